From an optimization exercise on the open Yosys and OpenROAD flow, aimed at small area, a short achievable clock period and few clock cycles; shortcuts taken in it are not production practice.
In this exercise RTL edits were held to simulation tests only and were not proved equivalent to the original.
Runs are listed by start time; runs that overlapped did not see each other's results, and the first one shown may already differ from the original design.
The series may have gaps, and a smaller design here may also do less where the tests do not look.
Power figures rest on the tool's default switching activity, not on a simulated workload.

`flow/run.sh`:
```
#!/bin/bash
# synth_recipe.tcl (not shown) runs the flow's synth.tcl, then flattens the netlist and writes it again
# the make line also repeats each setting of config.mk as NAME=value (left out here)
make -C /OpenROAD-flow-scripts/flow DESIGN_CONFIG=/design/flow/config.mk WORK_HOME=/design/flow/orfs CLKGATE_MAP_FILE= SYNTH_SCRIPT=/design/flow/synth_recipe.tcl finish
```
`flow/config.mk`:
```
export PLATFORM = sky130hd
export DESIGN_NAME = raycaster_sprite_projection_core
export DESIGN_NICKNAME = raycaster_sprite_projection_core
export VERILOG_FILES = /design/flow/design.v
export SDC_FILE = /design/flow/constraint.sdc
export NUM_CORES = 4
export LEC_CHECK = 0
export CAP_MARGIN = 20
export CORE_MARGIN = 2
export CORE_UTILIZATION = 40
export SLEW_MARGIN = 20
```
`flow/constraint.sdc`:
```
create_clock -name core_clock -period 12.0 [get_ports {clock}]
set_input_delay 2.4000 -clock core_clock [delete_from_list [all_inputs] [get_ports {clock}]]
set_output_delay 2.4000 -clock core_clock [all_outputs]
set_load 0.01 [all_outputs]
```
`flow/design.v`:
```
`timescale 1ns / 1ps
`default_nettype none
module raycaster_sprite_projection_core (
   input  wire                 clock,
   input  wire                 reset,
   input  wire                 req_valid,
   output wire                 req_ready,
   input  wire [5:0]           req_cell_row,
   input  wire [5:0]           req_cell_col,
   input  wire                 req_cell_valid,
   input  wire                 req_frame_last,
   output wire                 rsp_valid,
   input  wire                 rsp_ready,
   output wire [4:0]           rsp_sprite_index,
   output wire [4:0]           rsp_rank,
   output wire [31:0]          rsp_depth,
   output wire [15:0]          rsp_screen_x,
   output wire [15:0]          rsp_sprite_size,
   output wire [10:0]          rsp_draw_start_y,
   output wire [10:0]          rsp_draw_end_y,
   output wire [14:0]          rsp_draw_start_x,
   output wire [15:0]          rsp_draw_end_x,
   output wire                 rsp_not_drawable,
   output wire                 rsp_last,
   input  wire                 csr_valid,
   output wire                 csr_ready,
   input  wire [2:0]           csr_reg_index,
   input  wire [15:0]          csr_wr_data
);
   localparam int MAX_SPRITES = 32;
   localparam int IDX_W       = 5;
   localparam int CNT_W       = 6;
   localparam int CSR_IDX_W   = 3;
   localparam int DIV_NW      = 56;
   localparam int DIV_DW      = 33;
   localparam logic [CSR_IDX_W-1:0] CSR_CAM_X   = 3'd0;
   localparam logic [CSR_IDX_W-1:0] CSR_CAM_Y   = 3'd1;
   localparam logic [CSR_IDX_W-1:0] CSR_DIR_X   = 3'd2;
   localparam logic [CSR_IDX_W-1:0] CSR_DIR_Y   = 3'd3;
   localparam logic [CSR_IDX_W-1:0] CSR_PLANE_X = 3'd4;
   localparam logic [CSR_IDX_W-1:0] CSR_PLANE_Y = 3'd5;
   localparam logic [CSR_IDX_W-1:0] CSR_SCR_W   = 3'd6;
   localparam logic [CSR_IDX_W-1:0] CSR_SCR_H   = 3'd7;
   typedef struct packed {
      logic [IDX_W-1:0]   sprite_index;
      logic [IDX_W-1:0]   rank;
      logic signed [31:0] depth;
      logic signed [15:0] screen_x;
      logic [15:0]        sprite_size;
      logic [10:0]        draw_start_y;
      logic [10:0]        draw_end_y;
      logic [14:0]        draw_start_x;
      logic signed [15:0] draw_end_x;
      logic               not_drawable;
      logic               last;
   } rsp_payload_type;
   typedef enum logic [4:0] {
      ST_IDLE, ST_SLD, ST_SQ1, ST_SQ2, ST_SQ3, ST_INS,
      ST_PLD, ST_P1, ST_P2, ST_P3, ST_P4, ST_P5, ST_P6, ST_P7,
      ST_DDIV, ST_DCHK, ST_SXM, ST_XDIV, ST_XCHK, ST_ZDIV, ST_BND, ST_OUT
   } state_type;
   state_type state_ff;
   logic [15:0]        cam_x_ff, cam_y_ff;
   logic signed [15:0] dir_x_ff, dir_y_ff, pl_x_ff, pl_y_ff;
   logic [11:0]        scr_w_ff, scr_h_ff;
   logic [5:0]  row_mem_ff  [MAX_SPRITES];
   logic [5:0]  col_mem_ff  [MAX_SPRITES];
   logic [IDX_W-1:0] ord_mem_ff [MAX_SPRITES];
   logic [31:0] dist_mem_ff [MAX_SPRITES];
   logic [CNT_W-1:0] cnt_ff;
   logic [IDX_W-1:0] i_ff, j_ff, r_ff, idx_ff;
   logic signed [17:0] dx_ff, dy_ff;
   logic signed [52:0] prod_ff, t_ff;
   logic [31:0]        kd_ff;
   logic signed [33:0] numx_ff, numy_ff;
   logic [30:0]        depth_ff;
   logic signed [47:0] sx_ff;
   logic [DIV_NW-1:0] div_num_ff;
   logic [DIV_DW-1:0] div_den_ff;
   logic [DIV_DW:0]   div_rem_ff;
   logic              div_neg_ff;
   logic [5:0]        div_cnt_ff;
   rsp_payload_type rsp_ff;
   logic            rsp_valid_ff;
   logic [CNT_W-1:0]   cnt_in;
   logic               cell_add;
   logic [IDX_W-1:0]   sel_idx, jm1;
   logic [17:0]        px, py;
   logic signed [17:0] dx_sel, dy_sel;
   logic signed [34:0] mul_a;
   logic signed [17:0] mul_b;
   logic signed [52:0] prod_in, det_w, det_mag, numy_mag, prod_mag, sq_sum;
   logic [DIV_DW:0]    rem_sh, div_rem_in;
   logic               div_ge;
   logic [DIV_NW-1:0]  div_num_in;
   logic signed [56:0] div_q;
   logic               is_last;
   logic [27:0]        size_w;
   logic signed [47:0] hs_s, h2_s, h_s, w_s, dsy_s, dey_s, dey_c, dsx_s, dex_s, dex_c;
   rsp_payload_type    nd_pl, bnd_pl;
   assign req_ready        = (state_ff == ST_IDLE);
   assign csr_ready        = 1'b1;
   assign rsp_valid        = rsp_valid_ff;
   assign rsp_sprite_index = rsp_ff.sprite_index;
   assign rsp_rank         = rsp_ff.rank;
   assign rsp_depth        = rsp_ff.depth;
   assign rsp_screen_x     = rsp_ff.screen_x;
   assign rsp_sprite_size  = rsp_ff.sprite_size;
   assign rsp_draw_start_y = rsp_ff.draw_start_y;
   assign rsp_draw_end_y   = rsp_ff.draw_end_y;
   assign rsp_draw_start_x = rsp_ff.draw_start_x;
   assign rsp_draw_end_x   = rsp_ff.draw_end_x;
   assign rsp_not_drawable = rsp_ff.not_drawable;
   assign rsp_last         = rsp_ff.last;
   assign cell_add = req_cell_valid && (cnt_ff < CNT_W'(MAX_SPRITES));
   assign cnt_in   = cnt_ff + CNT_W'(cell_add);
   assign is_last  = ({1'b0, r_ff} == (cnt_ff - CNT_W'(1)));
   assign jm1      = j_ff - IDX_W'(1);
   assign sel_idx = (state_ff == ST_SLD) ? i_ff : ord_mem_ff[r_ff];
   assign px      = {2'b00, col_mem_ff[sel_idx], 10'd512};
   assign py      = {2'b00, row_mem_ff[sel_idx], 10'd512};
   assign dx_sel  = $signed(px - {2'b00, cam_x_ff});
   assign dy_sel  = $signed(py - {2'b00, cam_y_ff});
   always_comb begin
      mul_a = '0;
      mul_b = '0;
      unique case (state_ff)
         ST_SQ1: begin mul_a = 35'(dx_ff);    mul_b = dx_ff; end
         ST_SQ2: begin mul_a = 35'(dy_ff);    mul_b = dy_ff; end
         ST_P1:  begin mul_a = 35'(dir_y_ff); mul_b = dx_ff; end
         ST_P2:  begin mul_a = 35'(dir_x_ff); mul_b = dy_ff; end
         ST_P3:  begin mul_a = 35'(pl_x_ff);  mul_b = dy_ff; end
         ST_P4:  begin mul_a = 35'(pl_y_ff);  mul_b = dx_ff; end
         ST_P5:  begin mul_a = 35'(pl_x_ff);  mul_b = 18'(dir_y_ff); end
         ST_P6:  begin mul_a = 35'(dir_x_ff); mul_b = 18'(pl_y_ff); end
         ST_DCHK: begin
            mul_a = 35'(numy_ff) + 35'(numx_ff);
            mul_b = $signed({7'b0, scr_w_ff[11:1]});
         end
         default: begin mul_a = '0; mul_b = '0; end
      endcase
   end
   assign prod_in  = 53'(mul_a) * 53'(mul_b);
   assign sq_sum   = t_ff + prod_ff;
   assign det_w    = t_ff - prod_ff;
   assign det_mag  = det_w[52] ? -det_w : det_w;
   assign numy_mag = numy_ff[33] ? -(53'(numy_ff)) : 53'(numy_ff);
   assign prod_mag = prod_ff[52] ? -prod_ff : prod_ff;
   assign rem_sh     = {div_rem_ff[DIV_DW-1:0], div_num_ff[DIV_NW-1]};
   assign div_ge     = (rem_sh >= {1'b0, div_den_ff});
   assign div_rem_in = div_ge ? (rem_sh - {1'b0, div_den_ff}) : rem_sh;
   assign div_num_in = {div_num_ff[DIV_NW-2:0], div_ge};
   assign div_q      = div_neg_ff ? -$signed({1'b0, div_num_ff}) : $signed({1'b0, div_num_ff});
   always_comb begin
      nd_pl              = '0;
      nd_pl.sprite_index = idx_ff;
      nd_pl.rank         = r_ff;
      nd_pl.not_drawable = 1'b1;
      nd_pl.last         = is_last;
   end
   always_comb begin
      size_w = div_num_ff[27:0];
      hs_s   = $signed(48'(size_w[27:1]));
      h2_s   = $signed(48'(scr_h_ff[11:1]));
      h_s    = $signed(48'(scr_h_ff));
      w_s    = $signed(48'(scr_w_ff));
      dsy_s  = h2_s - hs_s;
      dey_s  = hs_s + h2_s;
      dsx_s  = sx_ff - hs_s;
      dex_s  = hs_s + sx_ff;
      if (dey_s >= h_s) begin
         dey_c = (scr_h_ff != 12'd0) ? (h_s - 48'sd1) : 48'sd0;
      end else begin
         dey_c = dey_s;
      end
      if (dex_s >= w_s) begin
         dex_c = w_s - 48'sd1;
      end else begin
         dex_c = dex_s;
      end
      bnd_pl              = '0;
      bnd_pl.sprite_index = idx_ff;
      bnd_pl.rank         = r_ff;
      bnd_pl.last         = is_last;
      bnd_pl.depth        = $signed({1'b0, depth_ff});
      if (sx_ff > 48'sd32767) begin
         bnd_pl.screen_x = 16'sd32767;
      end else if (sx_ff < -48'sd32768) begin
         bnd_pl.screen_x = -16'sd32768;
      end else begin
         bnd_pl.screen_x = sx_ff[15:0];
      end
      bnd_pl.sprite_size  = (size_w > 28'd65535) ? 16'hFFFF : size_w[15:0];
      bnd_pl.draw_start_y = (dsy_s < 48'sd0) ? 11'd0 : dsy_s[10:0];
      bnd_pl.draw_end_y   = (dey_c > 48'sd2047) ? 11'd2047 : dey_c[10:0];
      if (dsx_s < 48'sd0) begin
         bnd_pl.draw_start_x = 15'd0;
      end else if (dsx_s > 48'sd32767) begin
         bnd_pl.draw_start_x = 15'd32767;
      end else begin
         bnd_pl.draw_start_x = dsx_s[14:0];
      end
      if (dex_c > 48'sd32767) begin
         bnd_pl.draw_end_x = 16'sd32767;
      end else if (dex_c < -48'sd32768) begin
         bnd_pl.draw_end_x = -16'sd32768;
      end else begin
         bnd_pl.draw_end_x = dex_c[15:0];
      end
      bnd_pl.not_drawable = 1'b0;
   end
   always_ff @(posedge clock) begin
      if (reset) begin
         state_ff     <= ST_IDLE;
         cnt_ff       <= '0;
         rsp_valid_ff <= 1'b0;
         cam_x_ff     <= 16'd0;
         cam_y_ff     <= 16'd0;
         dir_x_ff     <= 16'sd16384;
         dir_y_ff     <= 16'sd0;
         pl_x_ff      <= 16'sd0;
         pl_y_ff      <= 16'sd10813;
         scr_w_ff     <= 12'd640;
         scr_h_ff     <= 12'd480;
      end else begin
         prod_ff <= prod_in;
         if (csr_valid) begin
            unique case (csr_reg_index)
               CSR_CAM_X:   cam_x_ff <= csr_wr_data;
               CSR_CAM_Y:   cam_y_ff <= csr_wr_data;
               CSR_DIR_X:   dir_x_ff <= $signed(csr_wr_data);
               CSR_DIR_Y:   dir_y_ff <= $signed(csr_wr_data);
               CSR_PLANE_X: pl_x_ff  <= $signed(csr_wr_data);
               CSR_PLANE_Y: pl_y_ff  <= $signed(csr_wr_data);
               CSR_SCR_W:   scr_w_ff <= csr_wr_data[11:0];
               CSR_SCR_H:   scr_h_ff <= csr_wr_data[11:0];
            endcase
         end
         unique case (state_ff)
            ST_IDLE: begin
               if (req_valid) begin
                  if (cell_add) begin
                     row_mem_ff[cnt_ff[IDX_W-1:0]] <= req_cell_row;
                     col_mem_ff[cnt_ff[IDX_W-1:0]] <= req_cell_col;
                  end
                  cnt_ff <= cnt_in;
                  i_ff   <= '0;
                  if (req_frame_last && (cnt_in != '0)) begin
                     state_ff <= ST_SLD;
                  end
               end
            end
            ST_SLD: begin
               dx_ff    <= dx_sel;
               dy_ff    <= dy_sel;
               j_ff     <= i_ff;
               state_ff <= ST_SQ1;
            end
            ST_SQ1: state_ff <= ST_SQ2;
            ST_SQ2: begin
               t_ff     <= prod_ff;
               state_ff <= ST_SQ3;
            end
            ST_SQ3: begin
               kd_ff    <= sq_sum[33:2];
               state_ff <= ST_INS;
            end
            ST_INS: begin
               if ((j_ff != '0) && (dist_mem_ff[jm1] < kd_ff)) begin
                  dist_mem_ff[j_ff] <= dist_mem_ff[jm1];
                  ord_mem_ff[j_ff]  <= ord_mem_ff[jm1];
                  j_ff              <= jm1;
               end else begin
                  dist_mem_ff[j_ff] <= kd_ff;
                  ord_mem_ff[j_ff]  <= i_ff;
                  if ({1'b0, i_ff} == (cnt_ff - CNT_W'(1))) begin
                     r_ff     <= '0;
                     state_ff <= ST_PLD;
                  end else begin
                     i_ff     <= i_ff + IDX_W'(1);
                     state_ff <= ST_SLD;
                  end
               end
            end
            ST_PLD: begin
               idx_ff   <= sel_idx;
               dx_ff    <= dx_sel;
               dy_ff    <= dy_sel;
               state_ff <= ST_P1;
            end
            ST_P1: state_ff <= ST_P2;
            ST_P2: begin
               t_ff     <= prod_ff;
               state_ff <= ST_P3;
            end
            ST_P3: begin
               numx_ff  <= det_w[33:0];
               state_ff <= ST_P4;
            end
            ST_P4: begin
               t_ff     <= prod_ff;
               state_ff <= ST_P5;
            end
            ST_P5: begin
               numy_ff  <= det_w[33:0];
               state_ff <= ST_P6;
            end
            ST_P6: begin
               t_ff     <= prod_ff;
               state_ff <= ST_P7;
            end
            ST_P7: begin
               if (det_w == '0) begin
                  rsp_ff       <= nd_pl;
                  rsp_valid_ff <= 1'b1;
                  state_ff     <= ST_OUT;
               end else begin
                  div_num_ff <= {3'b000, numy_mag[32:0], 20'd0};
                  div_den_ff <= det_mag[DIV_DW-1:0];
                  div_neg_ff <= numy_ff[33] ^ det_w[52];
                  div_rem_ff <= '0;
                  div_cnt_ff <= '0;
                  state_ff   <= ST_DDIV;
               end
            end
            ST_DDIV, ST_XDIV, ST_ZDIV: begin
               div_num_ff <= div_num_in;
               div_rem_ff <= div_rem_in;
               div_cnt_ff <= div_cnt_ff + 6'd1;
               if (div_cnt_ff == 6'(DIV_NW - 1)) begin
                  priority case (state_ff)
                     ST_DDIV: state_ff <= ST_DCHK;
                     ST_XDIV: state_ff <= ST_XCHK;
                     default: state_ff <= ST_BND;
                  endcase
               end
            end
            ST_DCHK: begin
               if (div_q <= 57'sd0) begin
                  rsp_ff       <= nd_pl;
                  rsp_valid_ff <= 1'b1;
                  state_ff     <= ST_OUT;
               end else begin
                  depth_ff <= (div_q > 57'sd2147483647) ? 31'h7FFF_FFFF : div_q[30:0];
                  state_ff <= ST_SXM;
               end
            end
            ST_SXM: begin
               div_num_ff <= {3'b000, prod_mag};
               div_den_ff <= numy_mag[DIV_DW-1:0];
               div_neg_ff <= prod_ff[52] ^ numy_ff[33];
               div_rem_ff <= '0;
               div_cnt_ff <= '0;
               state_ff   <= ST_XDIV;
            end
            ST_XCHK: begin
               sx_ff      <= div_q[47:0];
               div_num_ff <= {28'd0, scr_h_ff, 16'd0};
               div_den_ff <= {2'b00, depth_ff};
               div_neg_ff <= 1'b0;
               div_rem_ff <= '0;
               div_cnt_ff <= '0;
               state_ff   <= ST_ZDIV;
            end
            ST_BND: begin
               rsp_ff       <= bnd_pl;
               rsp_valid_ff <= 1'b1;
               state_ff     <= ST_OUT;
            end
            ST_OUT: begin
               if (rsp_ready) begin
                  rsp_valid_ff <= 1'b0;
                  if (is_last) begin
                     cnt_ff   <= '0;
                     state_ff <= ST_IDLE;
                  end else begin
                     r_ff     <= r_ff + IDX_W'(1);
                     state_ff <= ST_PLD;
                  end
               end
            end
            default: state_ff <= ST_IDLE;
         endcase
      end
   end
endmodule
`default_nettype wire
```
==> results.toml, run 1 <==
[power]
irDropWorstVdd_mv = 0.144
p_total_mw = 26.0
p_per_area_nw_per_um2 = 177
cellLeakagePower_nw = 53.2

[cells_and_area]
n_fill_cell = 29601
drive_gt1_share_pct = 12.2
fin_nets = 11518
area_growth_pct = 11.6
final_common_cell = "edfxtp_1"
fin_area_um2 = 147000
stdcell_count = 14978
layout_common_cells = "2164 x edfxtp_1, 1028 x inv_1, 938 x nand2_1"

[critical_path]
crit_buf_inv = 5
worstSetupEndpointType = "flop"
critPathMaxStageDelay_ps = 760
path_class = "reg2reg"
arrival_ps = 11460
crit_family = "adder cells"
cp_slowest_cell = "nor4_1"
startpoint_type = "flop"
required_ps = 12550
crit_top_cell = "fa_1"
path_max_fanout = 17

[route]
dr.max_layer_used = "met5"
wl_um = 420000
vias = 87384
drc = 0
wl_per_cell_um = 28.1
viasPerCell = 5.83
met2_length_um = 203000
first_pass_iters = 7
met3_length_um = 27200
wl_met1_um = 171000
drtIter0Drc = 9420
drtAntennaViolNets = 0

[synth]
synth-seq-cells = 2301
syn-cell-area_um2 = 132000
synth_ff_type = "edfxtp_1"
async_flop_share_pct = 0
synth_cell_types = 108
ys_warn_count = 1
synth-edff-count = 2164
syn_inst = 10304
ys_seq_area_share_pct = 51.5
avgSynthCellArea_um2 = 12.8
syn-num-nets = 11394

[clock_tree]
cts_resized = 0
clockBufferDepth = 4
clockRootBuffer = "clkbuf_16"
cts_hold_buf = 0
cts_made_buffers = 240
clock_latency_ps = 960
clock_sink_count = 2301
clkTransAtPathRegs_ps = 60
cts_setup_buffers = 0
cts_tree = "built"
htree_num_levels = 4

[timing]
drv_slew = 0
worst_pin_slew_ps = 1150
fin_crit_ps = 10910
rsz0062_at_grt = "no"
finalCritPeriodShare_pct = 90.9
hold_ws_ps = 454
fin_setup_tns_ps = 0
max_slew_margin_pct = 22.8
hold_violations = 0
setup_viol_count_final = 0
fmaxAchievable_mhz = 91.7
worst_clock_skew_ps = 126

[place]
port_buffers = 167
place_inst = 14531
place_congestion = 0.948
post-dp-hpwl_um = 298000
place_area_um2 = 139000

[global_route]
grt_pass1_wl_um = 613000
antenna_found_initial = 15
track_usage_pct = 25.0
grt_pass1_vias = 88021
grt_max_degree = 118
grt_remaining_overflow = 0

[floorplan]
dieArea_um2 = 333000
ios = 170
initial_core_util_pct = 40.2
die_x_um = 577
fp.dieH_um = 577
row_count = 210
core_area_um2 = 327000

[hold_path]
hold_path_class = "reg2reg"

[job]
drv_cap = 0

[status]
status = "finished clean"
-- through the flow --
step                      util (%)  setup slack [ps]
after CTS                     44.8              1330
after detailed placement      42.5              1410
after global placement        42.5              1330
after floorplan                  -              1040
final                         44.8              1090
after global routing          44.8               469
-- worst register-to-register path, delay by kind of cell (launching register included) --
kind / cells / cell delay, ps
xor gates and xnor gates: 2 / 360
AOI/OAI and AO/OA: 13 / 3620
and+or+nand+nor: 8 / 2140
buffers and inverters: 5 / 350
DFF: 1 / 370
adders and majority gates: 9 / 3820
-- layer usage --
layer | track usage (%) | up-vias
met3 | 3.34 | 746
met1 | 33.0 | 45251
met2 | 41.7 | 3557
met4 | 10.2 | 6
met5 | 0 | -
li1 | - | 37824
-- path summary, 6_finish.rpt --
kind | startpoint | end | slack [ps] | cells past startpoint
min reg2reg | cam_y_ff[12] | cam_y_ff[12] | 450 | 2
max | numy_ff[0] | prod_ff[52] | 1090 | 37
max reg2reg | numy_ff[0] | prod_ff[52] | 1090 | 37
min | cam_y_ff[12] | cam_y_ff[12] | 450 | 2
-- final cells by class --
type,instances,area [µm²],share of cell area (%)
Clock buffer,295,6310,4.30
Multi-Input combinational cell,6470,58700,40.0
Antenna cell,5,12.5,0.00852
Sequential cell,2301,67700,46.1
Inverter,1034,3880,2.64
Tap cell,4346,5440,3.70
Timing Repair Buffer,381,3370,2.30
Clock inverter,146,1410,0.961
-- sequential cells by signal (all words and copies together) (netlist names), 48 cells and up, named ones only --
name	flops
col_mem_ff	192
dist_mem_ff	1024
div_num_ff	56
ord_mem_ff	160
prod_ff	53
row_mem_ff	192
rsp_ff	128
sx_ff	48
t_ff	53
-- cells in the mapped netlist, types with 41 or more instances --
library cell	count	area share, %
o21bai_1	46	0.26
nand4_1	82	0.39
nand2b_1	92	0.44
a211oi_1	72	0.41
ha_1	443	4.2
inv_1	1028	2.9
nand2_1	939	2.7
or3_1	60	0.29
nor2_1	755	2.2
o21ai_0	255	0.97
fa_1	609	9.3
nor4_1	63	0.30
nand3_1	134	0.51
buf_1	63	0.18
o31ai_1	72	0.41
o22ai_1	47	0.22
o21a_1	55	0.31
o221ai_1	61	0.41
nor3_1	145	0.55
a22oi_1	61	0.35
edfxtp_1	2164	49
a21o_1	106	0.60
clkbuf_1	398	1.1
nor2b_1	89	0.42
mux2i_1	89	0.68
and3_1	44	0.21
mux4_2	494	8.5
mux2_2	75	0.64
a221oi_1	41	0.27
a31oi_1	50	0.24
dfxtp_1	137	2.1
a21oi_1	474	1.8
and2_1	80	0.38
xnor2_1	320	2.1
xor2_1	148	0.99
-- logic make-up (layout without fill, tap and decap cells) --
kind of cell,Yosys count,count (layout),share of synthesized area [%]
adders and majority gates,1052,1052,13.5
DFF,2301,2301,51.5
and+or+nand+nor,2627,2627,9.19
xor gates and xnor gates,469,469,3.13
muxes,658,658,9.78
buffers and inverters,1533,1856,4.48
AOI/OAI and AO/OA,1662,1662,8.46
other,2,7,0.00571
-- power by group --
group	internal (mW)	switching (mW)	leakage [nW]
Clock	4.12	3.24	3.71
Combinational	2.77	5.41	28.4
Sequential	10.2	0.277	21.1
Testbench counts, summed over its fixed seeds: cycles 451,470.
==> run 2: changes to the inputs <==
==> flow/design.v (replaced) <==
`timescale 1ns / 1ps
`default_nettype none
module rcsp_csa #(parameter int N = 3, parameter int W = 8) (
   input  wire [N*W-1:0] in,
   output wire [W-1:0]   out
);
   generate
      if (N == 1) begin : g1
         assign out = in[W-1:0];
      end else if (N == 2) begin : g2
         assign out = in[W-1:0] + in[2*W-1:W];
      end else begin : gn
         localparam int G = N / 3;
         localparam int R = N - 3 * G;
         localparam int M = 2 * G + R;
         wire [M*W-1:0] nxt;
         for (genvar g = 0; g < G; g++) begin : grp
            wire [W-1:0] a, b, c;
            assign a = in[(3*g)*W +: W];
            assign b = in[(3*g+1)*W +: W];
            assign c = in[(3*g+2)*W +: W];
            assign nxt[(2*g)*W +: W]   = a ^ b ^ c;
            assign nxt[(2*g+1)*W +: W] = {(a[W-2:0] & b[W-2:0]) | (a[W-2:0] & c[W-2:0]) | (b[W-2:0] & c[W-2:0]), 1'b0};
         end
         if (R > 0) begin : rest
            assign nxt[(2*G)*W +: R*W] = in[(3*G)*W +: R*W];
         end
         rcsp_csa #(.N(M), .W(W)) u (.in(nxt), .out(out));
      end
   endgenerate
endmodule
module raycaster_sprite_projection_core (
   input  wire                 clock,
   input  wire                 reset,
   input  wire                 req_valid,
   output wire                 req_ready,
   input  wire [5:0]           req_cell_row,
   input  wire [5:0]           req_cell_col,
   input  wire                 req_cell_valid,
   input  wire                 req_frame_last,
   output wire                 rsp_valid,
   input  wire                 rsp_ready,
   output wire [4:0]           rsp_sprite_index,
   output wire [4:0]           rsp_rank,
   output wire [31:0]          rsp_depth,
   output wire [15:0]          rsp_screen_x,
   output wire [15:0]          rsp_sprite_size,
   output wire [10:0]          rsp_draw_start_y,
   output wire [10:0]          rsp_draw_end_y,
   output wire [14:0]          rsp_draw_start_x,
   output wire [15:0]          rsp_draw_end_x,
   output wire                 rsp_not_drawable,
   output wire                 rsp_last,
   input  wire                 csr_valid,
   output wire                 csr_ready,
   input  wire [2:0]           csr_reg_index,
   input  wire [15:0]          csr_wr_data
);
   localparam int NS  = 32;        
   localparam int K   = 2;         
   localparam int N12 = 16 / K;    
   localparam int N3  = 14 / K;    
   function automatic logic slt24(input logic [23:0] a, input logic [23:0] b);
      logic [31:0] l, e;
      logic [23:0] ua, ub;
      ua = {~a[23], a[22:0]};
      ub = {~b[23], b[22:0]};
      l = '0;
      e = '1;
      for (int i = 0; i < 24; i++) begin
         l[i] = ~ua[i] & ub[i];
         e[i] = ~(ua[i] ^ ub[i]);
      end
      for (int v = 0; v < 5; v++) begin
         for (int i = 0; i < (16 >> v); i++) begin
            l[i] = l[2*i+1] | (e[2*i+1] & l[2*i]);
            e[i] = e[2*i+1] & e[2*i];
         end
      end
      slt24 = l[0];
   endfunction
   logic [15:0]        cam_x_ff, cam_y_ff;
   logic signed [15:0] dir_x_ff, dir_y_ff, pl_x_ff, pl_y_ff;
   logic [11:0]        scr_w_ff, scr_h_ff;
   logic               dirty_ff;
   assign csr_ready = 1'b1;
   logic signed [16:0] cx, cy;
   always_ff @(posedge clock) begin
      cx <= 17'sd512 - $signed({1'b0, cam_x_ff});
      cy <= 17'sd512 - $signed({1'b0, cam_y_ff});
   end
   logic       rdy_ff;
   logic [5:0] cnt_ff;
   logic       acc, add;
   logic [5:0] cnt_in;
   assign req_ready = rdy_ff;
   assign acc    = req_valid & rdy_ff;
   assign add    = req_cell_valid & (cnt_ff != 6'd32);
   assign cnt_in = cnt_ff + {5'd0, add};
   logic       l0_v, l0_close;
   logic [4:0] l0_slot;
   logic [5:0] l0_row, l0_col, l0_n;
   logic       l1_v, l1_close;
   logic [4:0] l1_slot;
   logic [5:0] l1_row, l1_col, l1_n;
   logic signed [23:0] l1_key;
   logic signed [23:0] key_in;
   logic signed [17:0] xc, yr;
   logic [12*24-1:0]   key_ops;
   assign xc = 18'(cx) + $signed({3'd0, l0_col, 9'd0});
   assign yr = 18'(cy) + $signed({3'd0, l0_row, 9'd0});
   always_comb begin
      for (int k = 0; k < 6; k++) begin
         key_ops[k*24 +: 24]     = l0_col[k] ? (24'(xc) << k) : 24'd0;
         key_ops[(k+6)*24 +: 24] = l0_row[k] ? (24'(yr) << k) : 24'd0;
      end
   end
   rcsp_csa #(.N(12), .W(24)) u_key (.in(key_ops), .out(key_in));
   logic signed [23:0] key_mem [NS];
   logic [11:0]        rc_mem  [NS];
   logic [4:0]         rank_mem[NS];
   logic [NS-1:0] lt, vld, ge;
   logic [5:0]    ge_cnt;
   logic          l2_v, l2_close;
   logic [4:0]    l2_slot;
   logic [5:0]    l2_n;
   logic [NS-1:0] l2_ge, l2_inc;
   logic [1:0]    pc2 [16];
   logic [2:0]    pc4 [8];
   logic [3:0]    pc8 [4];
   logic [4:0]    pc16[2];
   always_comb begin
      for (int j = 0; j < NS; j++) begin
         vld[j] = (5'(j) < l1_slot);
         lt[j]  = slt24(key_mem[j], l1_key);
         ge[j]  = vld[j] & ~lt[j];
      end
      for (int j = 0; j < 16; j++) pc2[j]  = {1'b0, l2_ge[2*j]} + {1'b0, l2_ge[2*j+1]};
      for (int j = 0; j < 8; j++)  pc4[j]  = {1'b0, pc2[2*j]} + {1'b0, pc2[2*j+1]};
      for (int j = 0; j < 4; j++)  pc8[j]  = {1'b0, pc4[2*j]} + {1'b0, pc4[2*j+1]};
      for (int j = 0; j < 2; j++)  pc16[j] = {1'b0, pc8[2*j]} + {1'b0, pc8[2*j+1]};
      ge_cnt = {1'b0, pc16[0]} + {1'b0, pc16[1]};
   end
   logic       fr_ready_ff;
   logic [5:0] fr_n_ff;
   logic [4:0] r_ff;
   logic f0_v, f1_v, f2_v, dv_v, bd_v, out_v;
   logic f0_mv, f1_mv, f2_mv, dv_mv, bd_mv;
   logic f2_done, dv_done, bd_done;
   logic issue, issue_last;
   logic cbusy_ff;
   logic [4:0] cst_ff;
   logic pipe_empty;
   assign bd_mv = bd_v & bd_done & ~out_v;
   assign dv_mv = dv_v & dv_done & (~bd_v | bd_mv);
   assign f2_mv = f2_v & f2_done & (~dv_v | dv_mv);
   assign f1_mv = f1_v & (~f2_v | f2_mv);
   assign f0_mv = f0_v & (~f1_v | f1_mv);
   assign issue = fr_ready_ff & ~dirty_ff & ~cbusy_ff & (~f0_v | f0_mv);
   assign issue_last = issue & ({1'b0, r_ff} == fr_n_ff - 6'd1);
   assign pipe_empty = ~(f0_v | f1_v | f2_v | dv_v | bd_v);
   logic [11:0] sel_rc;
   logic [4:0]  sel_idx;
   always_comb begin
      sel_rc  = '0;
      sel_idx = '0;
      for (int j = 0; j < NS; j++) begin
         if ((rank_mem[j] == r_ff) && (6'(j) < fr_n_ff)) begin
            sel_rc  = sel_rc | rc_mem[j];
            sel_idx = sel_idx | 5'(j);
         end
      end
   end
   logic [5:0] f0_row, f0_col;
   logic [4:0] f0_idx, f0_rank;
   logic       f0_last;
   logic signed [33:0] cnx_ff, cny_ff, cdt_ff;
   logic [30:0]        det_abs_ff;
   logic [32:0]        det3_ff;       
   logic               det_neg_ff, det_zero_ff;
   logic [4:0]  cbit;
   logic        cfirst;
   logic [16:0] dir_y17, pl_y17;
   logic [5:0]  cb_ff;    
   assign cbit    = 5'd16 - cst_ff;
   assign cfirst  = (cst_ff == 5'd1);
   assign dir_y17 = 17'(dir_y_ff);
   assign pl_y17  = 17'(pl_y_ff);
   function automatic logic [33:0] cstep(input logic [33:0] accv, input logic first,
                                         input logic a, input logic signed [15:0] x,
                                         input logic b, input logic signed [15:0] y);
      logic [33:0] t1, t2, u, v, p, s, c;
      t1 = a ? 34'(x) : 34'd0;
      t2 = b ? 34'(y) : 34'd0;
      u  = first ? t2 : t1;
      v  = first ? t1 : t2;
      p  = first ? 34'd0 : {accv[32:0], 1'b0};
      s  = p ^ u ^ ~v;
      c  = {(p[32:0] & u[32:0]) | (p[32:0] & ~v[32:0]) | (u[32:0] & ~v[32:0]), 1'b1};
      cstep = s + c;
   endfunction
   logic [14*34-1:0] nx_ops, ny_ops;
   logic [33:0]      nx_w, ny_w;
   always_comb begin
      for (int k = 0; k < 6; k++) begin
         nx_ops[k*34 +: 34]     = f0_col[k] ? (34'(dir_y_ff) << (k + 10)) : 34'd0;
         nx_ops[(k+6)*34 +: 34] = f0_row[k] ? (~(34'(dir_x_ff)) << (k + 10)) : 34'd0;
         ny_ops[k*34 +: 34]     = f0_row[k] ? (34'(pl_x_ff) << (k + 10)) : 34'd0;
         ny_ops[(k+6)*34 +: 34] = f0_col[k] ? (~(34'(pl_y_ff)) << (k + 10)) : 34'd0;
      end
      nx_ops[12*34 +: 34] = {18'd0, f0_row, 10'd0};
      nx_ops[13*34 +: 34] = cnx_ff;
      ny_ops[12*34 +: 34] = {18'd0, f0_col, 10'd0};
      ny_ops[13*34 +: 34] = cny_ff;
   end
   rcsp_csa #(.N(14), .W(34)) u_nx (.in(nx_ops), .out(nx_w));
   rcsp_csa #(.N(14), .W(34)) u_ny (.in(ny_ops), .out(ny_w));
   logic signed [32:0] f1_nx, f1_ny;
   logic [4:0] f1_idx, f1_rank;
   logic       f1_last;
   logic signed [33:0] s_w;
   logic [32:0] s_abs_w;
   logic [31:0] ny_abs_w;
   logic        ny_neg_w;
   assign s_w      = 34'(f1_nx) + 34'(f1_ny);
   assign s_abs_w  = s_w[33] ? 33'(-s_w) : s_w[32:0];
   assign ny_neg_w = f1_ny[32];
   assign ny_abs_w = ny_neg_w ? 32'(-f1_ny) : f1_ny[31:0];
   logic [32:0] f2_sabs;
   logic [43:0] f2_p;
   logic [31:0] f2_nyabs;
   logic [2:0]  f2_cnt;
   logic        f2_sneg, f2_nd, f2_ovf1;
   logic [4:0]  f2_idx, f2_rank;
   logic        f2_last;
   logic [11:0]  w2;
   logic [1:0]   wd;
   logic [43:0]  p_n;
   logic [3*44-1:0] p_ops;
   assign w2 = {1'b0, scr_w_ff[11:1]};
   always_comb begin
      unique case (f2_cnt)
         3'd6: wd = w2[11:10];
         3'd5: wd = w2[9:8];
         3'd4: wd = w2[7:6];
         3'd3: wd = w2[5:4];
         3'd2: wd = w2[3:2];
         default: wd = w2[1:0];
      endcase
      p_ops[0 +: 44]  = {f2_p[41:0], 2'b00};
      p_ops[44 +: 44] = wd[1] ? {10'd0, f2_sabs, 1'b0} : 44'd0;
      p_ops[88 +: 44] = wd[0] ? {11'd0, f2_sabs} : 44'd0;
   end
   rcsp_csa #(.N(3), .W(44)) u_p (.in(p_ops), .out(p_n));
   assign f2_done = f2_nd | (f2_cnt == 3'd0);
   function automatic logic [35:0] r4step(input logic [31:0] r, input logic [1:0] nb,
                                          input logic [31:0] d, input logic [33:0] d3);
      logic [33:0] t;
      logic [34:0] e1, e2, e3;
      t  = {r, nb};
      e1 = {1'b0, t} - {3'b000, d};
      e2 = {1'b0, t} - {2'b00, d, 1'b0};
      e3 = {1'b0, t} - {1'b0, d3};
      if (!e3[34])      r4step = {2'd3, e3[33:0]};
      else if (!e2[34]) r4step = {2'd2, e2[33:0]};
      else if (!e1[34]) r4step = {2'd1, e1[33:0]};
      else              r4step = {2'd0, t};
   endfunction
   logic [31:0] dv_r1;
   logic [31:0] dv_q1;
   logic [31:0] dv_r2, dv_d2;
   logic [33:0] dv_d23;
   logic [31:0] dv_q2;
   logic [3:0]  dv_cnt;
   logic        dv_first, dv_ovf2, dv_ovf1, dv_sneg, dv_nd;
   logic [4:0]  dv_idx, dv_rank;
   logic        dv_last;
   logic [31:0] r1_n, q1_n, r2_n, q2_n;
   always_comb begin
      logic [35:0] o1, o2;
      r1_n = dv_r1;
      q1_n = dv_q1;
      r2_n = dv_r2;
      q2_n = dv_q2;
      for (int s = 0; s < K; s++) begin
         o1 = r4step(r1_n, q1_n[31:30], {1'b0, det_abs_ff}, {1'b0, det3_ff});
         r1_n = o1[31:0];
         q1_n = {q1_n[29:0], o1[35:34]};
         o2 = r4step(r2_n, q2_n[31:30], dv_d2, dv_d23);
         r2_n = o2[31:0];
         q2_n = {q2_n[29:0], o2[35:34]};
      end
   end
   assign dv_done = (dv_cnt == 4'd0);
   logic [30:0] dv_depth;
   logic        dv_ndf;
   logic [28:0] sx_mag;
   logic signed [29:0] dv_sx;
   logic        ovf2_w;
   assign ovf2_w   = dv_ovf2 | (dv_q2[31:28] != 4'd0);
   assign dv_depth = (dv_ovf1 | dv_q1[31]) ? 31'h7FFF_FFFF : dv_q1[30:0];
   assign dv_ndf   = dv_nd | (~dv_ovf1 & (dv_q1 == 32'd0));
   assign sx_mag   = ovf2_w ? 29'h1000_0000 : {1'b0, dv_q2[27:0]};
   assign dv_sx    = dv_sneg ? -$signed({1'b0, sx_mag}) : $signed({1'b0, sx_mag});
   logic [31:0] bd_r3;
   logic [30:0] bd_depth;
   logic [32:0] bd_d3;
   logic [27:0] bd_q3;
   logic [2:0]  bd_cnt;
   logic signed [29:0] bd_sx;
   logic        bd_nd;
   logic [4:0]  bd_idx, bd_rank;
   logic        bd_last;
   logic [31:0] r3_n;
   logic [27:0] q3_n;
   always_comb begin
      logic [35:0] o3;
      r3_n = bd_r3;
      q3_n = bd_q3;
      for (int s = 0; s < K; s++) begin
         o3 = r4step(r3_n, q3_n[27:26], {1'b0, bd_depth}, {1'b0, bd_d3});
         r3_n = o3[31:0];
         q3_n = {q3_n[25:0], o3[35:34]};
      end
   end
   assign bd_done = bd_nd | (bd_cnt == 3'd0);
   logic [15:0] o_size;
   logic [10:0] o_dsy, o_dey;
   logic [14:0] o_dsx;
   logic [15:0] o_dex, o_sx;
   always_comb begin
      logic [26:0] hs;
      logic signed [31:0] hs_s, h2_s, h_s, w_s, sx_s, dsy, dey, dsx, dex;
      hs   = bd_q3[27:1];
      hs_s = $signed({5'd0, hs});
      h2_s = $signed({21'd0, scr_h_ff[11:1]});
      h_s  = $signed({20'd0, scr_h_ff});
      w_s  = $signed({20'd0, scr_w_ff});
      sx_s = 32'(bd_sx);
      dsy  = h2_s - hs_s;
      dey  = hs_s + h2_s;
      dsx  = sx_s - hs_s;
      dex  = hs_s + sx_s;
      if (dey >= h_s) dey = (scr_h_ff != 12'd0) ? (h_s - 32'sd1) : 32'sd0;
      if (dex >= w_s) dex = w_s - 32'sd1;
      o_size = (bd_q3 > 28'd65535) ? 16'hFFFF : bd_q3[15:0];
      o_dsy  = (dsy < 32'sd0) ? 11'd0 : dsy[10:0];
      o_dey  = (dey > 32'sd2047) ? 11'd2047 : dey[10:0];
      if (dsx < 32'sd0)           o_dsx = 15'd0;
      else if (dsx > 32'sd32767)  o_dsx = 15'd32767;
      else                        o_dsx = dsx[14:0];
      if (dex > 32'sd32767)       o_dex = 16'h7FFF;
      else if (dex < -32'sd32768) o_dex = 16'h8000;
      else                        o_dex = dex[15:0];
      if (sx_s > 32'sd32767)      o_sx = 16'h7FFF;
      else if (sx_s < -32'sd32768) o_sx = 16'h8000;
      else                        o_sx = sx_s[15:0];
   end
   logic [4:0]  o_idx_ff, o_rank_ff;
   logic [31:0] o_depth_ff;
   logic [15:0] o_sx_ff, o_size_ff;
   logic [10:0] o_dsy_ff, o_dey_ff;
   logic [14:0] o_dsx_ff;
   logic [15:0] o_dex_ff;
   logic        o_nd_ff, o_last_ff;
   assign rsp_valid        = out_v;
   assign rsp_sprite_index = o_idx_ff;
   assign rsp_rank         = o_rank_ff;
   assign rsp_depth        = o_depth_ff;
   assign rsp_screen_x     = o_sx_ff;
   assign rsp_sprite_size  = o_size_ff;
   assign rsp_draw_start_y = o_dsy_ff;
   assign rsp_draw_end_y   = o_dey_ff;
   assign rsp_draw_start_x = o_dsx_ff;
   assign rsp_draw_end_x   = o_dex_ff;
   assign rsp_not_drawable = o_nd_ff;
   assign rsp_last         = o_last_ff;
   always_ff @(posedge clock) begin
      if (reset) begin
         cam_x_ff    <= 16'd0;
         cam_y_ff    <= 16'd0;
         dir_x_ff    <= 16'sd16384;
         dir_y_ff    <= 16'sd0;
         pl_x_ff     <= 16'sd0;
         pl_y_ff     <= 16'sd10813;
         scr_w_ff    <= 12'd640;
         scr_h_ff    <= 12'd480;
         dirty_ff    <= 1'b1;
         cbusy_ff    <= 1'b0;
         cst_ff      <= 5'd0;
         rdy_ff      <= 1'b1;
         cnt_ff      <= 6'd0;
         l0_v        <= 1'b0;
         l0_close    <= 1'b0;
         l1_v        <= 1'b0;
         l1_close    <= 1'b0;
         l2_v        <= 1'b0;
         l2_close    <= 1'b0;
         fr_ready_ff <= 1'b0;
         r_ff        <= 5'd0;
         f0_v        <= 1'b0;
         f1_v        <= 1'b0;
         f2_v        <= 1'b0;
         dv_v        <= 1'b0;
         bd_v        <= 1'b0;
         out_v       <= 1'b0;
      end else begin
         if (csr_valid) begin
            dirty_ff <= 1'b1;
            unique case (csr_reg_index)
               3'd0: cam_x_ff <= csr_wr_data;
               3'd1: cam_y_ff <= csr_wr_data;
               3'd2: dir_x_ff <= $signed(csr_wr_data);
               3'd3: dir_y_ff <= $signed(csr_wr_data);
               3'd4: pl_x_ff  <= $signed(csr_wr_data);
               3'd5: pl_y_ff  <= $signed(csr_wr_data);
               3'd6: scr_w_ff <= csr_wr_data[11:0];
               3'd7: scr_h_ff <= csr_wr_data[11:0];
            endcase
         end
         if (!cbusy_ff) begin
            if (dirty_ff && pipe_empty) begin
               cbusy_ff <= 1'b1;
               cst_ff   <= 5'd0;
               if (!csr_valid) dirty_ff <= 1'b0;
            end
         end else begin
            cst_ff <= cst_ff + 5'd1;
            if (cst_ff == 5'd19) cbusy_ff <= 1'b0;
         end
         l0_v     <= acc & add;
         l0_close <= acc & req_frame_last & (cnt_in != 6'd0);
         l1_v     <= l0_v;
         l1_close <= l0_close;
         l2_v     <= l1_v;
         l2_close <= l1_close;
         if (acc) cnt_ff <= req_frame_last ? 6'd0 : cnt_in;
         if (acc && req_frame_last && (cnt_in != 6'd0)) rdy_ff <= 1'b0;
         else if (issue_last) rdy_ff <= 1'b1;
         if (l2_close) begin
            fr_ready_ff <= 1'b1;
            r_ff        <= 5'd0;
         end else if (issue) begin
            r_ff <= r_ff + 5'd1;
            if (issue_last) fr_ready_ff <= 1'b0;
         end
         if (issue) f0_v <= 1'b1; else if (f0_mv) f0_v <= 1'b0;
         if (f0_mv) f1_v <= 1'b1; else if (f1_mv) f1_v <= 1'b0;
         if (f1_mv) f2_v <= 1'b1; else if (f2_mv) f2_v <= 1'b0;
         if (f2_mv) dv_v <= 1'b1; else if (dv_mv) dv_v <= 1'b0;
         if (dv_mv) bd_v <= 1'b1; else if (bd_mv) bd_v <= 1'b0;
         if (bd_mv) out_v <= 1'b1; else if (rsp_ready) out_v <= 1'b0;
      end
   end
   always_ff @(posedge clock) begin
      l0_slot <= cnt_ff[4:0];
      l0_row  <= req_cell_row;
      l0_col  <= req_cell_col;
      l0_n    <= cnt_in;
      l1_slot <= l0_slot;
      l1_row  <= l0_row;
      l1_col  <= l0_col;
      l1_n    <= l0_n;
      l1_key  <= key_in;
      if (l1_v) begin
         key_mem[l1_slot] <= l1_key;
         rc_mem[l1_slot]  <= {l1_row, l1_col};
      end
      l2_slot <= l1_slot;
      l2_n    <= l1_n;
      l2_ge   <= ge;
      l2_inc  <= vld & lt;
      if (l2_v) begin
         for (int j = 0; j < NS; j++) begin
            if (l2_inc[j]) rank_mem[j] <= rank_mem[j] + 5'd1;
         end
         rank_mem[l2_slot] <= ge_cnt[4:0];
      end
      if (l2_close) fr_n_ff <= l2_n;
      if (cbit <= 5'd16) cb_ff <= {cx[cbit], cy[cbit], dir_y17[cbit], pl_y17[cbit], 2'b00};
      if (cbusy_ff) begin
         if (cst_ff == 5'd18) begin
            det_abs_ff  <= cdt_ff[31] ? 31'(-cdt_ff) : cdt_ff[30:0];
            det_neg_ff  <= cdt_ff[31];
            det_zero_ff <= (cdt_ff[31:0] == 32'd0);
         end else if (cst_ff != 5'd0 && cst_ff != 5'd19) begin
            cnx_ff <= cstep(cnx_ff, cfirst, cb_ff[5], dir_y_ff, cb_ff[4], dir_x_ff);
            cny_ff <= cstep(cny_ff, cfirst, cb_ff[4], pl_x_ff,  cb_ff[5], pl_y_ff);
            cdt_ff <= cstep(cdt_ff, cfirst, cb_ff[3], pl_x_ff,  cb_ff[2], dir_x_ff);
         end
      end
      if (cbusy_ff && cst_ff == 5'd19) det3_ff <= 33'(det_abs_ff) + {1'b0, det_abs_ff, 1'b0};
      if (issue) begin
         f0_row  <= sel_rc[11:6];
         f0_col  <= sel_rc[5:0];
         f0_idx  <= sel_idx;
         f0_rank <= r_ff;
         f0_last <= ({1'b0, r_ff} == fr_n_ff - 6'd1);
      end
      if (f0_mv) begin
         f1_nx   <= nx_w[32:0];
         f1_ny   <= ny_w[32:0];
         f1_idx  <= f0_idx;
         f1_rank <= f0_rank;
         f1_last <= f0_last;
      end
      if (f1_mv) begin
         f2_sabs  <= s_abs_w;
         f2_nyabs <= ny_abs_w;
         f2_p     <= 44'd0;
         f2_cnt   <= 3'd6;
         f2_sneg  <= s_w[33] ^ ny_neg_w;
         f2_nd    <= det_zero_ff | (f1_ny == 33'sd0) | (ny_neg_w ^ det_neg_ff);
         f2_ovf1  <= ({11'd0, ny_abs_w[31:12]} >= det_abs_ff);
         f2_idx   <= f1_idx;
         f2_rank  <= f1_rank;
         f2_last  <= f1_last;
      end else if (f2_v && !f2_done) begin
         f2_p   <= p_n;
         f2_cnt <= f2_cnt - 3'd1;
      end
      if (f2_mv) begin
         dv_r1    <= {12'd0, f2_nyabs[31:12]};
         dv_q1    <= {f2_nyabs[11:0], 20'd0};
         dv_r2    <= {20'd0, f2_p[43:32]};
         dv_q2    <= f2_p[31:0];
         dv_d2    <= f2_nyabs;
         dv_d23   <= 34'(f2_nyabs) + {1'b0, f2_nyabs, 1'b0};
         dv_cnt   <= f2_nd ? 4'd0 : 4'(N12);
         dv_first <= 1'b1;
         dv_ovf2  <= 1'b0;
         dv_ovf1  <= f2_ovf1;
         dv_sneg  <= f2_sneg;
         dv_nd    <= f2_nd;
         dv_idx   <= f2_idx;
         dv_rank  <= f2_rank;
         dv_last  <= f2_last;
      end else if (dv_v && !dv_done) begin
         dv_r1    <= r1_n;
         dv_q1    <= q1_n;
         dv_r2    <= r2_n;
         dv_q2    <= q2_n;
         dv_cnt   <= dv_cnt - 4'd1;
         dv_first <= 1'b0;
         if (dv_first) dv_ovf2 <= (dv_r2 >= dv_d2);
      end
      if (dv_mv) begin
         bd_r3    <= 32'd0;
         bd_q3    <= {scr_h_ff, 16'd0};
         bd_depth <= dv_depth;
         bd_d3    <= 33'(dv_depth) + {1'b0, dv_depth, 1'b0};
         bd_cnt   <= 3'(N3);
         bd_sx    <= dv_sx;
         bd_nd    <= dv_ndf;
         bd_idx   <= dv_idx;
         bd_rank  <= dv_rank;
         bd_last  <= dv_last;
      end else if (bd_v && !bd_done) begin
         bd_r3  <= r3_n;
         bd_q3  <= q3_n;
         bd_cnt <= bd_cnt - 3'd1;
      end
      if (bd_mv) begin
         o_idx_ff  <= bd_idx;
         o_rank_ff <= bd_rank;
         o_last_ff <= bd_last;
         o_nd_ff   <= bd_nd;
         if (bd_nd) begin
            o_depth_ff <= 32'd0;
            o_sx_ff    <= 16'd0;
            o_size_ff  <= 16'd0;
            o_dsy_ff   <= 11'd0;
            o_dey_ff   <= 11'd0;
            o_dsx_ff   <= 15'd0;
            o_dex_ff   <= 16'd0;
         end else begin
            o_depth_ff <= {1'b0, bd_depth};
            o_sx_ff    <= o_sx;
            o_size_ff  <= o_size;
            o_dsy_ff   <= o_dsy;
            o_dey_ff   <= o_dey;
            o_dsx_ff   <= o_dsx;
            o_dex_ff   <= o_dex;
         end
      end
   end
endmodule
`default_nettype wire
--- a/flow/config.mk
+++ b/flow/config.mk
@@ -5,7 +5,9 @@
 export SDC_FILE = /design/flow/constraint.sdc
 export NUM_CORES = 4
 export LEC_CHECK = 0
+export ABC_CLOCK_PERIOD_IN_PS = 5000
 export CAP_MARGIN = 20
 export CORE_MARGIN = 2
 export CORE_UTILIZATION = 40
+export SETUP_SLACK_MARGIN = 5
 export SLEW_MARGIN = 20
==> run 2 against run 1 <==
Net effect:
- combinational power rose to 2.8 times the previous value
- synthesized cell count up 83%
- critical path type unchanged
- still clean
- non-clock buffer count up 360
- global-route usage down 1.4 points
- highest routed layer unchanged
==> results.toml, run 2 <==
[status]
status = "finished clean"

[power]
power.internal_mw = 25.4
irDropWorstVdd_mv = 0.246
cellLeakagePower_nw = 87.6
p_clk_share_pct = 21.4
p_per_area_nw_per_um2 = 203
p_seq_share_pct = 25.1
power.share.combinational_pct = 53.6
netSwitchingPower_mw = 17.8
sw_frac_of_total_pct = 41.2

[timing]
rsz0062_at_grt = "yes"
worst_clock_skew_ps = 106
fin_setup_tns_ps = 0
max_slew_margin_pct = 23.7
setup_viol_count_final = 0
fmaxAchievable_mhz = 136
fin_crit_ps = 7330
worst_pin_slew_ps = 1130
hold_violations = 0
finalCritPeriodShare_pct = 61.1
drv_slew = 0

[synth]
synth_top_area_share_pct = 32.8
synthXorXnorAreaFrac_pct = 5.88
async_flop_share_pct = 0
synth_area_leaders = "edfxtp_1 33%, ha_1 13%, fa_1 8.1%"
syn-cell-area_um2 = 187000
synth_most_common_cell = "inv_1"
syn_inst = 18849
synth-seq-cells = 2526
synth-edff-count = 2045
avgSynthCellArea_um2 = 9.92
synth_top_cell_by_area = "edfxtp_1"
ys_warn_count = 5
syn-num-nets = 21581
synth-compound-area-share_pct = 15.4
synth_ff_type = "edfxtp_1"
muxShareOfSynthArea_pct = 0.994
ys_seq_area_share_pct = 38.0
synth_fa_ha_area_share_pct = 21.1
ys_top_cells_by_count = "2147 x inv_1, 2045 x edfxtp_1, 1934 x ha_1"
synth_cell_types = 99
synth_comb_area_leader = "adder cells"
synth_simple_gate_area_share_pct = 13.2

[cells_and_area]
layout_common_cells = "2122 x inv_1, 2045 x edfxtp_1, 1903 x ha_1"
largest-register = "key_mem"
final_common_cell = "inv_1"
area_growth_pct = 13.7
drive_gt1_share_pct = 8.81
largest_reg_flops = 744
fin_area_um2 = 213000
fin_nets = 22085

[clock_tree]
clock_latency_ps = 1010
cts_tree = "built"
clock_sink_count = 2526
clockRootBuffer = "clkbuf_16"
clockBufferDepth = 4
cts_hold_buf = 0
htree_num_levels = 5
clkTransAtPathRegs_ps = 60
cts_made_buffers = 305

[route]
drtAntennaViolNets = 0
met3_length_um = 36800
dr.max_layer_used = "met5"
drtIter0Drc = 12373
drc = 0
met2_length_um = 265000
wl_um = 577000
vias = 144375
viasPerCell = 5.59
first_pass_iters = 6
wl_met1_um = 250000
wl_per_cell_um = 22.4

[critical_path]
crit_top_cell = "o31a_1"
path_max_fanout = 34
cp_slowest_cell = "edfxtp_1"
required_ps = 12700
critPathMaxStageDelay_ps = 400
arrival_ps = 8030
worstSetupEndpointType = "flop"
startpoint_type = "flop"
path_class = "reg2reg"

[hold_path]
hold_path_class = "reg2reg"

[global_route]
grt_max_degree = 180
track_usage_pct = 23.6
grt_pass1_wl_um = 859000
grt_remaining_overflow = 0
antenna_found_initial = 20
grt_pass1_vias = 138906

[floorplan]
row_count = 251
ios = 170
initial_core_util_pct = 40.1
core_area_um2 = 466000
die_x_um = 688
dieArea_um2 = 473000
fp.dieH_um = 688

[place]
post-dp-hpwl_um = 421000
port_buffers = 167
place_area_um2 = 197000
place_congestion = 0.965

[job]
drv_cap = 0
[run 2: cell types whose count changed after synthesis, sizes merged, moves of 394 or more]
cell   delta
mux4    -478
ha     +1491
a21oi   +747
xnor2   +470
nand2   +534
inv    +1119
nor2    +394
o21ai   +602
[run 2: through the flow]
step | util, % | power (mW) | hold slack (ps) | setup slack, ps | cells
2_1_floorplan | - | 24.9 | 310 | 5020 | 18849
3_3_place_gp | 42.2 | 30.5 | 311 | 1860 | 24932
3_5_place_dp | 42.3 | 30.7 | 312 | 1900 | 24933
4_1_cts | 45.0 | 41.7 | 326 | 4730 | 25653
5_1_grt | 45.6 | 45.8 | 327 | 4500 | 25803
6_report | 45.6 | 43.2 | 323 | 4670 | 25808
[run 2: power groups by stage]
| stage | combinational, mW | clock [mW] | sequential, mW |
|---|---|---|---|
| global route | 25.2 | 9.72 | 10.9 |
| floorplan | 13.8 | 0 | 11.0 |
| global placement | 19.5 | 0 | 11.0 |
| CTS | 21.5 | 9.41 | 10.8 |
| detailed placement | 19.7 | 0 | 11.0 |
| finish | 23.2 | 9.23 | 10.8 |
[run 2: area by class of cell]
cell class / instances / area, µm²
diodes: 7 / 17.5
well taps: 6198 / 7750
repair buffers: 741 / 6790
inverters: 2155 / 8150
clock buffers: 398 / 8330
multi-input cells: 13624 / 109000
clock inverters: 159 / 1500
flip-flops and latches: 2526 / 71100
fillers: 43544 / 254000
[run 2: path summary, 6_finish.rpt]
kind / cells after the start / to / slack (ps) / from
setup reg to reg: 30 / dv_r2[6] / 4670 / dv_q2[30]
setup / recovery: 30 / dv_r2[6] / 4670 / dv_q2[30]
hold / removal: 0 / l1_n[1] / 320 / l0_n[1]
hold reg to reg: 0 / l1_n[1] / 320 / l0_n[1]
[run 2: per-layer routing]
| layer | global-route usage (%) | vias up |
|---|---|---|
| met5 | 0 | - |
| met4 | 9.03 | 6 |
| met3 | 2.83 | 991 |
| met2 | 38.6 | 4585 |
| met1 | 32.1 | 70975 |
| li1 | - | 67818 |
[run 2: kinds of logic (layout without fill, tap and decap cells)]
kind of cell               count (synthesis)  count (layout)
DFF                                     2526            2526
and+or+nand+nor                         5076            5077
AOI/OAI and AO/OA                       4436            4438
xor gates and xnor gates                1256            1256
buffers and inverters                   2702            3453
adders and majority gates               2694            2694
other                                      2               9
muxes                                    157             157
[run 2: repair_timing]
item,CTS,global route
setup endpoints to repair,125,113
setup buffers,152,135
pin swaps,119,153
gates cloned,11,11
gates resized for setup,370,289
[run 2: worst max-delay path: cells and delay by family, from the launching register on]
family | cells | cell delay, ps
fa+ha+maj | 3 | 760
mux | 2 | 610
simple gates | 4 | 760
compound gates | 16 | 3820
flops | 1 | 400
buf+inv | 5 | 650
Testbench counts for the RTL of run 2, summed over its fixed seeds: cycles 24,901.
==> run 3: changes to the inputs <==
--- a/flow/design.v
+++ b/flow/design.v
@@ -151,7 +151,7 @@
    logic cbusy_ff;
    logic [4:0] cst_ff;
    logic pipe_empty;
-   assign bd_mv = bd_v & bd_done & ~out_v;
+   assign bd_mv = bd_v & bd_done & (~out_v | rsp_ready);
    assign dv_mv = dv_v & dv_done & (~bd_v | bd_mv);
    assign f2_mv = f2_v & f2_done & (~dv_v | dv_mv);
    assign f1_mv = f1_v & (~f2_v | f2_mv);
@@ -229,6 +229,7 @@
    logic [32:0] f2_sabs;
    logic [43:0] f2_p;
    logic [31:0] f2_nyabs;
+   logic [33:0] f2_ny3;
    logic [2:0]  f2_cnt;
    logic        f2_sneg, f2_nd, f2_ovf1;
    logic [4:0]  f2_idx, f2_rank;
@@ -272,21 +273,33 @@
    logic [33:0] dv_d23;
    logic [31:0] dv_q2;
    logic [3:0]  dv_cnt;
-   logic        dv_first, dv_ovf2, dv_ovf1, dv_sneg, dv_nd;
+   logic        dv_ovf2, dv_ovf1, dv_sneg, dv_nd;
    logic [4:0]  dv_idx, dv_rank;
    logic        dv_last;
-   logic [31:0] r1_n, q1_n, r2_n, q2_n;
+   logic [31:0] r1_n, q1_n, r2_n, q2_n, d2_s;
+   logic [33:0] d23_s;
    always_comb begin
       logic [35:0] o1, o2;
-      r1_n = dv_r1;
-      q1_n = dv_q1;
-      r2_n = dv_r2;
-      q2_n = dv_q2;
+      if (f2_mv) begin
+         r1_n  = {12'd0, f2_nyabs[31:12]};
+         q1_n  = {f2_nyabs[11:0], 20'd0};
+         r2_n  = {20'd0, f2_p[43:32]};
+         q2_n  = f2_p[31:0];
+         d2_s  = f2_nyabs;
+         d23_s = f2_ny3;
+      end else begin
+         r1_n  = dv_r1;
+         q1_n  = dv_q1;
+         r2_n  = dv_r2;
+         q2_n  = dv_q2;
+         d2_s  = dv_d2;
+         d23_s = dv_d23;
+      end
       for (int s = 0; s < K; s++) begin
          o1 = r4step(r1_n, q1_n[31:30], {1'b0, det_abs_ff}, {1'b0, det3_ff});
          r1_n = o1[31:0];
          q1_n = {q1_n[29:0], o1[35:34]};
-         o2 = r4step(r2_n, q2_n[31:30], dv_d2, dv_d23);
+         o2 = r4step(r2_n, q2_n[31:30], d2_s, d23_s);
          r2_n = o2[31:0];
          q2_n = {q2_n[29:0], o2[35:34]};
       end
@@ -518,17 +531,17 @@
       end else if (f2_v && !f2_done) begin
          f2_p   <= p_n;
          f2_cnt <= f2_cnt - 3'd1;
+         f2_ny3 <= 34'(f2_nyabs) + {1'b0, f2_nyabs, 1'b0};
       end
       if (f2_mv) begin
-         dv_r1    <= {12'd0, f2_nyabs[31:12]};
-         dv_q1    <= {f2_nyabs[11:0], 20'd0};
-         dv_r2    <= {20'd0, f2_p[43:32]};
-         dv_q2    <= f2_p[31:0];
+         dv_r1    <= r1_n;
+         dv_q1    <= q1_n;
+         dv_r2    <= r2_n;
+         dv_q2    <= q2_n;
          dv_d2    <= f2_nyabs;
-         dv_d23   <= 34'(f2_nyabs) + {1'b0, f2_nyabs, 1'b0};
-         dv_cnt   <= f2_nd ? 4'd0 : 4'(N12);
-         dv_first <= 1'b1;
-         dv_ovf2  <= 1'b0;
+         dv_d23   <= f2_ny3;
+         dv_cnt   <= f2_nd ? 4'd0 : 4'(N12 - 1);
+         dv_ovf2  <= ({20'd0, f2_p[43:32]} >= f2_nyabs);
          dv_ovf1  <= f2_ovf1;
          dv_sneg  <= f2_sneg;
          dv_nd    <= f2_nd;
@@ -541,8 +554,6 @@
          dv_r2    <= r2_n;
          dv_q2    <= q2_n;
          dv_cnt   <= dv_cnt - 4'd1;
-         dv_first <= 1'b0;
-         if (dv_first) dv_ovf2 <= (dv_r2 >= dv_d2);
       end
       if (dv_mv) begin
          bd_r3    <= 32'd0;
--- a/flow/config.mk
+++ b/flow/config.mk
@@ -9,5 +9,4 @@
 export CAP_MARGIN = 20
 export CORE_MARGIN = 2
 export CORE_UTILIZATION = 40
-export SETUP_SLACK_MARGIN = 5
 export SLEW_MARGIN = 20
==> run 3 against run 2 <==
Net effect:
- cell area fell by 1.0%
- critical path depth rose by 10
- non-clock buffer count decreased by 61
- wire length increased by 0.39%
- die area up 0.68%
- clock power rose by 2%
- cell count increased by 0.25%
- first-iteration DRC count is 4.8% lower
- largest power group is now sequential cells
- hold slack better by 1.5 ps
- still clean on timing, DRC and antenna
- power is 29% lower
==> results.toml, run 3 <==
[synth]
ys_warn_count = 5
syn_inst = 18977
syn-num-nets = 21701
ys_top_cells_by_count = "2164 x inv_1, 2067 x edfxtp_1, 1926 x ha_1"
synth_ff_type = "edfxtp_1"
synth_area_leaders = "edfxtp_1 33%, ha_1 13%, fa_1 8.1%"
synth_cell_types = 107
ys_seq_area_share_pct = 38.2
synth_top_area_share_pct = 33.0
async_flop_share_pct = 0
syn-cell-area_um2 = 188000
synth-seq-cells = 2560
synth_top_cell_by_area = "edfxtp_1"
synth-edff-count = 2067
avgSynthCellArea_um2 = 9.92
synth_most_common_cell = "inv_1"

[power]
netSwitchingPower_mw = 10.8
sw_frac_of_total_pct = 35.4
p_clk_share_pct = 30.8
p_seq_share_pct = 35.1
p_per_area_nw_per_um2 = 146
power.internal_mw = 19.8
cellLeakagePower_nw = 87.1
power.share.combinational_pct = 34.1
irDropWorstVdd_mv = 0.354

[clock_tree]
clock_sink_count = 2560
cts_hold_buf = 0
htree_num_levels = 5
clockRootBuffer = "clkbuf_16"
clockBufferDepth = 4
cts_setup_buffers = 0
cts_tree = "built"
clock_latency_ps = 1050
cts_resized = 0
clkTransAtPathRegs_ps = 60
cts_made_buffers = 301

[critical_path]
critPathMaxStageDelay_ps = 580
reg2reg_slack_ps = 1840
required_ps = 12770
startpoint_type = "primary input"
worstSetupEndpointType = "flop"
arrival_ps = 11870
r2r_end = "dv_r1[3]"
path_class = "in2reg"
cp_slowest_cell = "nor2b_1"
r2r_cells = 40
rr_startpoint = "f2_cnt[0]"
path_max_fanout = 17

[timing]
max_slew_margin_pct = 21.1
setup_viol_count_final = 0
fmaxAchievable_mhz = 90.1
hold_violations = 0
worst_pin_slew_ps = 1180
drv_slew = 0
fin_crit_ps = 11100
rsz0062_at_grt = "no"
worst_clock_skew_ps = 138
finalCritPeriodShare_pct = 92.5
fin_setup_tns_ps = 0

[cells_and_area]
n_fill_cell = 44335
post-route-util_pct = 45.0
drive_gt1_share_pct = 6.61
fin_nets = 22135
area_growth_pct = 11.8
final_common_cell = "inv_1"
largest_reg_flops = 744
largest-register = "key_mem"
layout_common_cells = "2162 x inv_1, 2067 x edfxtp_1, 1926 x ha_1"

[place]
place_congestion = 0.959
port_buffers = 167
post-dp-hpwl_um = 435000

[floorplan]
die_x_um = 690
initial_core_util_pct = 40.2
dieArea_um2 = 476000
core_area_um2 = 468000
ios = 170
fp.dieH_um = 690
row_count = 251

[route]
dr.max_layer_used = "met4"
wl_um = 580000
drtAntennaViolNets = 0
drc = 0
viasPerCell = 5.56
wl_met1_um = 253000
drtIter0Drc = 11782
met2_length_um = 267000
met3_length_um = 37400
vias = 143818
first_pass_iters = 10
wl_per_cell_um = 22.4

[hold_path]
hold_path_class = "reg2reg"
holdPathEnd = "l2_n[3]"
hp-start = "l1_n[3]"
whs_path_depth = 0

[job]
drv_cap = 0

[global_route]
grt_pass1_vias = 140044
grt_remaining_overflow = 0
antenna_found_initial = 18
track_usage_pct = 23.7
grt_max_degree = 94
grt_pass1_wl_um = 874000

[status]
status = "finished clean"
-- run 3: cell types whose count changed in the layout (fill, tap and decap cells not counted), sizes merged, moves of 26 or more --
cell,delta
buf,-49
a211oi,-59
o211ai,+65
nand2,+122
o211a,-28
and2,+57
mux2i,+45
a21oi,-54
o221ai,+32
nand2b,-37
inv,+34
nand3,-34
nor2b,+26
-- run 3: worst max-delay path: cells and delay by family --
family                   cells  cell delay, ps
AO/OA/AOI/OAI               18            4170
AND/OR/NAND/NOR             11            2630
buffers and inverters        8            1550
adder cells (fa/ha/maj)      3            1080
-- run 3: metal layers --
| metal | GRT usage (%) | vias up |
|---|---|---|
| li1 | - | 67995 |
| met4 | 7.84 | 0 |
| met5 | 0 | - |
| met3 | 3.02 | 858 |
| met2 | 39.0 | 4394 |
| met1 | 32.3 | 70571 |
-- run 3: metrics by stage --
stage	hold slack, ps	cell area, µm²	worst slack (ps)	total power [mW]	cells
6_report	325	210000	897	30.6	25873
5_1_grt	330	210000	292	32.5	25866
4_1_cts	328	210000	1130	31.0	25864
3_5_place_dp	312	200000	136	21.5	25306
3_3_place_gp	311	200000	170	21.3	25306
2_1_floorplan	310	188000	328	17.9	18977
-- run 3: cells by family after synthesis --
logic type | share of synthesized area, %
AND/OR/NAND/NOR | 13.4
AO/OA/AOI/OAI | 15.1
buffers and inverters | 5.48
adder cells (fa/ha/maj) | 20.9
flip-flops | 38.2
XOR/XNOR | 5.77
multiplexers | 1.14
other | 0.00399
-- run 3: worst max-delay path by stage --
| stage | start | to | slack [ps] | cells past startpoint |
|---|---|---|---|---|
| 2_1_floorplan | rsp_ready | dv_r2[9] | 330 | 41 |
| 3_3_place_gp | rsp_ready | dv_r1[4] | 170 | 39 |
| 3_5_place_dp | rsp_ready | dv_r1[14] | 140 | 38 |
| 4_1_cts | rsp_ready | dv_r1[3] | 1130 | 39 |
| 5_1_grt | rsp_ready | dv_r1[5] | 290 | 38 |
| 6_report | rsp_ready | dv_r1[3] | 900 | 40 |
-- run 3: area by class of cell --
cell class | instances | area (µm²) | share of cell area [%]
Inverter | 2178 | 8190 | 3.89
Clock buffer | 404 | 8300 | 3.95
Multi-Input combinational cell | 13690 | 107000 | 50.7
Antenna cell | 9 | 22.5 | 0.0107
Tap cell | 6198 | 7750 | 3.69
Timing Repair Buffer | 680 | 5670 | 2.70
Clock inverter | 154 | 1760 | 0.837
Sequential cell | 2560 | 72000 | 34.2
-- run 3: power groups by stage --
stage               sequential (mW)  combinational, mW  clock, mW
finish                         10.8               10.4       9.42
global route                   10.8               11.8       9.94
CTS                            10.8               10.6       9.62
detailed placement             11.0               10.5          0
global placement               11.0               10.4          0
floorplan                      10.9               6.94          0
Testbench counts for the RTL of run 3, summed over its fixed seeds: cycles 22,552.
==> run 4: changes to the inputs <==
--- a/flow/design.v
+++ b/flow/design.v
@@ -29,6 +29,187 @@
       end
    endgenerate
 endmodule
+module rcsp_lane #(parameter int K = 2) (
+   input  wire         clock,
+   input  wire         reset,
+   input  wire         take,
+   input  wire [31:0]  nyabs,
+   input  wire [33:0]  ny3,
+   input  wire [43:0]  p,
+   input  wire         sneg,
+   input  wire         ovf1,
+   input  wire [4:0]   idx,
+   input  wire [4:0]   rank,
+   input  wire         last,
+   input  wire [3:0]   seq,
+   input  wire [30:0]  det_abs,
+   input  wire [32:0]  det3,
+   input  wire [11:0]  scr_h,
+   output wire         dv_free,
+   output wire         bd_rdy,
+   output wire [3:0]   bd_seq_o,
+   input  wire         bd_take,
+   output wire [4:0]   o_idx,
+   output wire [4:0]   o_rank,
+   output wire         o_last,
+   output wire         o_nd,
+   output wire [30:0]  o_depth,
+   output wire [29:0]  o_sx,
+   output wire [27:0]  o_size
+);
+   localparam int N12 = 16 / K;    
+   localparam int N3  = 14 / K;    
+   function automatic logic uge34(input logic [33:0] a, input logic [33:0] b);
+      logic [63:0] l, e;
+      l = '0;
+      e = '1;
+      for (int i = 0; i < 34; i++) begin
+         l[i] = ~a[i] & b[i];
+         e[i] = ~(a[i] ^ b[i]);
+      end
+      for (int v = 0; v < 6; v++) begin
+         for (int i = 0; i < (32 >> v); i++) begin
+            l[i] = l[2*i+1] | (e[2*i+1] & l[2*i]);
+            e[i] = e[2*i+1] & e[2*i];
+         end
+      end
+      uge34 = ~l[0];
+   endfunction
+   function automatic logic [35:0] r4step(input logic [31:0] r, input logic [1:0] nb,
+                                          input logic [31:0] d, input logic [33:0] d3);
+      logic [33:0] t;
+      logic [34:0] e1, e2, e3;
+      t  = {r, nb};
+      e1 = {1'b0, t} - {3'b000, d};
+      e2 = {1'b0, t} - {2'b00, d, 1'b0};
+      e3 = {1'b0, t} - {1'b0, d3};
+      if (uge34(t, d3))                 r4step = {2'd3, e3[33:0]};
+      else if (uge34(t, {1'b0, d, 1'b0})) r4step = {2'd2, e2[33:0]};
+      else if (uge34(t, {2'b00, d}))     r4step = {2'd1, e1[33:0]};
+      else                               r4step = {2'd0, t};
+   endfunction
+   logic        dv_v, bd_v, dv_mv, dv_done, bd_done;
+   logic [31:0] dv_r1, dv_q1, dv_r2, dv_d2, dv_q2;
+   logic [33:0] dv_d23;
+   logic [3:0]  dv_cnt, dv_seq;
+   logic        dv_ovf2, dv_ovf1, dv_sneg;
+   logic [4:0]  dv_idx, dv_rank;
+   logic        dv_last;
+   assign dv_mv   = dv_v & dv_done & (~bd_v | bd_take);
+   assign dv_free = ~dv_v | dv_mv;
+   logic [31:0] r1_n, q1_n, r2_n, q2_n, d2_s;
+   logic [33:0] d23_s;
+   always_comb begin
+      logic [35:0] o1, o2;
+      r1_n  = dv_r1;
+      q1_n  = dv_q1;
+      r2_n  = dv_r2;
+      q2_n  = dv_q2;
+      d2_s  = dv_d2;
+      d23_s = dv_d23;
+      for (int s = 0; s < K; s++) begin
+         o1 = r4step(r1_n, q1_n[31:30], {1'b0, det_abs}, {1'b0, det3});
+         r1_n = o1[31:0];
+         q1_n = {q1_n[29:0], o1[35:34]};
+         o2 = r4step(r2_n, q2_n[31:30], d2_s, d23_s);
+         r2_n = o2[31:0];
+         q2_n = {q2_n[29:0], o2[35:34]};
+      end
+   end
+   assign dv_done = (dv_cnt == 4'd0);
+   logic [30:0] dv_depth;
+   logic        dv_ndf;
+   logic [28:0] sx_mag;
+   logic signed [29:0] dv_sx;
+   logic        ovf2_w;
+   assign ovf2_w   = dv_ovf2 | (dv_q2[31:28] != 4'd0);
+   assign dv_depth = (dv_ovf1 | dv_q1[31]) ? 31'h7FFF_FFFF : dv_q1[30:0];
+   assign dv_ndf   = ~dv_ovf1 & (dv_q1 == 32'd0);
+   assign sx_mag   = ovf2_w ? 29'h1000_0000 : {1'b0, dv_q2[27:0]};
+   assign dv_sx    = dv_sneg ? -$signed({1'b0, sx_mag}) : $signed({1'b0, sx_mag});
+   logic [31:0] bd_r3;
+   logic [30:0] bd_depth;
+   logic [32:0] bd_d3;
+   logic [27:0] bd_q3;
+   logic [2:0]  bd_cnt;
+   logic signed [29:0] bd_sx;
+   logic        bd_nd;
+   logic [4:0]  bd_idx, bd_rank;
+   logic        bd_last;
+   logic [3:0]  bd_seq;
+   logic [31:0] r3_n;
+   logic [27:0] q3_n;
+   always_comb begin
+      logic [35:0] o3;
+      r3_n = bd_r3;
+      q3_n = bd_q3;
+      for (int s = 0; s < K; s++) begin
+         o3 = r4step(r3_n, q3_n[27:26], {1'b0, bd_depth}, {1'b0, bd_d3});
+         r3_n = o3[31:0];
+         q3_n = {q3_n[25:0], o3[35:34]};
+      end
+   end
+   assign bd_done  = bd_nd | (bd_cnt == 3'd0);
+   assign bd_rdy   = bd_v & bd_done;
+   assign bd_seq_o = bd_seq;
+   assign o_idx    = bd_idx;
+   assign o_rank   = bd_rank;
+   assign o_last   = bd_last;
+   assign o_nd     = bd_nd;
+   assign o_depth  = bd_depth;
+   assign o_sx     = bd_sx;
+   assign o_size   = bd_q3;
+   always_ff @(posedge clock) begin
+      if (reset) begin
+         dv_v <= 1'b0;
+         bd_v <= 1'b0;
+      end else begin
+         if (take) dv_v <= 1'b1; else if (dv_mv) dv_v <= 1'b0;
+         if (dv_mv) bd_v <= 1'b1; else if (bd_take) bd_v <= 1'b0;
+      end
+   end
+   always_ff @(posedge clock) begin
+      if (take) begin
+         dv_r1   <= {12'd0, nyabs[31:12]};
+         dv_q1   <= {nyabs[11:0], 20'd0};
+         dv_r2   <= {20'd0, p[43:32]};
+         dv_q2   <= p[31:0];
+         dv_d2   <= nyabs;
+         dv_d23  <= ny3;
+         dv_cnt  <= 4'(N12);
+         dv_seq  <= seq;
+         dv_ovf2 <= ({20'd0, p[43:32]} >= nyabs);
+         dv_ovf1 <= ovf1;
+         dv_sneg <= sneg;
+         dv_idx  <= idx;
+         dv_rank <= rank;
+         dv_last <= last;
+      end else if (dv_v && !dv_done) begin
+         dv_r1  <= r1_n;
+         dv_q1  <= q1_n;
+         dv_r2  <= r2_n;
+         dv_q2  <= q2_n;
+         dv_cnt <= dv_cnt - 4'd1;
+      end
+      if (dv_mv) begin
+         bd_r3    <= 32'd0;
+         bd_q3    <= {scr_h, 16'd0};
+         bd_depth <= dv_depth;
+         bd_d3    <= 33'(dv_depth) + {1'b0, dv_depth, 1'b0};
+         bd_cnt   <= 3'(N3);
+         bd_sx    <= dv_sx;
+         bd_nd    <= dv_ndf;
+         bd_idx   <= dv_idx;
+         bd_rank  <= dv_rank;
+         bd_last  <= dv_last;
+         bd_seq   <= dv_seq;
+      end else if (bd_v && !bd_done) begin
+         bd_r3  <= r3_n;
+         bd_q3  <= q3_n;
+         bd_cnt <= bd_cnt - 3'd1;
+      end
+   end
+endmodule
 module raycaster_sprite_projection_core (
    input  wire                 clock,
    input  wire                 reset,
@@ -58,8 +239,6 @@
 );
    localparam int NS  = 32;        
    localparam int K   = 2;         
-   localparam int N12 = 16 / K;    
-   localparam int N3  = 14 / K;    
    function automatic logic slt24(input logic [23:0] a, input logic [23:0] b);
       logic [31:0] l, e;
       logic [23:0] ua, ub;
@@ -97,10 +276,10 @@
    assign acc    = req_valid & rdy_ff;
    assign add    = req_cell_valid & (cnt_ff != 6'd32);
    assign cnt_in = cnt_ff + {5'd0, add};
-   logic       l0_v, l0_close;
+   logic       l0_v, l0_close, l0_b;
    logic [4:0] l0_slot;
    logic [5:0] l0_row, l0_col, l0_n;
-   logic       l1_v, l1_close;
+   logic       l1_v, l1_close, l1_b;
    logic [4:0] l1_slot;
    logic [5:0] l1_row, l1_col, l1_n;
    logic signed [23:0] l1_key;
@@ -117,11 +296,11 @@
    end
    rcsp_csa #(.N(12), .W(24)) u_key (.in(key_ops), .out(key_in));
    logic signed [23:0] key_mem [NS];
-   logic [11:0]        rc_mem  [NS];
-   logic [4:0]         rank_mem[NS];
+   logic [11:0]        rc_mem  [2][NS];
+   logic [4:0]         rank_mem[2][NS];
    logic [NS-1:0] lt, vld, ge;
    logic [5:0]    ge_cnt;
-   logic          l2_v, l2_close;
+   logic          l2_v, l2_close, l2_b;
    logic [4:0]    l2_slot;
    logic [5:0]    l2_n;
    logic [NS-1:0] l2_ge, l2_inc;
@@ -141,32 +320,58 @@
       for (int j = 0; j < 2; j++)  pc16[j] = {1'b0, pc8[2*j]} + {1'b0, pc8[2*j+1]};
       ge_cnt = {1'b0, pc16[0]} + {1'b0, pc16[1]};
    end
-   logic       fr_ready_ff;
-   logic [5:0] fr_n_ff;
+   logic       lb_ff, ib_ff;        
+   logic [1:0] busy_ff, frr_ff;     
+   logic [5:0] frn_ff [2];
    logic [4:0] r_ff;
-   logic f0_v, f1_v, f2_v, dv_v, bd_v, out_v;
-   logic f0_mv, f1_mv, f2_mv, dv_mv, bd_mv;
-   logic f2_done, dv_done, bd_done;
+   logic       acc_close, lb_n;
+   logic [1:0] busy_n;
+   logic f0_v, f1_v, f2_v, out_v;
+   logic f0_mv, f1_mv, f2_mv;
+   logic f2_done;
    logic issue, issue_last;
    logic cbusy_ff;
    logic [4:0] cst_ff;
    logic pipe_empty;
-   assign bd_mv = bd_v & bd_done & (~out_v | rsp_ready);
-   assign dv_mv = dv_v & dv_done & (~bd_v | bd_mv);
-   assign f2_mv = f2_v & f2_done & (~dv_v | dv_mv);
-   assign f1_mv = f1_v & (~f2_v | f2_mv);
+   logic       out_free, bp_take, f2_bp, f2_out, take0, take1;
+   logic [3:0] seq_ff, nseq_ff;
+   logic [14:0] bp_mem [4];       
+   logic [1:0] bp_wp, bp_rp;
+   logic [2:0] bp_cnt;
+   logic [14:0] bp_head;
+   logic        ln_take [2], ln_free [2], ln_rdy [2], ln_btake [2];
+   logic [3:0]  ln_seq [2];
+   assign bp_head  = bp_mem[bp_rp];
+   assign out_free = ~out_v | rsp_ready;
+   assign take0    = ln_rdy[0] & (ln_seq[0] == nseq_ff) & out_free;
+   assign take1    = ln_rdy[1] & (ln_seq[1] == nseq_ff) & out_free;
+   assign ln_btake[0] = take0;
+   assign ln_btake[1] = take1;
+   assign bp_take  = (bp_cnt != 3'd0) & (bp_head[3:0] == nseq_ff) & out_free;
+   assign f2_mv = f2_v & f2_done & ~f2_nd & (ln_free[0] | ln_free[1]);
+   assign ln_take[0] = f2_mv & ln_free[0];
+   assign ln_take[1] = f2_mv & ~ln_free[0];
+   assign f2_bp = f2_v & f2_nd & (bp_cnt != 3'd4);
+   assign f2_out = f2_mv | f2_bp;
+   assign f1_mv = f1_v & (~f2_v | f2_out);
    assign f0_mv = f0_v & (~f1_v | f1_mv);
-   assign issue = fr_ready_ff & ~dirty_ff & ~cbusy_ff & (~f0_v | f0_mv);
-   assign issue_last = issue & ({1'b0, r_ff} == fr_n_ff - 6'd1);
-   assign pipe_empty = ~(f0_v | f1_v | f2_v | dv_v | bd_v);
+   assign issue = frr_ff[ib_ff] & ~dirty_ff & ~cbusy_ff & (~f0_v | f0_mv);
+   assign issue_last = issue & ({1'b0, r_ff} == frn_ff[ib_ff] - 6'd1);
+   assign acc_close  = acc & req_frame_last & (cnt_in != 6'd0);
+   assign lb_n       = lb_ff ^ acc_close;
+   always_comb begin
+      for (int b = 0; b < 2; b++)
+         busy_n[b] = (busy_ff[b] | (acc_close & (lb_ff == 1'(b)))) & ~(issue_last & (ib_ff == 1'(b)));
+   end
+   assign pipe_empty = ~(f0_v | f1_v | f2_v | ~ln_free[0] | ~ln_free[1] | ln_rdy[0] | ln_rdy[1]);
    logic [11:0] sel_rc;
    logic [4:0]  sel_idx;
    always_comb begin
       sel_rc  = '0;
       sel_idx = '0;
       for (int j = 0; j < NS; j++) begin
-         if ((rank_mem[j] == r_ff) && (6'(j) < fr_n_ff)) begin
-            sel_rc  = sel_rc | rc_mem[j];
+         if ((rank_mem[ib_ff][j] == r_ff) && (6'(j) < frn_ff[ib_ff])) begin
+            sel_rc  = sel_rc | rc_mem[ib_ff][j];
             sel_idx = sel_idx | 5'(j);
          end
       end
@@ -235,128 +440,64 @@
    logic [4:0]  f2_idx, f2_rank;
    logic        f2_last;
    logic [11:0]  w2;
-   logic [1:0]   wd;
+   logic [3:0]   wd;
    logic [43:0]  p_n;
-   logic [3*44-1:0] p_ops;
+   logic [5*44-1:0] p_ops;
    assign w2 = {1'b0, scr_w_ff[11:1]};
    always_comb begin
       unique case (f2_cnt)
-         3'd6: wd = w2[11:10];
-         3'd5: wd = w2[9:8];
-         3'd4: wd = w2[7:6];
-         3'd3: wd = w2[5:4];
-         3'd2: wd = w2[3:2];
-         default: wd = w2[1:0];
+         3'd3: wd = w2[11:8];
+         3'd2: wd = w2[7:4];
+         default: wd = w2[3:0];
       endcase
-      p_ops[0 +: 44]  = {f2_p[41:0], 2'b00};
-      p_ops[44 +: 44] = wd[1] ? {10'd0, f2_sabs, 1'b0} : 44'd0;
-      p_ops[88 +: 44] = wd[0] ? {11'd0, f2_sabs} : 44'd0;
+      p_ops[0 +: 44] = {f2_p[39:0], 4'b0000};
+      for (int k = 0; k < 4; k++)
+         p_ops[(k+1)*44 +: 44] = wd[k] ? (44'(f2_sabs) << k) : 44'd0;
    end
-   rcsp_csa #(.N(3), .W(44)) u_p (.in(p_ops), .out(p_n));
+   rcsp_csa #(.N(5), .W(44)) u_p (.in(p_ops), .out(p_n));
    assign f2_done = f2_nd | (f2_cnt == 3'd0);
-   function automatic logic [35:0] r4step(input logic [31:0] r, input logic [1:0] nb,
-                                          input logic [31:0] d, input logic [33:0] d3);
-      logic [33:0] t;
-      logic [34:0] e1, e2, e3;
-      t  = {r, nb};
-      e1 = {1'b0, t} - {3'b000, d};
-      e2 = {1'b0, t} - {2'b00, d, 1'b0};
-      e3 = {1'b0, t} - {1'b0, d3};
-      if (!e3[34])      r4step = {2'd3, e3[33:0]};
-      else if (!e2[34]) r4step = {2'd2, e2[33:0]};
-      else if (!e1[34]) r4step = {2'd1, e1[33:0]};
-      else              r4step = {2'd0, t};
-   endfunction
-   logic [31:0] dv_r1;
-   logic [31:0] dv_q1;
-   logic [31:0] dv_r2, dv_d2;
-   logic [33:0] dv_d23;
-   logic [31:0] dv_q2;
-   logic [3:0]  dv_cnt;
-   logic        dv_ovf2, dv_ovf1, dv_sneg, dv_nd;
-   logic [4:0]  dv_idx, dv_rank;
-   logic        dv_last;
-   logic [31:0] r1_n, q1_n, r2_n, q2_n, d2_s;
-   logic [33:0] d23_s;
-   always_comb begin
-      logic [35:0] o1, o2;
-      if (f2_mv) begin
-         r1_n  = {12'd0, f2_nyabs[31:12]};
-         q1_n  = {f2_nyabs[11:0], 20'd0};
-         r2_n  = {20'd0, f2_p[43:32]};
-         q2_n  = f2_p[31:0];
-         d2_s  = f2_nyabs;
-         d23_s = f2_ny3;
-      end else begin
-         r1_n  = dv_r1;
-         q1_n  = dv_q1;
-         r2_n  = dv_r2;
-         q2_n  = dv_q2;
-         d2_s  = dv_d2;
-         d23_s = dv_d23;
-      end
-      for (int s = 0; s < K; s++) begin
-         o1 = r4step(r1_n, q1_n[31:30], {1'b0, det_abs_ff}, {1'b0, det3_ff});
-         r1_n = o1[31:0];
-         q1_n = {q1_n[29:0], o1[35:34]};
-         o2 = r4step(r2_n, q2_n[31:30], d2_s, d23_s);
-         r2_n = o2[31:0];
-         q2_n = {q2_n[29:0], o2[35:34]};
-      end
-   end
-   assign dv_done = (dv_cnt == 4'd0);
-   logic [30:0] dv_depth;
-   logic        dv_ndf;
-   logic [28:0] sx_mag;
-   logic signed [29:0] dv_sx;
-   logic        ovf2_w;
-   assign ovf2_w   = dv_ovf2 | (dv_q2[31:28] != 4'd0);
-   assign dv_depth = (dv_ovf1 | dv_q1[31]) ? 31'h7FFF_FFFF : dv_q1[30:0];
-   assign dv_ndf   = dv_nd | (~dv_ovf1 & (dv_q1 == 32'd0));
-   assign sx_mag   = ovf2_w ? 29'h1000_0000 : {1'b0, dv_q2[27:0]};
-   assign dv_sx    = dv_sneg ? -$signed({1'b0, sx_mag}) : $signed({1'b0, sx_mag});
-   logic [31:0] bd_r3;
-   logic [30:0] bd_depth;
-   logic [32:0] bd_d3;
-   logic [27:0] bd_q3;
-   logic [2:0]  bd_cnt;
-   logic signed [29:0] bd_sx;
-   logic        bd_nd;
-   logic [4:0]  bd_idx, bd_rank;
-   logic        bd_last;
-   logic [31:0] r3_n;
-   logic [27:0] q3_n;
-   always_comb begin
-      logic [35:0] o3;
-      r3_n = bd_r3;
-      q3_n = bd_q3;
-      for (int s = 0; s < K; s++) begin
-         o3 = r4step(r3_n, q3_n[27:26], {1'b0, bd_depth}, {1'b0, bd_d3});
-         r3_n = o3[31:0];
-         q3_n = {q3_n[25:0], o3[35:34]};
-      end
+   logic [4:0]  ln_idx [2], ln_rank [2];
+   logic        ln_last [2], ln_nd [2];
+   logic [30:0] ln_depth [2];
+   logic [29:0] ln_sx [2];
+   logic [27:0] ln_size [2];
+   for (genvar g = 0; g < 2; g++) begin : g_lane
+      rcsp_lane #(.K(K)) u_lane (
+         .clock(clock), .reset(reset),
+         .take(ln_take[g]), .nyabs(f2_nyabs), .ny3(f2_ny3), .p(f2_p), .sneg(f2_sneg),
+         .ovf1(f2_ovf1), .idx(f2_idx), .rank(f2_rank), .last(f2_last), .seq(seq_ff),
+         .det_abs(det_abs_ff), .det3(det3_ff), .scr_h(scr_h_ff),
+         .dv_free(ln_free[g]),
+         .bd_rdy(ln_rdy[g]), .bd_seq_o(ln_seq[g]), .bd_take(ln_btake[g]),
+         .o_idx(ln_idx[g]), .o_rank(ln_rank[g]), .o_last(ln_last[g]), .o_nd(ln_nd[g]),
+         .o_depth(ln_depth[g]), .o_sx(ln_sx[g]), .o_size(ln_size[g]));
    end
-   assign bd_done = bd_nd | (bd_cnt == 3'd0);
+   logic [27:0] bq3;
+   logic signed [29:0] bsx;
    logic [15:0] o_size;
    logic [10:0] o_dsy, o_dey;
    logic [14:0] o_dsx;
    logic [15:0] o_dex, o_sx;
+   logic sel0;
+   assign sel0 = ln_rdy[0] & (ln_seq[0] == nseq_ff);
+   assign bq3 = sel0 ? ln_size[0] : ln_size[1];
+   assign bsx = sel0 ? ln_sx[0] : ln_sx[1];
    always_comb begin
       logic [26:0] hs;
       logic signed [31:0] hs_s, h2_s, h_s, w_s, sx_s, dsy, dey, dsx, dex;
-      hs   = bd_q3[27:1];
+      hs   = bq3[27:1];
       hs_s = $signed({5'd0, hs});
       h2_s = $signed({21'd0, scr_h_ff[11:1]});
       h_s  = $signed({20'd0, scr_h_ff});
       w_s  = $signed({20'd0, scr_w_ff});
-      sx_s = 32'(bd_sx);
+      sx_s = 32'(bsx);
       dsy  = h2_s - hs_s;
       dey  = hs_s + h2_s;
       dsx  = sx_s - hs_s;
       dex  = hs_s + sx_s;
       if (dey >= h_s) dey = (scr_h_ff != 12'd0) ? (h_s - 32'sd1) : 32'sd0;
       if (dex >= w_s) dex = w_s - 32'sd1;
-      o_size = (bd_q3 > 28'd65535) ? 16'hFFFF : bd_q3[15:0];
+      o_size = (bq3 > 28'd65535) ? 16'hFFFF : bq3[15:0];
       o_dsy  = (dsy < 32'sd0) ? 11'd0 : dsy[10:0];
       o_dey  = (dey > 32'sd2047) ? 11'd2047 : dey[10:0];
       if (dsx < 32'sd0)           o_dsx = 15'd0;
@@ -409,17 +550,23 @@
          l1_close    <= 1'b0;
          l2_v        <= 1'b0;
          l2_close    <= 1'b0;
-         fr_ready_ff <= 1'b0;
+         lb_ff       <= 1'b0;
+         ib_ff       <= 1'b0;
+         busy_ff     <= 2'b00;
+         frr_ff      <= 2'b00;
          r_ff        <= 5'd0;
          f0_v        <= 1'b0;
          f1_v        <= 1'b0;
          f2_v        <= 1'b0;
-         dv_v        <= 1'b0;
-         bd_v        <= 1'b0;
          out_v       <= 1'b0;
+         seq_ff      <= 4'd0;
+         nseq_ff     <= 4'd0;
+         bp_wp       <= 2'd0;
+         bp_rp       <= 2'd0;
+         bp_cnt      <= 3'd0;
       end else begin
          if (csr_valid) begin
-            dirty_ff <= 1'b1;
+            if (csr_reg_index <= 3'd5) dirty_ff <= 1'b1;
             unique case (csr_reg_index)
                3'd0: cam_x_ff <= csr_wr_data;
                3'd1: cam_y_ff <= csr_wr_data;
@@ -435,7 +582,7 @@
             if (dirty_ff && pipe_empty) begin
                cbusy_ff <= 1'b1;
                cst_ff   <= 5'd0;
-               if (!csr_valid) dirty_ff <= 1'b0;
+               if (!(csr_valid && csr_reg_index <= 3'd5)) dirty_ff <= 1'b0;
             end
          end else begin
             cst_ff <= cst_ff + 5'd1;
@@ -448,25 +595,33 @@
          l2_v     <= l1_v;
          l2_close <= l1_close;
          if (acc) cnt_ff <= req_frame_last ? 6'd0 : cnt_in;
-         if (acc && req_frame_last && (cnt_in != 6'd0)) rdy_ff <= 1'b0;
-         else if (issue_last) rdy_ff <= 1'b1;
-         if (l2_close) begin
-            fr_ready_ff <= 1'b1;
-            r_ff        <= 5'd0;
+         busy_ff <= busy_n;
+         lb_ff   <= lb_n;
+         rdy_ff  <= ~busy_n[lb_n];
+         if (l2_close) frr_ff[l2_b] <= 1'b1;
+         if (issue_last) begin
+            frr_ff[ib_ff] <= 1'b0;
+            ib_ff         <= ~ib_ff;
+            r_ff          <= 5'd0;
          end else if (issue) begin
             r_ff <= r_ff + 5'd1;
-            if (issue_last) fr_ready_ff <= 1'b0;
          end
          if (issue) f0_v <= 1'b1; else if (f0_mv) f0_v <= 1'b0;
          if (f0_mv) f1_v <= 1'b1; else if (f1_mv) f1_v <= 1'b0;
-         if (f1_mv) f2_v <= 1'b1; else if (f2_mv) f2_v <= 1'b0;
-         if (f2_mv) dv_v <= 1'b1; else if (dv_mv) dv_v <= 1'b0;
-         if (dv_mv) bd_v <= 1'b1; else if (bd_mv) bd_v <= 1'b0;
-         if (bd_mv) out_v <= 1'b1; else if (rsp_ready) out_v <= 1'b0;
+         if (f1_mv) f2_v <= 1'b1; else if (f2_out) f2_v <= 1'b0;
+         if (take0 || take1 || bp_take) out_v <= 1'b1; else if (rsp_ready) out_v <= 1'b0;
+         if (f2_out) seq_ff <= seq_ff + 4'd1;
+         if (take0 || take1 || bp_take) nseq_ff <= nseq_ff + 4'd1;
+         if (f2_bp) bp_wp <= bp_wp + 2'd1;
+         if (bp_take) bp_rp <= bp_rp + 2'd1;
+         bp_cnt <= bp_cnt + {2'd0, f2_bp} - {2'd0, bp_take};
       end
    end
    always_ff @(posedge clock) begin
       l0_slot <= cnt_ff[4:0];
+      l0_b    <= lb_ff;
+      l1_b    <= l0_b;
+      l2_b    <= l1_b;
       l0_row  <= req_cell_row;
       l0_col  <= req_cell_col;
       l0_n    <= cnt_in;
@@ -477,7 +632,7 @@
       l1_key  <= key_in;
       if (l1_v) begin
          key_mem[l1_slot] <= l1_key;
-         rc_mem[l1_slot]  <= {l1_row, l1_col};
+         rc_mem[l1_b][l1_slot] <= {l1_row, l1_col};
       end
       l2_slot <= l1_slot;
       l2_n    <= l1_n;
@@ -485,11 +640,11 @@
       l2_inc  <= vld & lt;
       if (l2_v) begin
          for (int j = 0; j < NS; j++) begin
-            if (l2_inc[j]) rank_mem[j] <= rank_mem[j] + 5'd1;
+            if (l2_inc[j]) rank_mem[l2_b][j] <= rank_mem[l2_b][j] + 5'd1;
          end
-         rank_mem[l2_slot] <= ge_cnt[4:0];
+         rank_mem[l2_b][l2_slot] <= ge_cnt[4:0];
       end
-      if (l2_close) fr_n_ff <= l2_n;
+      if (l2_close) frn_ff[l2_b] <= l2_n;
       if (cbit <= 5'd16) cb_ff <= {cx[cbit], cy[cbit], dir_y17[cbit], pl_y17[cbit], 2'b00};
       if (cbusy_ff) begin
          if (cst_ff == 5'd18) begin
@@ -508,7 +663,7 @@
          f0_col  <= sel_rc[5:0];
          f0_idx  <= sel_idx;
          f0_rank <= r_ff;
-         f0_last <= ({1'b0, r_ff} == fr_n_ff - 6'd1);
+         f0_last <= ({1'b0, r_ff} == frn_ff[ib_ff] - 6'd1);
       end
       if (f0_mv) begin
          f1_nx   <= nx_w[32:0];
@@ -521,7 +676,7 @@
          f2_sabs  <= s_abs_w;
          f2_nyabs <= ny_abs_w;
          f2_p     <= 44'd0;
-         f2_cnt   <= 3'd6;
+         f2_cnt   <= 3'd3;
          f2_sneg  <= s_w[33] ^ ny_neg_w;
          f2_nd    <= det_zero_ff | (f1_ny == 33'sd0) | (ny_neg_w ^ det_neg_ff);
          f2_ovf1  <= ({11'd0, ny_abs_w[31:12]} >= det_abs_ff);
@@ -533,50 +688,13 @@
          f2_cnt <= f2_cnt - 3'd1;
          f2_ny3 <= 34'(f2_nyabs) + {1'b0, f2_nyabs, 1'b0};
       end
-      if (f2_mv) begin
-         dv_r1    <= r1_n;
-         dv_q1    <= q1_n;
-         dv_r2    <= r2_n;
-         dv_q2    <= q2_n;
-         dv_d2    <= f2_nyabs;
-         dv_d23   <= f2_ny3;
-         dv_cnt   <= f2_nd ? 4'd0 : 4'(N12 - 1);
-         dv_ovf2  <= ({20'd0, f2_p[43:32]} >= f2_nyabs);
-         dv_ovf1  <= f2_ovf1;
-         dv_sneg  <= f2_sneg;
-         dv_nd    <= f2_nd;
-         dv_idx   <= f2_idx;
-         dv_rank  <= f2_rank;
-         dv_last  <= f2_last;
-      end else if (dv_v && !dv_done) begin
-         dv_r1    <= r1_n;
-         dv_q1    <= q1_n;
-         dv_r2    <= r2_n;
-         dv_q2    <= q2_n;
-         dv_cnt   <= dv_cnt - 4'd1;
-      end
-      if (dv_mv) begin
-         bd_r3    <= 32'd0;
-         bd_q3    <= {scr_h_ff, 16'd0};
-         bd_depth <= dv_depth;
-         bd_d3    <= 33'(dv_depth) + {1'b0, dv_depth, 1'b0};
-         bd_cnt   <= 3'(N3);
-         bd_sx    <= dv_sx;
-         bd_nd    <= dv_ndf;
-         bd_idx   <= dv_idx;
-         bd_rank  <= dv_rank;
-         bd_last  <= dv_last;
-      end else if (bd_v && !bd_done) begin
-         bd_r3  <= r3_n;
-         bd_q3  <= q3_n;
-         bd_cnt <= bd_cnt - 3'd1;
-      end
-      if (bd_mv) begin
-         o_idx_ff  <= bd_idx;
-         o_rank_ff <= bd_rank;
-         o_last_ff <= bd_last;
-         o_nd_ff   <= bd_nd;
-         if (bd_nd) begin
+      if (f2_bp) bp_mem[bp_wp] <= {f2_idx, f2_rank, f2_last, seq_ff};
+      if (take0 || take1 || bp_take) begin
+         o_idx_ff  <= take0 ? ln_idx[0]  : take1 ? ln_idx[1]  : bp_head[14:10];
+         o_rank_ff <= take0 ? ln_rank[0] : take1 ? ln_rank[1] : bp_head[9:5];
+         o_last_ff <= take0 ? ln_last[0] : take1 ? ln_last[1] : bp_head[4];
+         o_nd_ff   <= take0 ? ln_nd[0]   : take1 ? ln_nd[1]   : 1'b1;
+         if (!(take0 || take1) || (take0 ? ln_nd[0] : ln_nd[1])) begin
             o_depth_ff <= 32'd0;
             o_sx_ff    <= 16'd0;
             o_size_ff  <= 16'd0;
@@ -585,7 +703,7 @@
             o_dsx_ff   <= 15'd0;
             o_dex_ff   <= 16'd0;
          end else begin
-            o_depth_ff <= {1'b0, bd_depth};
+            o_depth_ff <= {1'b0, sel0 ? ln_depth[0] : ln_depth[1]};
             o_sx_ff    <= o_sx;
             o_size_ff  <= o_size;
             o_dsy_ff   <= o_dsy;
--- a/flow/config.mk
+++ b/flow/config.mk
@@ -8,5 +8,6 @@
 export ABC_CLOCK_PERIOD_IN_PS = 5000
 export CAP_MARGIN = 20
 export CORE_MARGIN = 2
-export CORE_UTILIZATION = 40
+export CORE_UTILIZATION = 60
+export SETUP_SLACK_MARGIN = 5
 export SLEW_MARGIN = 20
==> run 4 against run 3 <==
Net effect:
- now fails the layout checks on capacitance limit, slew limit
- via count up 70%
- global-route usage increased by 19 points
- non-clock buffer count up 753
- power is 45% higher
==> results.toml, run 4 <==
[status]
status = "failed layout checks"
failed_checks = "capacitance limit, slew limit"

[synth]
async_flop_share_pct = 0
synth-seq-cells = 3593
synth_fa_ha_area_share_pct = 21.5
synth_cell_types = 135
synth_top_area_share_pct = 30.8
synth-compound-area-share_pct = 16.6
avgSynthCellArea_um2 = 9.69
ys_seq_area_share_pct = 35.0
synth_most_common_cell = "ha_1"
synth_top_cell_by_area = "edfxtp_1"
syn-cell-area_um2 = 290000
synth_area_leaders = "edfxtp_1 31%, ha_1 16%, fa_1 5.8%"
syn-num-nets = 34483
muxShareOfSynthArea_pct = 3.92
ys_warn_count = 24
synth_ff_type = "edfxtp_1"
synth_comb_area_leader = "adder cells"
synth_simple_gate_area_share_pct = 12.4
synth-edff-count = 2975
syn_inst = 29952
synthXorXnorAreaFrac_pct = 5.29
ys_top_cells_by_count = "3649 x ha_1, 2975 x edfxtp_1, 2915 x inv_1"

[timing]
fin_crit_ps = 7230
finalCritPeriodShare_pct = 60.3
hold_violations = 0
fin_setup_tns_ps = 0
setup_viol_count_final = 0
worst_clock_skew_ps = 108
rsz0062_at_grt = "yes"
fmaxAchievable_mhz = 138
drv_slew = 6
worst_pin_slew_ps = 1590
max_slew_margin_pct = -7.04

[hold_path]
whs_path_depth = 0
hold_path_class = "reg2reg"

[clock_tree]
cts_made_buffers = 396
clkTransAtPathRegs_ps = 60
cts_hold_buf = 0
cts_tree = "built"
clockBufferDepth = 4
htree_num_levels = 5
clockRootBuffer = "clkbuf_16"
clock_latency_ps = 1080
clock_sink_count = 3593

[critical_path]
path_max_fanout = 13
path_cells = "inv_1 > ha_1 > o211ai_1 > a21boi_1 > o211ai_1 > a211o_1 > a211oi_4 > nand3b_1 > a41oi_2 > a22o_1 > nor4_4 > ha_1 > a211o_1 > a2111oi_4 > buf_4 > o31a_1 > nor3_4 > o21ai_2 > or2_4 > clkbuf_16 > a211oi_1 > a21oi_1 > a221o_1"
arrival_ps = 7990
cp_slowest_cell = "ha_1"
r2r_cells = 23
path_class = "reg2reg"
crit_buf_inv = 3
worstSetupEndpointType = "flop"
startpoint_type = "flop"
required_ps = 12760
critPathMaxStageDelay_ps = 560
cp_num_cells = 23
crit_family = "compound AO/OA/AOI/OAI gates"

[floorplan]
dieArea_um2 = 490000
row_count = 255
die_x_um = 700
fp.dieH_um = 700
core_area_um2 = 482000
ios = 170
initial_core_util_pct = 60.2

[route]
first_pass_iters = 14
drtIter0Drc = 27072
drtAntennaViolNets = 0
vias = 244172
drc = 0
wl_per_cell_um = 28.9
viasPerCell = 6.50
wl_um = 1090000

[cells_and_area]
post-route-util_pct = 68.2
fin_nets = 35290
drive_gt1_share_pct = 12.1
layout_common_cells = "3443 x ha_1, 2975 x edfxtp_1, 2802 x inv_1"
largest_reg_flops = 768
area_growth_pct = 13.3
final_common_cell = "ha_1"
largest-register = "rc_mem"
stdcell_count = 37571

[global_route]
track_usage_pct = 42.7
antenna_found_initial = 64
grt_pass1_wl_um = 1560000
grt_pass1_vias = 236083
grt_remaining_overflow = 0
grt_max_degree = 115

[place]
post-dp-hpwl_um = 798000
port_buffers = 167
place_congestion = 1.08
place_inst = 35996

[power]
p_per_area_nw_per_um2 = 135
irDropWorstVdd_mv = 0.363
cellLeakagePower_nw = 137

[job]
drv_cap = 1
==> run 4: cell types whose count changed after synthesis, moves of 685 or more <==
cell,change
nor2_1,+686
a21oi_1,+934
mux2i_1,+685
o21ai_0,+823
edfxtp_1,+908
nand2_1,+812
inv_1,+751
ha_1,+1723
==> run 4: stage by stage <==
stage | setup WS (ps) | hold slack (ps) | area (µm²) | power, mW
2_1_floorplan | 4930 | 310 | 290000 | 25.3
3_3_place_gp | 1820 | 313 | 301000 | 29.8
3_5_place_dp | 1850 | 313 | 301000 | 30.1
4_1_cts | 4860 | 324 | 321000 | 43.6
5_1_grt | 4730 | 325 | 329000 | 46.5
6_report | 4770 | 323 | 329000 | 44.5
==> run 4: worst paths after layout <==
path,startpoint,end,slack (ps)
setup / recovery,det3_ff[4],g_lane[1].u_lane.dv_r1[2],4770
hold / removal,l0_n[2],l1_n[2],320
setup reg to reg,det3_ff[4],g_lane[1].u_lane.dv_r1[2],4770
hold reg to reg,l0_n[2],l1_n[2],320
==> run 4: final cells by class <==
| cell class | instances | area, µm² |
|---|---|---|
| clock inverter | 232 | 2590 |
| sequential | 3593 | 102000 |
| antenna | 42 | 105 |
| timing repair buffer | 1433 | 12900 |
| tap | 6425 | 8040 |
| fill | 37565 | 153000 |
| clock buffer | 511 | 10900 |
| multi-input combinational | 22402 | 181000 |
| inverter | 2933 | 11200 |
==> run 4: worst register-to-register path, cell delays in order, from the launching register on <==
cell and delay [ps]:
edfxtp_1 500, inv_1 220, ha_1 560, o211ai_1 170, a21boi_1 260, o211ai_1 280, a211o_1 460, a211oi_4 430
nand3b_1 500, a41oi_2 270, a22o_1 290, nor4_4 470, ha_1 290, a211o_1 220, a2111oi_4 70, buf_4 170
o31a_1 130, nor3_4 380, o21ai_2 130, or2_4 350, clkbuf_16 240, a211oi_1 200, a21oi_1 70, a221o_1 320
==> run 4: logic make-up (layout without fill, tap and decap cells) <==
kind of cell | count (synthesis) | count (layout)
AO/OA/AOI/OAI | 7553 | 7555
XOR/XNOR | 1754 | 1754
adder cells (fa/ha/maj) | 4493 | 4493
buffers and inverters | 3966 | 5109
flip-flops | 3593 | 3593
multiplexers | 1066 | 1066
other | 2 | 44
AND/OR/NAND/NOR | 7525 | 7532
==> run 4: power breakdown <==
| group | internal (mW) | switching (mW) | leakage, nW |
|---|---|---|---|
| clock | 7.20 | 5.66 | 6.55 |
| combinational | 6.66 | 10.1 | 98.9 |
| sequential | 14.2 | 0.635 | 31.3 |
| total | 28.1 | 16.4 | 137 |
==> run 4: what timing repair did <==
| item | in CTS | in global routing |
|---|---|---|
| endpoints found under the hold margin | 0 | 0 |
| setup endpoints to repair | 294 | 390 |
| gates cloned | 14 | 19 |
| setup buffers | 317 | 439 |
| gates resized for setup | 977 | 881 |
| pin swaps | 138 | 256 |
==> run 4: layer usage <==
metal	global-route usage (%)	part of all wire (%)	wire, µm
met4	33.3	9.8	106000
met3	9.67	10	113000
met5	0.0882	0.026	288
met2	65.9	44	474000
met1	52.0	36	395000
Testbench counts for the RTL of run 4, summed over its fixed seeds: cycles 12,464.
==> run 5: changes to the inputs <==
--- a/flow/design.v
+++ b/flow/design.v
@@ -59,22 +59,6 @@
 );
    localparam int N12 = 16 / K;    
    localparam int N3  = 14 / K;    
-   function automatic logic uge34(input logic [33:0] a, input logic [33:0] b);
-      logic [63:0] l, e;
-      l = '0;
-      e = '1;
-      for (int i = 0; i < 34; i++) begin
-         l[i] = ~a[i] & b[i];
-         e[i] = ~(a[i] ^ b[i]);
-      end
-      for (int v = 0; v < 6; v++) begin
-         for (int i = 0; i < (32 >> v); i++) begin
-            l[i] = l[2*i+1] | (e[2*i+1] & l[2*i]);
-            e[i] = e[2*i+1] & e[2*i];
-         end
-      end
-      uge34 = ~l[0];
-   endfunction
    function automatic logic [35:0] r4step(input logic [31:0] r, input logic [1:0] nb,
                                           input logic [31:0] d, input logic [33:0] d3);
       logic [33:0] t;
@@ -83,10 +67,10 @@
       e1 = {1'b0, t} - {3'b000, d};
       e2 = {1'b0, t} - {2'b00, d, 1'b0};
       e3 = {1'b0, t} - {1'b0, d3};
-      if (uge34(t, d3))                 r4step = {2'd3, e3[33:0]};
-      else if (uge34(t, {1'b0, d, 1'b0})) r4step = {2'd2, e2[33:0]};
-      else if (uge34(t, {2'b00, d}))     r4step = {2'd1, e1[33:0]};
-      else                               r4step = {2'd0, t};
+      if (!e3[34])      r4step = {2'd3, e3[33:0]};
+      else if (!e2[34]) r4step = {2'd2, e2[33:0]};
+      else if (!e1[34]) r4step = {2'd1, e1[33:0]};
+      else              r4step = {2'd0, t};
    endfunction
    logic        dv_v, bd_v, dv_mv, dv_done, bd_done;
    logic [31:0] dv_r1, dv_q1, dv_r2, dv_d2, dv_q2;
--- a/flow/config.mk
+++ b/flow/config.mk
@@ -8,6 +8,6 @@
 export ABC_CLOCK_PERIOD_IN_PS = 5000
 export CAP_MARGIN = 20
 export CORE_MARGIN = 2
-export CORE_UTILIZATION = 60
+export CORE_UTILIZATION = 40
 export SETUP_SLACK_MARGIN = 5
 export SLEW_MARGIN = 20
==> run 5 against run 4 <==
Net effect:
- the run now finishes clean
- cell area is 5.4% lower
- utilization down 22 points
- clock power is 4% higher
- sequential share of layout area is 1.8 points higher
- synthesized area is 8.0% lower
- highest routed layer unchanged
- critical endpoint is now g_lane[0].u_lane.dv_r2[9]
- global-route usage shrank 17 points
- maximum frequency fell by 4.8%
- clock skew shrank 5.0 ps
- non-clock buffer count grew 6
- sequential power barely moved
- first-iteration DRC count down 30%
- critical path type unchanged
- combinational power is 15% higher
==> results.toml, run 5 <==
[critical_path]
worstSetupEndpointType = "flop"
required_ps = 12770
cp_slowest_cell = "edfxtp_1"
path_class = "reg2reg"
critPathMaxStageDelay_ps = 500
startpoint_type = "flop"
arrival_ps = 8360
path_max_fanout = 8
crit_top_cell = "buf_12"

[place]
port_buffers = 167
post-dp-hpwl_um = 661000
place_area_um2 = 281000
place_inst = 35634
place_congestion = 0.950
pre_cts_slack_ps = 2380

[clock_tree]
htree_num_levels = 5
cts_made_buffers = 411
clockBufferDepth = 4
clock_sink_count = 3593
clock_latency_ps = 1060
clkTransAtPathRegs_ps = 70
clockRootBuffer = "clkbuf_16"
cts_hold_buf = 0
cts_tree = "built"

[cells_and_area]
area_growth_pct = 16.6
largest-register = "rc_mem"
post-route-util_pct = 46.7
layout_common_cells = "2975 x edfxtp_1, 2514 x inv_1, 2429 x ha_1"
fin_area_um2 = 311000
n_fill_cell = 61819
stdcell_count = 37393
largest_reg_flops = 768
fin_nets = 31435
drive_gt1_share_pct = 12.6
multi_input_area_um2 = 160000
final_common_cell = "edfxtp_1"
final-seq-area_um2 = 102000

[job]
drv_cap = 0

[timing]
fin_crit_ps = 7600
drv_slew = 0
max_slew_margin_pct = 10.9
hold_ws_ps = 327
finalCritPeriodShare_pct = 63.3
hold_violations = 0
fmaxAchievable_mhz = 132
worst_clock_skew_ps = 103
rsz0062_at_grt = "yes"
worst_pin_slew_ps = 1330
fin_setup_tns_ps = 0
fin_ws_ps = 4400
setup_viol_count_final = 0

[synth]
synth_area_leaders = "edfxtp_1 33%, ha_1 12%, fa_1 6.3%"
syn-cell-area_um2 = 267000
syn_inst = 26979
synth_top_area_share_pct = 33.5
synth-seq-cells = 3593
synth_cell_types = 126
ys_top_cells_by_count = "2975 x edfxtp_1, 2576 x inv_1, 2551 x ha_1"
synth_most_common_cell = "edfxtp_1"
syn-num-nets = 30412
ys_warn_count = 24
ys_seq_area_share_pct = 38.1
synth_ff_type = "edfxtp_1"
synth-edff-count = 2975
synth_top_cell_by_area = "edfxtp_1"
async_flop_share_pct = 0
avgSynthCellArea_um2 = 9.90

[hold_path]
hold_path_class = "reg2reg"

[global_route]
antenna_found_initial = 58
grt_pass1_vias = 207588
grt_max_degree = 105
grt_pass1_wl_um = 1330000
grt_remaining_overflow = 0
track_usage_pct = 25.9

[status]
status = "finished clean"

[power]
cellLeakagePower_nw = 124
irDropWorstVdd_mv = 0.846
p_per_area_nw_per_um2 = 153
p_total_mw = 47.8

[route]
drtIter0Drc = 18877
viasPerCell = 5.72
wl_per_cell_um = 24.5
wl_um = 915000
first_pass_iters = 9
drc = 0
vias = 213748
drtAntennaViolNets = 0

[floorplan]
die_x_um = 821
dieArea_um2 = 674000
core_area_um2 = 666000
fp.dieH_um = 821
initial_core_util_pct = 40.1
ios = 170
row_count = 300
-- run 5: changes by cell type after synthesis, sizes merged, moves of 54 or more --
cell    delta
nor2     -186
a21oi    -282
clkbuf   -176
inv      -341
o21ai    -186
a221oi    -61
nand4     -68
ha      -1098
o22ai     -54
nand2     -56
a21o     -191
-- run 5: final timing paths --
path,from,end,slack (ps),depth (start not counted)
max,g_lane[0].u_lane.dv_q2[30],g_lane[0].u_lane.dv_r2[9],4400,33
min reg2reg,l0_b,l1_b,330,0
max reg2reg,g_lane[0].u_lane.dv_q2[30],g_lane[0].u_lane.dv_r2[9],4400,33
min,l0_b,l1_b,330,0
-- run 5: per-layer routing --
metal / routed length [µm] / global-route usage, %
met4: 55000 / 12.6
met3: 62800 / 3.57
met5: 73 / 0
met2: 427000 / 43.2
met1: 370000 / 33.1
-- run 5: area by class of cell --
class	instances	area share (%)
diodes	123	0.0989
multi-input cells	19966	51.4
repair buffers	1439	4.45
clock inverters	243	0.996
clock buffers	529	3.60
well taps	8909	3.58
flip-flops and latches	3593	32.7
inverters	2591	3.19
-- run 5: what timing repair did --
item                        CTS  global route
setup endpoints to repair   283           252
pin swaps                   361           440
gates cloned                 41            20
gates resized for setup    1097           639
setup buffers               475           326
-- run 5: report_power, final --
part           switching, mW  internal [mW]  leakage (nW)  total (mW)
Combinational           11.7           7.69          85.5        19.4
Clock                   5.58           7.83          6.90        13.4
Sequential             0.723           14.2          31.3        15.0
-- run 5: cells by family (layout without fill, tap and decap cells) --
group / Yosys count / in the layout / synth area share, %
buf+inv: 3442 / 4802 / 4.91
simple gates: 7023 / 7036 / 12.5
mux: 1094 / 1094 / 4.36
xor+xnor: 1780 / 1780 / 5.84
other cells: 2 / 125 / 0.00281
compound gates: 6650 / 6659 / 16.0
flops: 3593 / 3593 / 38.1
fa+ha+maj: 3395 / 3395 / 18.3
-- run 5: worst max-delay path, delay by kind of cell, from the launching register on --
| kind | cells | cell delay, ps |
|---|---|---|
| buffers and inverters | 7 | 800 |
| AND/OR/NAND/NOR | 5 | 1050 |
| flip-flops | 1 | 500 |
| AO/OA/AOI/OAI | 18 | 4260 |
| adder cells (fa/ha/maj) | 3 | 730 |
Testbench counts for the RTL of run 5, summed over its fixed seeds: cycles 12,464.
==> run 6: changes to the inputs <==
--- a/flow/config.mk
+++ b/flow/config.mk
@@ -6,7 +6,7 @@
 export NUM_CORES = 4
 export LEC_CHECK = 0
 export ABC_CLOCK_PERIOD_IN_PS = 5000
-export CAP_MARGIN = 20
+export CAP_MARGIN = 40
 export CORE_MARGIN = 2
 export CORE_UTILIZATION = 40
 export SETUP_SLACK_MARGIN = 5
==> run 6 against run 5 <==
Net effect:
- clock skew down 11 ps
- synthesized cell count unchanged
- flip-flop and latch count unchanged
- hold slack worse by 7.2 ps
- critical endpoint is now g_lane[0].u_lane.dv_r2[10]
- still clean on timing, DRC and antenna
- maximum frequency up 2.1%
- combinational power up 2%
- wire length up 0.12%
- worst setup slack better by 160 ps
- clock-buffer cell count up 8
- clock power down 4%
- cell area up 0.26%
==> results.toml, run 6 <==
[clock_tree]
clock_sink_count = 3593
cts_hold_buf = 0
clockBufferDepth = 4
cts_made_buffers = 407
clockRootBuffer = "clkbuf_16"
cts_tree = "built"
clkTransAtPathRegs_ps = 60
clock_latency_ps = 1050
htree_num_levels = 5

[power]
sw_frac_of_total_pct = 37.7
irDropWorstVdd_mv = 0.577
p_total_mw = 47.5
power.internal_mw = 29.6
p_per_area_nw_per_um2 = 152
p_seq_share_pct = 31.4
power.share.combinational_pct = 41.6
netSwitchingPower_mw = 17.9
p_clk_share_pct = 27.0
cellLeakagePower_nw = 124

[critical_path]
startpoint_type = "flop"
reg2reg_slack_ps = 4560
critPathMaxStageDelay_ps = 460
required_ps = 12700
path_max_fanout = 8
worstSetupEndpointType = "flop"
cp_slowest_cell = "edfxtp_1"
rr_startpoint = "g_lane[0].u_lane.dv_q2[30]"
r2r_cells = 32
crit_top_cell = "inv_2"
path_class = "reg2reg"
arrival_ps = 8140
r2r_end = "g_lane[0].u_lane.dv_r2[10]"

[global_route]
grt_pass1_wl_um = 1330000
grt_max_degree = 105
antenna_found_initial = 48
grt_pass1_vias = 208529
grt_remaining_overflow = 0
track_usage_pct = 25.9

[place]
place_congestion = 0.950
place_area_um2 = 282000
place_inst = 35760
post-dp-hpwl_um = 666000
port_buffers = 167

[cells_and_area]
fin_area_um2 = 312000
largest_reg_flops = 768
n_fill_cell = 61639
largest-register = "rc_mem"
fin_nets = 31550
stdcell_count = 37442
layout_common_cells = "2975 x edfxtp_1, 2509 x inv_1, 2428 x ha_1"
post-route-util_pct = 46.8
drive_gt1_share_pct = 13.0
final_common_cell = "edfxtp_1"
area_growth_pct = 16.9

[timing]
fin_setup_tns_ps = 0
worst_pin_slew_ps = 927
hold_violations = 0
worst_clock_skew_ps = 92.2
drv_slew = 0
rsz0062_at_grt = "yes"
fin_crit_ps = 7440
max_slew_margin_pct = 37.7
fmaxAchievable_mhz = 134
setup_viol_count_final = 0
finalCritPeriodShare_pct = 62.0

[synth]
syn_inst = 26979
ys_warn_count = 24
synth-seq-cells = 3593
async_flop_share_pct = 0
synth_top_cell_by_area = "edfxtp_1"
synth_cell_types = 126
ys_top_cells_by_count = "2975 x edfxtp_1, 2576 x inv_1, 2551 x ha_1"
synth_area_leaders = "edfxtp_1 33%, ha_1 12%, fa_1 6.3%"
synth_most_common_cell = "edfxtp_1"
avgSynthCellArea_um2 = 9.90
synth-edff-count = 2975
synth_top_area_share_pct = 33.5
ys_seq_area_share_pct = 38.1
syn-cell-area_um2 = 267000
syn-num-nets = 30412
synth_ff_type = "edfxtp_1"

[job]
drv_cap = 0

[floorplan]
fp.dieH_um = 821
die_x_um = 821
dieArea_um2 = 674000
row_count = 300
core_area_um2 = 666000
initial_core_util_pct = 40.1
ios = 170

[hold_path]
hp-start = "l1_n[5]"
hold_path_class = "reg2reg"
holdPathEnd = "l2_n[5]"
whs_path_depth = 0

[route]
drc = 0
drtIter0Drc = 18219
viasPerCell = 5.71
vias = 213933
wl_per_cell_um = 24.5
wl_um = 916000
drtAntennaViolNets = 0
first_pass_iters = 7

[status]
status = "finished clean"
## run 6: cell counts after synthesis
No cell type changed its count.
## run 6: timing repair
item,in CTS,in global routing
gates cloned,45,27
endpoints found under the hold margin,0,0
setup buffers,493,271
resized for setup,1110,676
setup endpoints to repair,278,264
pin swaps,350,393
## run 6: critical path, delay by kind of cell (launching register included)
family          cells  cell delay [ps]
simple gates        5              980
buf+inv             6              770
compound gates     18             4180
flops               1              460
fa+ha+maj           3              730
## run 6: layer usage
| layer | vias up | GRT usage [%] | share of wire, % |
|---|---|---|---|
| met5 | - | 0 | 0.018 |
| met4 | 24 | 12.9 | 6.2 |
| met3 | 1938 | 3.53 | 6.8 |
| met2 | 7589 | 43.1 | 47 |
| met1 | 105160 | 33.1 | 41 |
| li1 | 99222 | - | - |
## run 6: kinds of logic after synthesis
logic type | synth area share, %
other | 0.00281
adder cells (fa/ha/maj) | 18.3
AO/OA/AOI/OAI | 16.0
buffers and inverters | 4.91
XOR/XNOR | 5.84
AND/OR/NAND/NOR | 12.5
multiplexers | 4.36
flip-flops | 38.1
## run 6: how the worst max path moves through the flow
stage / from / endpoint / slack (ps)
after floorplan: det_abs_ff[11] / g_lane[1].u_lane.dv_r1[11] / 5000
after global placement: det_abs_ff[1] / g_lane[0].u_lane.dv_r1[8] / 2470
after detailed placement: g_lane[1].u_lane.bd_q3[26] / g_lane[1].u_lane.bd_r3[18] / 2430
after CTS: g_lane[0].u_lane.dv_q2[30] / g_lane[0].u_lane.dv_r2[8] / 4550
after global routing: g_lane[0].u_lane.dv_q2[30] / g_lane[0].u_lane.dv_r2[6] / 4420
final: g_lane[0].u_lane.dv_q2[30] / g_lane[0].u_lane.dv_r2[10] / 4560
## run 6: power by group through the flow
stage / combinational (mW) / sequential, mW / clock, mW
floorplan: 10.6 / 15.0 / 0
global placement: 16.7 / 15.2 / 0
detailed placement: 17.1 / 15.2 / 0
CTS: 18.7 / 15.0 / 13.0
global route: 21.3 / 15.0 / 13.5
finish: 19.8 / 14.9 / 12.8
## run 6: through the flow
stage / worst slack, ps / hold WS, ps
final: 4560 / 320
after global routing: 4420 / 329
after CTS: 4550 / 323
after detailed placement: 2430 / 312
after global placement: 2470 / 310
after floorplan: 5000 / 310
## run 6: final cells by class
cell class	count	area [µm²]	area share (%)
repair buffers	1563	15700	5.02
multi-input cells	19961	160000	51.2
clock inverters	214	2230	0.714
well taps	8909	11100	3.57
inverters	2591	9970	3.19
clock buffers	537	11300	3.63
diodes	74	185	0.0593
flip-flops and latches	3593	102000	32.6

==> afterwards: timing with drivers on the ports <==
No port has a modelled driver above. Below, the same layouts with a new extraction and two added sets of constraints. Step 1 sets driving cells, clkbuf_16 on the clock port and buf_2 on the other inputs (assumed; they add their load-dependent delay and slew). Step 2 adds t to the input delays and takes it off the output delays; t is the mean of the earliest and latest rising clock arrival at the registers after step 1. Input paths then give back, and output paths get back, about the clock's delay inside the block. a / b / c = ideal ports / drivers / drivers and shift; a / b = the first two.
| run | t, ns | setup slack, ns | worst setup path at the end |
|---|---|---|---|
| run 1 | 0.992 | 1.093 / 1.093 / 1.093 | register to register |
| run 2 | 1.069 | 4.666 / 4.666 / 4.666 | register to register |
| run 3 | 1.094 | 0.897 / 0.986 / -0.107 | input to register |
| run 4 | 1.152 | 4.767 / 4.767 / 3.901 | input to register |
| run 5 | 1.161 | 4.404 / 4.404 / 4.404 | register to register |
| run 6 | 1.128 | 4.561 / 4.561 / 4.545 | input to register |
Met with ideal ports but missed after step 2: setup timing in run 3. For run 3, which loses most, drivers alone change the setup slack by +0.089 ns; drivers and shift together by -1.004 ns.
